What follows belongs to an exercise in optimizing a design on an open flow for small area; a production flow would make more cautious choices. Only simulation tests tie the RTL to the original design; equivalence was not proved. Runs are listed by start time; runs that overlapped did not see each other's results, and the first one shown may already differ from the original design. The series may have gaps, and a smaller design here may also do less where the tests do not look. Power figures rest on the tool's default switching activity, not on a simulated workload.

==> flow/design.v <==
module arp_ctrl #(
    parameter logic [31:0] P_RETRY_CYCLES = 32'd1000,
    parameter int unsigned P_MAX_RETRY    = 3
) (
    input  logic        i_clk,
    input  logic        i_rst,
    input  logic [47:0] i_rx_mac,
    input  logic [31:0] i_rx_ip,
    input  logic        i_rx_valid,
    input  logic        i_trig_reply,
    input  logic [31:0] i_lookup_ip,
    input  logic        i_lookup_valid,
    output logic        o_lookup_ready,
    output logic [47:0] o_lookup_mac,
    output logic        o_lookup_done,
    output logic        o_lookup_fail,
    output logic        o_tx_valid,
    input  logic        i_tx_ready,
    output logic [15:0] o_tx_op,
    output logic [31:0] o_tx_dst_ip,
    output logic [47:0] o_tx_dst_mac
);
    localparam int unsigned LP_ENTRIES = 4;
    localparam int unsigned LP_PTR_W   = 2;
    localparam int unsigned LP_IP_W    = 32;
    localparam int unsigned LP_MAC_W   = 48;
    localparam int unsigned LP_OP_W    = 16;
    localparam int unsigned LP_TMR_W   = 32;
    localparam int unsigned LP_RTY_W   = 8;
    localparam logic [LP_OP_W-1:0]  LP_OP_REQ = 16'd1;
    localparam logic [LP_OP_W-1:0]  LP_OP_RPL = 16'd2;
    localparam logic [LP_MAC_W-1:0] LP_BCAST  = '1;
    typedef enum logic [2:0] {IDLE, CHECK, SEND_REQ, WAIT_RSP, SEND_RPL, DONE} state_t;
    state_t                r_state;
    state_t                r_ret;
    logic                  r_cache_v   [LP_ENTRIES];
    logic [LP_IP_W-1:0]    r_cache_ip  [LP_ENTRIES];
    logic [LP_MAC_W-1:0]   r_cache_mac [LP_ENTRIES];
    logic [LP_PTR_W-1:0]   r_ptr;
    logic [LP_IP_W-1:0]    r_ip;
    logic [LP_TMR_W-1:0]   r_timer;
    logic [LP_RTY_W-1:0]   r_retry;
    logic                  r_pending;
    logic                  r_rpl_new;
    logic [LP_IP_W-1:0]    r_rpl_ip;
    logic [LP_MAC_W-1:0]   r_rpl_mac;
    logic                  w_rx_hit;
    logic [LP_PTR_W-1:0]   w_rx_idx;
    logic                  w_chk_hit;
    logic [LP_MAC_W-1:0]   w_chk_mac;
    logic                  w_rsp_match;
    logic                  w_tx_acc;
    logic                  w_timeout;
    logic                  w_retry_left;
    logic                  w_go_rpl;
    logic                  w_go_req;
    always_comb begin
        w_rx_hit  = 1'b0;
        w_rx_idx  = '0;
        w_chk_hit = 1'b0;
        w_chk_mac = '0;
        for (int unsigned i = 0; i < LP_ENTRIES; i++) begin
            if (r_cache_v[i] && (r_cache_ip[i] == i_rx_ip)) begin
                w_rx_hit = 1'b1;
                w_rx_idx = LP_PTR_W'(i);
            end
            if (r_cache_v[i] && (r_cache_ip[i] == r_ip)) begin
                w_chk_hit = 1'b1;
                w_chk_mac = r_cache_mac[i];
            end
        end
    end
    assign w_rsp_match  = i_rx_valid && (i_rx_ip == r_ip);
    assign w_tx_acc     = o_tx_valid && i_tx_ready;
    assign w_timeout    = (r_timer == (P_RETRY_CYCLES - 32'd1));
    assign w_retry_left = (r_retry < LP_RTY_W'(P_MAX_RETRY));
    always_comb begin
        w_go_rpl = r_pending && ((r_state == IDLE) || (r_state == CHECK) ||
                                 ((r_state == WAIT_RSP) && !w_rsp_match));
        w_go_req = !r_pending &&
                   (((r_state == CHECK) && !w_chk_hit && !w_rsp_match) ||
                    ((r_state == WAIT_RSP) && !w_rsp_match && w_timeout && w_retry_left));
    end
    always_ff @(posedge i_clk or posedge i_rst) begin
        if (i_rst) begin
            r_state   <= IDLE;
            r_ret     <= IDLE;
            for (int unsigned i = 0; i < LP_ENTRIES; i++) begin
                r_cache_v[i]   <= 1'b0;
                r_cache_ip[i]  <= '0;
                r_cache_mac[i] <= '0;
            end
            r_ptr     <= '0;
            r_ip      <= '0;
            r_timer   <= '0;
            r_retry   <= '0;
            r_pending <= 1'b0;
            r_rpl_new <= 1'b0;
            r_rpl_ip  <= '0;
            r_rpl_mac <= '0;
            o_lookup_ready <= 1'b0;
            o_lookup_mac   <= '0;
            o_lookup_done  <= 1'b0;
            o_lookup_fail  <= 1'b0;
            o_tx_valid     <= 1'b0;
            o_tx_op        <= '0;
            o_tx_dst_ip    <= '0;
            o_tx_dst_mac   <= '0;
        end else begin
            o_lookup_done <= 1'b0;
            o_lookup_fail <= 1'b0;
            if (i_rx_valid) begin
                if (w_rx_hit) begin
                    r_cache_mac[w_rx_idx] <= i_rx_mac;
                end else begin
                    r_cache_v[r_ptr]   <= 1'b1;
                    r_cache_ip[r_ptr]  <= i_rx_ip;
                    r_cache_mac[r_ptr] <= i_rx_mac;
                    r_ptr              <= r_ptr + 2'd1;
                end
            end
            if (i_trig_reply) begin
                r_rpl_ip  <= i_rx_ip;
                r_rpl_mac <= i_rx_mac;
                r_pending <= 1'b1;
            end
            case (r_state)
                IDLE: begin
                    if (w_go_rpl) begin
                        r_state               <= SEND_RPL;
                        o_lookup_ready <= 1'b0;
                    end else if (i_lookup_valid && o_lookup_ready) begin
                        r_ip                  <= i_lookup_ip;
                        r_retry               <= '0;
                        o_lookup_ready <= 1'b0;
                        o_lookup_mac   <= '0;
                        r_state               <= CHECK;
                    end else begin
                        o_lookup_ready <= !i_trig_reply;
                    end
                end
                CHECK: begin
                    if (w_go_rpl) begin
                        r_state <= SEND_RPL;
                    end else if (w_rsp_match || w_chk_hit) begin
                        r_state              <= DONE;
                        o_lookup_done <= 1'b1;
                        o_lookup_mac  <= w_rsp_match ? i_rx_mac : w_chk_mac;
                    end else begin
                        r_state <= SEND_REQ;
                    end
                end
                SEND_REQ: begin
                    if (w_tx_acc) begin
                        o_tx_valid <= 1'b0;
                        r_retry           <= r_retry + LP_RTY_W'(1);
                        r_timer           <= '0;
                        r_state           <= WAIT_RSP;
                    end
                end
                WAIT_RSP: begin
                    if (w_rsp_match) begin
                        r_state              <= DONE;
                        o_lookup_done <= 1'b1;
                        o_lookup_mac  <= i_rx_mac;
                    end else if (w_go_rpl) begin
                        r_state <= SEND_RPL;
                    end else if (w_timeout) begin
                        if (w_retry_left) begin
                            r_state <= SEND_REQ;
                        end else begin
                            r_state              <= DONE;
                            o_lookup_fail <= 1'b1;
                        end
                    end else begin
                        r_timer <= r_timer + 32'd1;
                    end
                end
                SEND_RPL: begin
                    if (w_tx_acc) begin
                        o_tx_valid <= 1'b0;
                        r_pending         <= i_trig_reply || r_rpl_new;
                        r_rpl_new         <= 1'b0;
                        r_state           <= r_ret;
                        if (r_ret == IDLE) begin
                            o_lookup_ready <= !(i_trig_reply || r_rpl_new);
                        end
                    end else if (i_trig_reply) begin
                        r_rpl_new <= 1'b1;
                    end
                end
                DONE: begin
                    r_state               <= IDLE;
                    o_lookup_ready <= !(r_pending || i_trig_reply);
                end
                default: r_state <= IDLE;
            endcase
            if (w_go_rpl) begin
                r_ret               <= r_state;
                r_rpl_new           <= i_trig_reply;
                o_tx_valid   <= 1'b1;
                o_tx_op      <= LP_OP_RPL;
                o_tx_dst_ip  <= r_rpl_ip;
                o_tx_dst_mac <= r_rpl_mac;
            end
            if (w_go_req) begin
                o_tx_valid   <= 1'b1;
                o_tx_op      <= LP_OP_REQ;
                o_tx_dst_ip  <= r_ip;
                o_tx_dst_mac <= LP_BCAST;
            end
        end
    end
endmodule
==> flow/run.sh <==
#!/bin/bash
# synth_recipe.tcl (not shown) runs the flow's synth.tcl, then flattens the netlist and writes it again
# the make line also repeats each setting of config.mk as NAME=value (left out here)
make -C /OpenROAD-flow-scripts/flow DESIGN_CONFIG=/design/flow/config.mk WORK_HOME=/design/flow/orfs CLKGATE_MAP_FILE= SYNTH_SCRIPT=/design/flow/synth_recipe.tcl finish
==> flow/config.mk <==
export PLATFORM = sky130hd
export DESIGN_NAME = arp_ctrl
export DESIGN_NICKNAME = arp_ctrl
export VERILOG_FILES = /design/flow/design.v
export SDC_FILE = /design/flow/constraint.sdc
export NUM_CORES = 4
export LEC_CHECK = 0
export CAP_MARGIN = 20
export CORE_MARGIN = 2
export CORE_UTILIZATION = 40
export SLEW_MARGIN = 20
==> flow/constraint.sdc <==
create_clock -name core_clock -period 5.0 [get_ports {i_clk}]
set_input_delay 1.0000 -clock core_clock [delete_from_list [all_inputs] [get_ports {i_clk}]]
set_output_delay 1.0000 -clock core_clock [all_outputs]
set_load 0.01 [all_outputs]
==> summary.md, run 1 <==
| Metric | Value |
|---|---|
| Status | `no timing/DRC/antenna violations` |
| Routed WL per cell | `25.6 um` |
| Setup Fix Bufs, Post-CTS | `0` |
| Met3 routed WL | `6260 um` |
| Ys async rst share | `1.00` |
| Die Area | `77,800 um^2` |
| Fin nets | `2,927` |
| Dpl hpwl | `66,900 um` |
| MaxCap Viol Count | `0` |
| Residual DRC count | `0` |
| All-Layer GR Usage | `0.254` |
| Proportion of layout cells with a drive suffix above 1 | `0.193` |
| Synth-to-layout area growth | `20.5%` |
| Actual slew at the worst max-slew pin | `1040 ps` |
| Clock tree buffer depth | `3` |
| Tmin final | `4200 ps` |
| Final RePlAce weighted congestion | `0.914` |
| Critical path startpoint category | `input port` |
| CTS tree | `done` |
| Uppermost layer routed | `met5` |
| Clock-pin slew on the worst setup and hold paths | `60 ps` |
| Dpl ws | `262 ps` |
| Die W | `279 um` |
| Cell Rows | `100` |
| Top cells by count, synth | `620 x dfrtp_1, 311 x mux2_2, 191 x nor2_1, 175 x xor2_1, 147 x xnor2_1` |
| Post-synth top area cell | `dfrtp_1` |
| Root Driver | `clkbuf_16` |
| Synthesis-stage register bit count | `620` |
| Number of CTS-inserted buffers | `70` |
| Lkg Pwr | `0.0151 uW` |
| Antenna fix cells | `0` |
| Final hold violations | `0` |
| H-tree depth | `3` |
| Core Area | `74,600 um^2` |
| Setup crit start | `i_rx_ip[31]` |
| Rel. slew slack | `0.309` |
| Crit-path max FO | `32` |
| Wl on met1 | `44,800 um` |
| Worst-Skew Late Latency | `620 ps` |
| Initial DRC count | `1,932` |
| Crit. End Element | `flop` |
| First-pass detailed-route iteration total | `5` |
| WL final | `98,100 um` |
| Hold_buf cts | `0` |
| Largest cells by area after synthesis | `dfrtp_1 51%, mux2_2 12%, xor2_1 5.1%, mux2_1 4.4%, xnor2_1 4.3%` |
| Post-synth top area share | `0.513` |
| Clk_skew | `28.0 ps` |
| Sequential area share after synthesis | `0.513` |
| Pin count of the biggest net entering global routing | `136` |
| IO Port Bufs | `251` |
| Synthesis Warnings | `4` |
| Final Core Density | `0.488` |
| R2r startpoint | `r_ip[27]` |
| Arr. time, crit path | `4730 ps` |
| Setup TNS | `0 ps` |
| Min-Delay Path Class | `reg -> reg` |
| F_max | `238 MHz` |
| Post-Synthesis Cells | `2,587` |
| Initial Utilization | `0.405` |
| Most frequent cell after synthesis | `dfrtp_1` |
| Top_reg_cell synth | `dfrtp_1` |
| Worst setup slack after layout | `803 ps` |
| Max-slew violation count | `0` |
| Part of the cycle the worst path needs | `0.839` |
| Post-Syn Area | `30,200 um^2` |
| Hold_sp | `r_cache_mac[0][45]` |
| IO Count | `266` |
| Vias in the first global route | `22,433` |
| DRT antenna net count | `0` |
| Syn Area/Cell | `11.7 um^2` |
| Routed met2 length | `44,300 um` |
| Cts repair resizes | `0` |
| Power density over cell area | `583 nW/um^2` |
| Congestion Overflow GR | `0` |
| Yosys cell types | `65` |
| RSZ-0062 raised after global routing | `false` |
| Via density | `5.69` |
| Crit path required time | `5540 ps` |
| Initial antenna violation count | `1` |
| Final setup fails | `0` |
| Peak VDD IR | `0.265 mV` |
| Die Y | `279 um` |
| First-pass GRT wire length | `148,000 um` |
| Crit path kind | `in -> reg` |
| EDFF count, synth | `0` |
| Clock sink total | `620` |
| Vias after detailed routing | `21,793` |
==> worst paths after layout <==
path,slack (ps),cells after the start,end
max in group asynchronous,3030,3,o_lookup_mac[38]
max,800,9,o_tx_dst_ip[23]
min in group asynchronous,850,2,r_cache_ip[3][4]
min reg2reg,480,1,r_cache_mac[0][45]
max reg2reg,940,8,o_tx_dst_ip[23]
min,480,1,r_cache_mac[0][45]
==> cells in the final DEF, fill, tap and decap left out, types with 18 or more instances in the layout <==
cell and count:
dfrtp_1 620, mux2_2 311, clkdlybuf4s50_1 250, nor2_1 191, xor2_1 175, xnor2_1 147, mux2_1 117, nor3_1 78
buf_4 74, clkbuf_16 71, nor4_1 65, nand2_1 59, a21oi_1 59, a211oi_1 51, o22ai_1 48, nor3b_1 48
nand4_1 44, a221o_1 43, a211o_1 39, a22oi_1 37, and2_1 36, nand3_1 32, buf_12 26, clkbuf_1 19
o21ai_0 18
==> routing by layer <==
layer,vias up,track usage
met5,-,0
met3,137,0.0469
met4,2,0.0798
met2,683,0.392
li1,9690,-
met1,11281,0.361
==> cells by family (layout without fill, tap and decap cells) <==
logic type / count (synthesis) / count (layout) / synth area share
simple gates: 636 / 636 / 0.112
xor+xnor: 322 / 322 / 0.0933
fa+ha+maj: 6 / 6 / 0.00248
mux: 430 / 430 / 0.160
other cells: 1 / 14 / 0.000124
flops: 620 / 620 / 0.513
buf+inv: 237 / 496 / 0.0378
compound gates: 335 / 335 / 0.0802
==> final cells by class <==
class                   instances  area (um^2)
inverters                      18         71.3
clock buffers                 104         2040
flip-flops and latches        620        15500
well taps                     969         1210
repair buffers                350         3580
multi-input cells            1743        13700
clock inverters                24          260
fillers                      6655        38200
==> power by group <==
group          switching [uW]  internal, uW
Sequential               1930          6910
Clock                    2160          3010
Combinational            3550          3680
==> flip-flops by register name, summed over array words and instances, names as in the netlist, 2 cells and up <==
| name | count |
|---|---|
| r_state | 3 |
| r_rpl_mac | 48 |
| o_tx_dst_ip | 32 |
| o_tx_dst_mac | 48 |
| o_lookup_mac | 48 |
| o_tx_op | 2 |
| r_cache_ip | 128 |
| r_cache_mac | 192 |
| r_ptr | 2 |
| r_retry | 8 |
| r_ret | 3 |
| r_ip | 32 |
| r_timer | 32 |
| r_rpl_ip | 32 |
| r_cache_v | 4 |
==> per-stage QoR <==
step / std cells / instance area [um^2] / power [uW] / hold WS [ps]
after floorplan: 2600 / 30300 / 13100 / 449
after global placement: 3700 / 34100 / 15900 / 459
after detailed placement: 3700 / 34100 / 16100 / 468
after CTS: 3828 / 36400 / 21300 / 482
after global routing: 3828 / 36400 / 22400 / 493
final: 3828 / 36400 / 21200 / 479
==> critical path: stages <==
cell	delay, ps
clkdlybuf4s50_1	970
xor2_1	170
or4_1	630
nor3_1	330
a31oi_1	290
o21a_4	420
a21oi_2	170
buf_4	440
a221o_1	250
==> run 2, diff against run 1 <==
==> flow/design.v (replaced) <==
module arp_ctrl #(
    parameter logic [31:0] P_RETRY_CYCLES = 32'd1000,
    parameter int unsigned P_MAX_RETRY    = 3
) (
    input  logic        i_clk,
    input  logic        i_rst,
    input  logic [47:0] i_rx_mac,
    input  logic [31:0] i_rx_ip,
    input  logic        i_rx_valid,
    input  logic        i_trig_reply,
    input  logic [31:0] i_lookup_ip,
    input  logic        i_lookup_valid,
    output logic        o_lookup_ready,
    output logic [47:0] o_lookup_mac,
    output logic        o_lookup_done,
    output logic        o_lookup_fail,
    output logic        o_tx_valid,
    input  logic        i_tx_ready,
    output logic [15:0] o_tx_op,
    output logic [31:0] o_tx_dst_ip,
    output logic [47:0] o_tx_dst_mac
);
    function automatic int unsigned f_bits(input logic [32:0] n);
        int unsigned b;
        b = 1;
        for (int unsigned k = 1; k < 33; k = k + 1)
            if ((33'd1 << k) < n) b = k + 1;
        f_bits = b;
    endfunction
    localparam int unsigned LP_ENTRIES = 4;
    localparam int unsigned LP_IP_W    = 32;
    localparam int unsigned LP_MAC_W   = 48;
    localparam int unsigned LP_TMR_W   = f_bits({1'b0, P_RETRY_CYCLES});
    localparam int unsigned LP_RTY_W   = f_bits(33'(P_MAX_RETRY) + 33'd1);
    localparam logic [3:0] S_IDLE  = 4'b0000;
    localparam logic [3:0] S_CHECK = 4'b0001;
    localparam logic [3:0] S_WAIT  = 4'b0010;
    localparam logic [3:0] S_INIT  = 4'b0011;   
    localparam logic [3:0] S_DONE  = 4'b0100;
    localparam logic [3:0] S_FAIL  = 4'b0101;
    localparam logic [3:0] S_REQ   = 4'b1000;
    localparam logic [3:0] S_RPL   = 4'b1100;   
    logic [3:0]            r_state;
    logic                  r_pend;      
    logic [1:0]            r_ptr;
    logic                  r_full;
    logic [LP_IP_W-1:0]    r_cache_ip  [LP_ENTRIES];
    logic [LP_MAC_W-1:0]   r_cache_mac [LP_ENTRIES];
    logic [LP_IP_W-1:0]    r_ip;
    logic [LP_TMR_W-1:0]   r_timer;
    logic [LP_RTY_W-1:0]   r_retry;
    logic [LP_IP_W-1:0]    r_rpl_ip;
    logic [LP_MAC_W-1:0]   r_rpl_mac;
    logic [LP_IP_W-1:0]    r_tx_ip;
    logic [LP_MAC_W-1:0]   r_tx_mac;
    logic                  w_idle, w_check, w_wait, w_req, w_rpl, w_tx;
    logic [LP_ENTRIES-1:0] w_v;
    logic [LP_ENTRIES-1:0] w_rx_eq;
    logic                  w_rx_hit;
    logic [LP_ENTRIES-1:0] w_we;
    logic [LP_ENTRIES-1:0] w_chk_eq;
    logic                  w_chk_hit;
    logic [LP_MAC_W-1:0]   w_chk_mac;
    logic                  w_rsp_match;
    logic                  w_timeout;
    logic                  w_retry_left;
    logic                  w_go_rpl;
    logic [3:0]            w_state_nx;
    assign w_idle  = (r_state == S_IDLE);
    assign w_check = (r_state == S_CHECK);
    assign w_wait  = (r_state == S_WAIT);
    assign w_tx    = r_state[3];
    assign w_req   = r_state[3] && !r_state[2];
    assign w_rpl   = r_state[3] && r_state[2];
    assign w_v[0] = r_full || (r_ptr != 2'd0);
    assign w_v[1] = r_full || r_ptr[1];
    assign w_v[2] = r_full || (r_ptr == 2'd3);
    assign w_v[3] = r_full;
    always_comb begin
        w_chk_mac = '0;
        for (int unsigned i = 0; i < LP_ENTRIES; i++) begin
            w_rx_eq[i]  = w_v[i] && (r_cache_ip[i] == i_rx_ip);
            w_chk_eq[i] = w_v[i] && (r_cache_ip[i] == r_ip);
            if (w_chk_eq[i]) w_chk_mac = w_chk_mac | r_cache_mac[i];
        end
        w_rx_hit  = |w_rx_eq;
        w_chk_hit = |w_chk_eq;
        for (int unsigned i = 0; i < LP_ENTRIES; i++)
            w_we[i] = i_rx_valid && (w_rx_eq[i] || (!w_rx_hit && (r_ptr == 2'(i))));
    end
    assign w_rsp_match  = i_rx_valid && (i_rx_ip == r_ip);
    assign w_timeout    = (r_timer == LP_TMR_W'(P_RETRY_CYCLES - 32'd1));
    assign w_retry_left = (r_retry < LP_RTY_W'(P_MAX_RETRY));
    assign w_go_rpl     = r_pend && (w_idle || w_check || (w_wait && !w_rsp_match));
    always_comb begin
        w_state_nx = r_state;
        if (w_go_rpl) begin
            w_state_nx = S_RPL | r_state;
        end else if (w_tx) begin
            if (i_tx_ready) w_state_nx = w_rpl ? {2'b00, r_state[1:0]} : S_WAIT;
        end else begin
            case (r_state)
                S_IDLE:  if (i_lookup_valid) w_state_nx = S_CHECK;
                S_CHECK: w_state_nx = (w_rsp_match || w_chk_hit) ? S_DONE : S_REQ;
                S_WAIT:  begin
                    if (w_rsp_match)    w_state_nx = S_DONE;
                    else if (w_timeout) w_state_nx = w_retry_left ? S_REQ : S_FAIL;
                end
                default: w_state_nx = S_IDLE;
            endcase
        end
    end
    always_ff @(posedge i_clk or posedge i_rst) begin
        if (i_rst) begin
            r_state <= S_INIT;
            r_pend  <= 1'b0;
            r_ptr   <= '0;
            r_full  <= 1'b0;
        end else begin
            r_state <= w_state_nx;
            r_pend  <= w_go_rpl ? i_trig_reply : (r_pend || i_trig_reply);
            if (i_rx_valid && !w_rx_hit) begin
                r_ptr <= r_ptr + 2'd1;
                if (r_ptr == 2'd3) r_full <= 1'b1;
            end
        end
    end
    always_ff @(posedge i_clk) begin
        for (int unsigned i = 0; i < LP_ENTRIES; i++) begin
            if (w_we[i]) begin
                r_cache_ip[i]  <= i_rx_ip;
                r_cache_mac[i] <= i_rx_mac;
            end
        end
        if (i_trig_reply) begin
            r_rpl_ip  <= i_rx_ip;
            r_rpl_mac <= i_rx_mac;
        end
        if (w_idle) r_ip <= i_lookup_ip;
        if (w_check) r_retry <= '0;
        else if (w_req && i_tx_ready) r_retry <= r_retry + LP_RTY_W'(1);
        if (w_req) r_timer <= '0;
        else if (w_wait && !r_pend) r_timer <= r_timer + LP_TMR_W'(1);
        if (!w_tx) begin
            r_tx_ip <= r_rpl_ip;
            if (w_go_rpl) r_tx_mac <= r_rpl_mac;
            else if (w_rsp_match) r_tx_mac <= i_rx_mac;
            else if (w_chk_hit && w_check) r_tx_mac <= w_chk_mac;
            else r_tx_mac <= '1;
        end
    end
    assign o_lookup_ready = w_idle && !r_pend;
    assign o_lookup_done  = (r_state == S_DONE);
    assign o_lookup_fail  = (r_state == S_FAIL);
    assign o_lookup_mac   = r_tx_mac;
    assign o_tx_valid     = w_tx;
    assign o_tx_op        = {14'd0, r_state[2], !r_state[2]};
    assign o_tx_dst_ip    = r_state[2] ? r_tx_ip : r_ip;
    assign o_tx_dst_mac   = r_tx_mac;
endmodule
==> run 2 against run 1 <==
Sequential power down 24%; via count down 40%; non-clock buffer count down 60; cell count down 36%; total power down 31%; critical path depth down 1; sequential share of layout area up 15 points; first-iteration DRC count down 28%; wire length down 36%; synthesized cell count down 44%; combinational power down 47%; clock power down 19%.
==> summary.md, run 2 <==
| Metric | Value |
|---|---|
| Ys async rst share | `0.0150 (-0.985)` |
| Vias in the first global route | `13,092 (-42%)` |
| Proportion of layout cells with a drive suffix above 1 | `0.103 (-0.0894)` |
| Worst-Skew Late Latency | `660 ps (+40 ps)` |
| Hold_buf cts | `0 (unchanged)` |
| Routed WL per cell | `25.8 um (+0.86%)` |
| Synthesis Warnings | `3 (-1)` |
| Post-synth top area share | `0.685 (+0.171)` |
| Setup TNS | `0 ps (unchanged)` |
| Clock share of power | `0.284 (+0.040)` |
| Fin nets | `1,762 (-40%)` |
| Syn Area/Cell | `15.5 um^2 (+33%)` |
| Arr. time, crit path | `4360 ps (-370 ps)` |
| Crit. End Element | `flop` |
| Crit path required time | `5320 ps (-220 ps)` |
| Dpl hpwl | `42,300 um (-37%)` |
| Reg power frac | `0.457 (+0.041)` |
| EDFF count, synth | `512 (+512)` |
| CTS tree | `done` |
| Core Area | `55,300 um^2 (-26%)` |
| Lkg Pwr | `0.00912 uW (-40%)` |
| Rel. slew slack | `0.405 (+0.0965)` |
| Final RePlAce weighted congestion | `0.929 (+1.6%)` |
| Initial Utilization | `0.406 (+0.000758)` |
| Number of CTS-inserted buffers | `55 (-21%)` |
| IO Port Bufs | `251 (unchanged)` |
| Die Area | `58,100 um^2 (-25%)` |
| Initial DRC count | `1,393 (-28%)` |
| Combinational share of power | `0.259 (-0.081)` |
| Power, Total | `14,700 uW (-31%)` |
| Min-Delay Path Class | `reg -> reg` |
| Tmin final | `4030 ps (-162 ps)` |
| Most common cell after layout, fill and taps aside | `edfxtp_1` |
| Clock-pin slew on the worst setup and hold paths | `70 ps (about the same)` |
| Residual DRC count | `0 (unchanged)` |
| Root Driver | `clkbuf_16` |
| RSZ-0062 raised after global routing | `false` |
| Actual slew at the worst max-slew pin | `892 ps (-145 ps)` |
| Die W | `241 um (-14%)` |
| Setup Fix Bufs, Post-CTS | `0 (unchanged)` |
| Most frequent cell after synthesis | `edfxtp_1` |
| IO Count | `266 (unchanged)` |
| Status | `no timing/DRC/antenna violations` |
| Part of the cycle the worst path needs | `0.807 (-0.0325)` |
| Vias after detailed routing | `13,105 (-40%)` |
| Clk_skew | `86.9 ps (+58.9 ps)` |
| Max-slew violation count | `0 (unchanged)` |
| Pin count of the biggest net entering global routing | `56 (-59%)` |
| Sequential area share after synthesis | `0.704 (+0.191)` |
| Crit path kind | `in -> reg` |
| Number of flip-flops in the largest register | `192 (unchanged)` |
| Clock sink total | `532 (-14%)` |
| Int Power | `10,100 uW (-26%)` |
| Post-Synthesis Cells | `1,449 (-44%)` |
| Initial antenna violation count | `4 (+3)` |
| First-pass detailed-route iteration total | `7 (+2)` |
| Sw power | `4640 uW (-39%)` |
| Clock tree buffer depth | `3 (unchanged)` |
| Synth-to-layout area growth | `21.9%` |
| Post-synth top area cell | `edfxtp_1` |
| Cell Rows | `86 (-14%)` |
| Post-Syn Area | `22,500 um^2 (-26%)` |
| First-pass GRT wire length | `89,800 um (-39%)` |
| Top cells by count, synth | `512 x edfxtp_1, 269 x xor2_1, 69 x nor4_1, 64 x buf_4` |
| Largest Register | `r_cache_mac` |
| Crit-path max FO | `21 (-34%)` |
| Final hold violations | `0 (unchanged)` |
| Largest cells by area after synthesis | `edfxtp_1 68%, xor2_1 10%, buf_4 2.1%, a22o_1 2.0%, nor4_1 1.9%` |
| MaxCap Viol Count | `0 (unchanged)` |
| F_max | `248 MHz (+4.0%)` |
| Peak VDD IR | `0.320 mV (+21%)` |
| Yosys cell types | `52 (-20%)` |
| H-tree depth | `2 (-1)` |
| All-Layer GR Usage | `0.215 (-0.0384)` |
| Synthesis-stage register bit count | `532 (-14%)` |
| Hold WS | `351 ps (-127 ps)` |
| Congestion Overflow GR | `0 (unchanged)` |
| Switching share of power | `0.315 (-0.0447)` |
| Via density | `5.38 (-5.4%)` |
| WL final | `62,900 um (-36%)` |
| Critical path startpoint category | `input port` |
| DRT antenna net count | `0 (unchanged)` |
| Die Y | `241 um (-14%)` |
| Most frequent cells in the layout | `512 x edfxtp_1, 269 x xor2_1, 250 x clkdlybuf4s50_1` |
| Power density over cell area | `538 nW/um^2 (-7.7%)` |
| Cts repair resizes | `0 (unchanged)` |
| Biggest regs | `r_cache_mac x192, r_cache_ip x128` |
| Top_reg_cell synth | `edfxtp_1` |
| Final setup fails | `0 (unchanged)` |
## run 2: worst max-delay path: stages
cell,delay (ps)
clkdlybuf4s50_1,730
xor2_1,300
nor4_1,630
nand4_1,220
nor4_1,640
nor4_2,210
a22o_4,380
buf_12,200
## run 2: power by group through the flow
stage          Sequential, uW  Combinational, uW  Clock (uW)
3_5_place_dp             6810               3830           0
6_report                 6740               3810        4190
4_1_cts                  6740               3860        4270
5_1_grt                  6820               4070        4440
3_3_place_gp             6790               3840           0
2_1_floorplan            6540               2150           0
## run 2: routing by layer
| layer | GRT usage | vias to the layer above | part of all wire |
|---|---|---|---|
| li1 | - | 5829 | - |
| met1 | 0.307 | 6667 | 0.44 |
| met2 | 0.333 | 507 | 0.46 |
| met3 | 0.0433 | 98 | 0.067 |
| met4 | 0.0647 | 4 | 0.026 |
| met5 | 0 | - | 0.00054 |
## run 2: area by class of cell
type | count | area [um^2]
Inverter | 11 | 42.5
Antenna cell | 2 | 5.00
Fill cell | 4748 | 27900
Clock inverter | 39 | 457
Timing Repair Buffer | 290 | 2940
Tap cell | 748 | 936
Sequential cell | 532 | 15800
Multi-Input combinational cell | 748 | 5770
Clock buffer | 64 | 1410
## run 2: logic make-up after synthesis
logic type / share of synthesized area
and+or+nand+nor: 0.0460
other: 0.000167
DFF: 0.704
AOI/OAI and AO/OA: 0.0705
xor gates and xnor gates: 0.115
muxes: 0.0160
buffers and inverters: 0.0442
adders and majority gates: 0.00334
## run 2: final timing paths
path                        startpoint            endpoint  slack [ps]  cells past startpoint
setup / recovery           i_rx_ip[19]  r_cache_mac[1][44]         970                      8
hold / removal             r_rpl_ip[3]          r_tx_ip[3]         350                      0
setup reg to reg              r_ip[11]        r_tx_mac[42]        1350                      8
hold reg to reg            r_rpl_ip[3]          r_tx_ip[3]         350                      0
max in group asynchronous        i_rst          r_state[0]        3860                      2
min in group asynchronous        i_rst            r_ptr[0]         760                      2
## run 2: stage by stage
step / util / setup slack (ps) / cell area (um^2) / instances
2_1_floorplan: - / 320 / 22500 / 1462
3_3_place_gp: 0.461 / 298 / 25500 / 2329
3_5_place_dp: 0.461 / 386 / 25500 / 2329
4_1_cts: 0.495 / 1000 / 27400 / 2432
5_1_grt: 0.495 / 768 / 27400 / 2433
6_report: 0.495 / 965 / 27400 / 2434
==> run 3, diff against run 2 <==
==> flow/flow/run.sh (new file) <==
#!/bin/bash
# Standard ORFS layout, with port buffers of the smallest buffer cell and
# clock tree synthesis without dummy loads.
set -e
cp standard.sh flow/standard.sh.copy 2>/dev/null || true
export BUFFER_PORTS_ARGS="-buffer_cell sky130_fd_sc_hd__buf_1"
export CTS_ARGS="-sink_clustering_enable -repair_clock_nets -dont_use_dummy_load"
bash standard.sh > standard.log 2>&1
==> flow/flow/standard.sh.copy (new file) <==
#!/bin/bash
# The standard flow's own layout of this design, on the ORFS make targets given (by default finish). After
# finish it leaves the final layout's DEF at /design/flow/out/final.def.
set -euo pipefail
make -C /OpenROAD-flow-scripts/flow DESIGN_CONFIG=/design/flow/config.mk WORK_HOME=/design/flow/orfs CLKGATE_MAP_FILE= SYNTH_SCRIPT=/design/flow/synth_recipe.tcl CAP_MARGIN=20 CORE_MARGIN=2 CORE_UTILIZATION=40 SLEW_MARGIN=20 "${@:-finish}"
if [[ -f /design/flow/orfs/results/sky130hd/arp_ctrl/base/6_final.odb ]]; then
  : # left out here: write the final layout as DEF
fi
==> flow/standard.sh (new file) <==
#!/bin/bash
# synth_recipe.tcl (not shown) runs the flow's synth.tcl, then flattens the netlist and writes it again
# the make line also repeats each setting of config.mk as NAME=value (left out here)
make -C /OpenROAD-flow-scripts/flow DESIGN_CONFIG=/design/flow/config.mk WORK_HOME=/design/flow/orfs CLKGATE_MAP_FILE= SYNTH_SCRIPT=/design/flow/synth_recipe.tcl "${@:-finish}"
removed: flow/run.sh
==> run 3 against run 2 <==
Still clean on timing, DRC and antenna; clock skew rose by 33 ps; clock power fell by 17%; combinational power down 19%; register-to-register slack better by 50 ps; non-clock buffer count increased by 3; utilization shrank 3.7 points; first-iteration DRC count shrank 20%; cell count decreased by 1.8%; total power down 9.6%; maximum frequency rose by 7.7%; clock-buffer cell count shrank 9; wire length down 1.5%; critical path type unchanged.
==> summary.md, run 3 <==
| Metric | Value |
|---|---|
| Fraction of synthesized area in multiplexers | `0.0160 (unchanged)` |
| Min-Delay Path Class | `in -> async` |
| First-pass detailed-route iteration total | `5 (-2)` |
| Syn Area/Cell | `15.5 um^2 (unchanged)` |
| Hold_buf cts | `0 (unchanged)` |
| Crit. End Element | `flop` |
| Setup TNS | `0 ps (unchanged)` |
| Root Driver | `clkbuf_16` |
| IO Port Bufs | `251 (unchanged)` |
| WL final | `62,000 um (-1.5%)` |
| Tmin final | `3750 ps (-290 ps)` |
| EDFF count, synth | `512 (unchanged)` |
| Placed Area | `24,000 um^2 (-6.1%)` |
| Die W | `241 um (unchanged)` |
| Synthesis Warnings | `3 (unchanged)` |
| Fin nets | `1,765 (+0.17%)` |
| Max-slew violation count | `0 (unchanged)` |
| Arr. time, crit path | `4020 ps (-340 ps)` |
| Adder-cell share of the synthesized area | `0.00334 (unchanged)` |
| Critical path startpoint category | `input port` |
| Final setup fails | `0 (unchanged)` |
| Actual slew at the worst max-slew pin | `1070 ps (+177 ps)` |
| Rel. slew slack | `0.287 (-0.118)` |
| Post-synth top area cell | `edfxtp_1` |
| Clock-pin slew on the worst setup and hold paths | `50 ps (-20 ps)` |
| Yosys cell types | `52 (unchanged)` |
| Initial Utilization | `0.406 (unchanged)` |
| Final hold violations | `0 (unchanged)` |
| Cell Rows | `86 (unchanged)` |
| Most frequent cells in the layout | `512 x edfxtp_1, 269 x xor2_1, 250 x buf_1` |
| Final Core Density | `0.458 (-0.0369)` |
| Crit path kind | `in -> reg` |
| Top cells by count, synth | `512 x edfxtp_1, 269 x xor2_1, 69 x nor4_1, 64 x buf_4` |
| Lkg Pwr | `0.00821 uW (-10%)` |
| Hold WS | `293 ps (-58.2 ps)` |
| Top_reg_cell synth | `edfxtp_1` |
| Finished Cell Area | `25,300 um^2 (-7.5%)` |
| H-tree depth | `2 (unchanged)` |
| Congestion Overflow GR | `0 (unchanged)` |
| Dpl hpwl | `41,100 um (-2.9%)` |
| Largest Register | `r_cache_mac` |
| Crit-path max FO | `30 (+43%)` |
| Largest family of logic cells by synthesized area | `XOR/XNOR gates` |
| Via density | `5.44 (+1.0%)` |
| Die Area | `58,100 um^2 (unchanged)` |
| Register Area | `15,800 um^2 (unchanged)` |
| Clock tree buffer depth | `3 (unchanged)` |
| Crit path required time | `5280 ps (-40 ps)` |
| Ys async rst share | `0.0150 (unchanged)` |
| Initial antenna violation count | `11 (+7)` |
| Fillers | `4,923 (+3.7%)` |
| Post-synth top area share | `0.685 (unchanged)` |
| Routed WL per cell | `25.9 um (+0.30%)` |
| Peak VDD IR | `0.334 mV (+4.4%)` |
| Clk_skew | `120 ps (+33.4 ps)` |
| Power, Total | `13,300 uW (-9.6%)` |
| CTS tree | `done` |
| Vias after detailed routing | `13,003 (-0.78%)` |
| Setup Fix Bufs, Post-CTS | `0 (unchanged)` |
| Synth-to-layout area growth | `12.8%` |
| Core Area | `55,300 um^2 (unchanged)` |
| Power density over cell area | `526 nW/um^2 (-2.3%)` |
| Clock sink total | `532 (unchanged)` |
| Initial DRC count | `1,118 (-20%)` |
| F_max | `267 MHz (+7.7%)` |
| Pin count of the biggest net entering global routing | `51 (-8.9%)` |
| RSZ-0062 raised after global routing | `false` |
| Compound-cell area share of the yosys netlist | `0.0705 (unchanged)` |
| Synthesis-stage register bit count | `532 (unchanged)` |
| Synthesized-area fraction occupied by and/or/nand/nor cells | `0.0460 (unchanged)` |
| Largest cells by area after synthesis | `edfxtp_1 68%, xor2_1 10%, buf_4 2.1%, a22o_1 2.0%, nor4_1 1.9%` |
| Number of CTS-inserted buffers | `55 (unchanged)` |
| Status | `no timing/DRC/antenna violations` |
| Xor/xnor share of the synthesized area | `0.115 (unchanged)` |
| Sequential area share after synthesis | `0.704 (unchanged)` |
| MaxCap Viol Count | `0 (unchanged)` |
| Post-Synthesis Cells | `1,449 (unchanged)` |
| Final RePlAce weighted congestion | `0.959 (+3.2%)` |
| Number of flip-flops in the largest register | `192 (unchanged)` |
| Die Y | `241 um (unchanged)` |
| Most common cell after layout, fill and taps aside | `edfxtp_1` |
| Most frequent cell after synthesis | `edfxtp_1` |
| First-pass GRT wire length | `88,700 um (-1.3%)` |
| Biggest regs | `r_cache_mac x192, r_cache_ip x128` |
| Part of the cycle the worst path needs | `0.749 (-0.0579)` |
| Post-Syn Area | `22,500 um^2 (unchanged)` |
| DRT antenna net count | `0 (unchanged)` |
| Vias in the first global route | `12,955 (-1.0%)` |
| Residual DRC count | `0 (unchanged)` |
| Proportion of layout cells with a drive suffix above 1 | `0.0909 (-0.0124)` |
| Worst-Skew Late Latency | `650 ps (about the same)` |
| Cts repair resizes | `0 (unchanged)` |
| IO Count | `266 (unchanged)` |
| Area of the multi-input gates | `5770 um^2 (unchanged)` |
| All-Layer GR Usage | `0.211 (-0.00390)` |
==> run 3: cell counts after synthesis <==
No cell type changed its count.
==> run 3: worst max-delay path, cell delays in order <==
cell and delay (ps):
buf_1 480, xor2_1 180, nor4_1 680, nand4_1 210, nor3_1 500, nor4_2 210
a22o_4 470, buf_4 270
==> run 3: cells by family (layout without fill, tap and decap cells) <==
| kind of cell | Yosys count | after routing |
|---|---|---|
| flip-flops | 532 | 532 |
| XOR/XNOR | 296 | 296 |
| AO/OA/AOI/OAI | 219 | 219 |
| buffers and inverters | 182 | 359 |
| AND/OR/NAND/NOR | 181 | 181 |
| multiplexers | 32 | 32 |
| adder cells (fa/ha/maj) | 6 | 6 |
| other | 1 | 17 |
==> run 3: metal layers <==
layer | track usage | share of wire | vias to the layer above
met5 | 0 | 0.0018 | -
met4 | 0.0569 | 0.024 | 16
li1 | - | - | 5799
met3 | 0.0455 | 0.078 | 107
met1 | 0.302 | 0.44 | 6553
met2 | 0.327 | 0.46 | 528
==> run 3: worst paths after layout <==
kind,slack (ps),cells past startpoint,start,endpoint
max,1250,8,i_rx_ip[15],r_cache_ip[1][31]
min,290,2,i_rst,r_state[3]
max reg2reg,1400,8,r_ip[2],r_tx_mac[40]
min reg2reg,370,0,r_rpl_ip[22],r_tx_ip[22]
max in group asynchronous,4320,2,i_rst,r_state[1]
min in group core_clock,370,0,r_rpl_ip[22],r_tx_ip[22]
==> run 3: cell type report <==
| type | count | area share |
|---|---|---|
| antenna | 3 | 0.000296 |
| tap | 748 | 0.0369 |
| sequential | 532 | 0.624 |
| multi-input combinational | 748 | 0.228 |
| timing repair buffer | 293 | 0.0547 |
| inverter | 11 | 0.00173 |
| clock buffer | 55 | 0.0543 |
==> run 3: metrics by stage <==
step / setup slack, ps / instances
6_report: 1250 / 2390
5_1_grt: 1130 / 2387
4_1_cts: 1160 / 2387
3_5_place_dp: 621 / 2332
3_3_place_gp: 653 / 2332
2_1_floorplan: 320 / 1462
==> run 3: power by group <==
part | internal (uW) | total (uW) | switching [uW]
clock network | 1910 | 3470 | 1560
registers | 6050 | 6770 | 718
logic | 1010 | 3090 | 2080
==> run 4, diff against run 3 <==
==> flow/flow/run.sh (replaced) <==
#!/bin/bash
# Standard ORFS layout, with port buffers of the smallest buffer cell and
# clock tree synthesis with small clock buffers and without dummy loads.
set -e
export BUFFER_PORTS_ARGS="-buffer_cell sky130_fd_sc_hd__buf_1"
export CTS_ARGS="-sink_clustering_enable -repair_clock_nets -dont_use_dummy_load -buf_list sky130_fd_sc_hd__clkbuf_8 -sink_clustering_size 14 -sink_clustering_max_diameter 50"
bash standard.sh > standard.log 2>&1
removed: flow/flow/standard.sh.copy
==> run 4 against run 3 <==
Design area shrank 2.5%; cell count about the same; highest routed layer unchanged; synthesized cell count unchanged; wire length about the same; global-route usage down 0.054 points; maximum frequency shrank 1.4%; largest cell class unchanged.
==> summary.md, run 4 <==
| Metric | Value |
|---|---|
| MaxCap Viol Count | `0 (unchanged)` |
| Hold_buf cts | `0 (unchanged)` |
| Rel. slew slack | `0.315 (+0.0277)` |
| Max-slew violation count | `0 (unchanged)` |
| Layout Cells excl Fill | `2,389 (-0.042%)` |
| All-Layer GR Usage | `0.211 (-0.000542)` |
| H-tree depth | `2 (unchanged)` |
| Final hold violations | `0 (unchanged)` |
| Dpl ws | `621 ps (unchanged)` |
| Vias after detailed routing | `12,960 (-0.33%)` |
| Yosys cell types | `52 (unchanged)` |
| Die W | `241 um (unchanged)` |
| Synthesis-stage register bit count | `532 (unchanged)` |
| Synthesis Warnings | `3 (unchanged)` |
| Post-synth top area share | `0.685 (unchanged)` |
| Status | `no timing/DRC/antenna violations` |
| Root Driver | `clkbuf_8` |
| Area of the multi-input gates | `5770 um^2 (unchanged)` |
| CTS tree | `done` |
| IO Count | `266 (unchanged)` |
| Core Area | `55,300 um^2 (unchanged)` |
| Most frequent cell after synthesis | `edfxtp_1` |
| Top_reg_cell synth | `edfxtp_1` |
| Final setup fails | `0 (unchanged)` |
| Setup crit start | `i_rx_ip[15]` |
| Part of the cycle the worst path needs | `0.760 (+0.0107)` |
| Crit. End Element | `flop` |
| Critical path startpoint category | `input port` |
| Clock tree buffer depth | `3 (unchanged)` |
| IO Port Bufs | `251 (unchanged)` |
| Post-Synthesis Cells | `1,449 (unchanged)` |
| First-pass detailed-route iteration total | `5 (unchanged)` |
| Min-Delay Path Class | `in -> async` |
| Final RePlAce weighted congestion | `0.959 (unchanged)` |
| Clk_skew | `135 ps (+14.9 ps)` |
| Number of flip-flops in the largest register | `192 (unchanged)` |
| Die Area | `58,100 um^2 (unchanged)` |
| Fillers | `5,006 (+1.7%)` |
| Synth-to-layout area growth | `9.98%` |
| First-pass GRT wire length | `88,200 um (-0.54%)` |
| Initial antenna violation count | `13 (+2)` |
| Ys async rst share | `0.0150 (unchanged)` |
| EDFF count, synth | `512 (unchanged)` |
| Post-synth top area cell | `edfxtp_1` |
| Arr. time, crit path | `4180 ps (+160 ps)` |
| Register Area | `15,800 um^2 (unchanged)` |
| Actual slew at the worst max-slew pin | `1030 ps (-41.6 ps)` |
| Via density | `5.42 (-0.29%)` |
| Die Y | `241 um (unchanged)` |
| Crit-path max FO | `30 (unchanged)` |
| Largest Register | `r_cache_mac` |
| WL final | `62,000 um (about the same)` |
| Proportion of layout cells with a drive suffix above 1 | `0.0898 (-0.00111)` |
| Lkg Pwr | `0.00791 uW (-3.6%)` |
| Power density over cell area | `494 nW/um^2 (-6.0%)` |
| Cell Rows | `86 (unchanged)` |
| Vias in the first global route | `12,864 (-0.70%)` |
| DRT antenna net count | `0 (unchanged)` |
| Crit path kind | `in -> reg` |
| Crit path required time | `5380 ps (+100 ps)` |
| Routed WL per cell | `25.9 um (+0.11%)` |
| Number of CTS-inserted buffers | `53 (-3.6%)` |
| Setup Fix Bufs, Post-CTS | `0 (unchanged)` |
| Worst-Skew Late Latency | `720 ps (+70 ps)` |
| Post-Syn Area | `22,500 um^2 (unchanged)` |
| Top cells by count, synth | `512 x edfxtp_1, 269 x xor2_1, 69 x nor4_1, 64 x buf_4` |
| Cells after DPL | `2,332 (unchanged)` |
| Worst setup slack after layout | `1200 ps (-53.5 ps)` |
| Fin nets | `1,763 (-0.11%)` |
| Cts repair resizes | `0 (unchanged)` |
| Pin count of the biggest net entering global routing | `51 (unchanged)` |
| Congestion Overflow GR | `0 (unchanged)` |
| Most common cell after layout, fill and taps aside | `edfxtp_1` |
| Syn Area/Cell | `15.5 um^2 (unchanged)` |
| Initial Utilization | `0.406 (unchanged)` |
| Peak VDD IR | `0.309 mV (-7.5%)` |
| Clock-pin slew on the worst setup and hold paths | `90 ps (+40 ps)` |
| Most frequent cells in the layout | `512 x edfxtp_1, 269 x xor2_1, 250 x buf_1` |
| RSZ-0062 raised after global routing | `false` |
| Dpl hpwl | `41,100 um (unchanged)` |
| Setup TNS | `0 ps (unchanged)` |
| R2r startpoint | `r_ip[2]` |
| F_max | `263 MHz (-1.4%)` |
| Tmin final | `3800 ps (+53.5 ps)` |
| Sequential area share after synthesis | `0.704 (unchanged)` |
| Residual DRC count | `0 (unchanged)` |
| Biggest regs | `r_cache_mac x192, r_cache_ip x128` |
| Initial DRC count | `1,163 (+4.0%)` |
| Clock sink total | `532 (unchanged)` |
| Largest cells by area after synthesis | `edfxtp_1 68%, xor2_1 10%, buf_4 2.1%, a22o_1 2.0%, nor4_1 1.9%` |
-- run 4: per-stage QoR --
step                      hold slack, ps  area, um^2  total power, uW  utilization
after floorplan                      400       22500             8690            -
after global placement               401       24000             9960        0.433
after detailed placement             405       24000             9970        0.433
after CTS                            247       24700            12300        0.446
after global routing                 292       24700            12800        0.446
final                                267       24700            12200        0.447
-- run 4: area by class of cell --
| cell class | instances | share of cell area |
|---|---|---|
| Timing Repair Buffer | 293 | 0.0561 |
| Tap cell | 748 | 0.0379 |
| Clock buffer | 53 | 0.0295 |
| Multi-Input combinational cell | 748 | 0.234 |
| Antenna cell | 4 | 0.000405 |
| Sequential cell | 532 | 0.641 |
| Inverter | 11 | 0.00177 |
-- run 4: logic make-up after synthesis --
logic type / Yosys count / synth area share
simple gates: 181 / 0.0460
mux: 32 / 0.0160
buf+inv: 182 / 0.0442
other cells: 1 / 0.000167
fa+ha+maj: 6 / 0.00334
flops: 532 / 0.704
compound gates: 219 / 0.0705
xor+xnor: 296 / 0.115
-- run 4: critical path, stage by stage --
cell and delay [ps]:
buf_1 460, xor2_1 170, nor4_1 830, nand4_1 220, nor3_1 510, nor4_2 210, a22o_4 470, buf_12 270
-- run 4: power breakdown --
| part | internal [uW] | switching [uW] |
|---|---|---|
| registers | 6040 | 719 |
| clock network | 938 | 1410 |
| logic | 1010 | 2090 |
-- run 4: metal layers --
layer,global-route usage,vias up,part of all wire
met5,0,-,0.0021
met2,0.321,504,0.46
met1,0.298,6554,0.43
met4,0.0629,18,0.027
li1,-,5783,-
met3,0.0538,101,0.081
-- run 4: final timing paths --
check | cells after the start | to | slack [ps]
min in group core_clock | 0 | r_tx_ip[18] | 340
min | 2 | r_ptr[0] | 270
min reg2reg | 0 | r_tx_ip[18] | 340
max | 8 | r_cache_mac[1][1] | 1200
max in group asynchronous | 2 | r_state[1] | 4410
max reg2reg | 8 | r_tx_mac[16] | 1380
==> run 5, diff against run 4 <==
==> flow/flow/run.sh (replaced) <==
#!/bin/bash
# Standard ORFS layout, with port buffers of the smallest buffer cell and
# clock tree synthesis with small clock buffers and without dummy loads.
set -e
export BUFFER_PORTS_ARGS="-buffer_cell sky130_fd_sc_hd__buf_1"
export CTS_ARGS="-sink_clustering_enable -repair_clock_nets -dont_use_dummy_load -buf_list sky130_fd_sc_hd__clkbuf_4 -sink_clustering_size 10 -sink_clustering_max_diameter 40"
bash standard.sh > standard.log 2>&1
==> run 5 against run 4 <==
Clock skew grew 45 ps; worst hold slack worse by 170 ps; die area stayed put; critical path depth decreased by 4; cell count increased by 1.4%; largest power group unchanged; utilization is 0.19 points lower; global-route usage grew 0.23 points; via count rose by 1.4%; combinational power hardly changed; synthesized cell count unchanged; non-clock buffer count unchanged; highest routed layer unchanged.
==> summary.md, run 5 <==
| Metric | Value |
|---|---|
| CP delay by family, top | `flip-flops` |
| Area of the multi-input gates | `5770 um^2 (unchanged)` |
| Int Power | `7790 uW (-2.5%)` |
| Register Area | `15,800 um^2 (unchanged)` |
| Final setup fails | `0 (unchanged)` |
| Root Driver | `clkbuf_4` |
| WL final | `62,000 um (about the same)` |
| Most common cell after layout, fill and taps aside | `edfxtp_1` |
| Worst setup slack after layout | `1370 ps (+173 ps)` |
| Slowest cell on the critical path | `dfrtp_2` |
| Reg power frac | `0.564 (+0.010)` |
| Most frequent cells in the layout | `512 x edfxtp_1, 269 x xor2_1, 250 x buf_1` |
| Routed WL per cell | `25.6 um (-1.4%)` |
| Post-synth top area share | `0.685 (unchanged)` |
| IO Count | `266 (unchanged)` |
| Hold_buf cts | `0 (unchanged)` |
| Top cells by count, synth | `512 x edfxtp_1, 269 x xor2_1, 69 x nor4_1, 64 x buf_4` |
| DRT antenna net count | `0 (unchanged)` |
| Core Area | `55,300 um^2 (unchanged)` |
| Clock tree buffer depth | `3 (unchanged)` |
| Vias after detailed routing | `13,145 (+1.4%)` |
| Most frequent cell after synthesis | `edfxtp_1` |
| Actual slew at the worst max-slew pin | `1060 ps (+27.8 ps)` |
| Clock share of power | `0.178 (-0.014)` |
| Number of flip-flops in the largest register | `192 (unchanged)` |
| Clock-pin slew on the worst setup and hold paths | `90 ps (about the same)` |
| Setup Fix Bufs, Post-CTS | `0 (unchanged)` |
| Sw power | `4200 uW (-0.33%)` |
| IO Port Bufs | `251 (unchanged)` |
| Biggest regs | `r_cache_mac x192, r_cache_ip x128` |
| Synth-to-layout area growth | `9.51%` |
| Clk_skew | `180 ps (+45.0 ps)` |
| Sequential area share after synthesis | `0.704 (unchanged)` |
| Crit path cell chain | `inv_1 -> nand3_1 -> nor3_1 -> buf_1` |
| Crit. End Element | `output pin` |
| Ys async rst share | `0.0150 (unchanged)` |
| Combinational share of power | `0.258 (+0.004)` |
| Crit path required time | `4000 ps (-1380 ps)` |
| Routing usage on met2 | `0.323 (+0.00270)` |
| Peak VDD IR | `0.309 mV (+0.13%)` |
| Synthesis Warnings | `3 (unchanged)` |
| Post-synth top area cell | `edfxtp_1` |
| First-pass GRT wire length | `88,700 um (+0.51%)` |
| CTS tree | `done` |
| EDFF count, synth | `512 (unchanged)` |
| Proportion of layout cells with a drive suffix above 1 | `0.105 (+0.0153)` |
| First-pass detailed-route iteration total | `5 (unchanged)` |
| Final hold violations | `0 (unchanged)` |
| Top_reg_cell synth | `edfxtp_1` |
| Final RePlAce weighted congestion | `0.959 (unchanged)` |
| Rel. slew slack | `0.296 (-0.0185)` |
| Clock sink total | `532 (unchanged)` |
| Tmin final | `3630 ps (-173 ps)` |
| Pin count of the biggest net entering global routing | `51 (unchanged)` |
| Syn Area/Cell | `15.5 um^2 (unchanged)` |
| Number of CTS-inserted buffers | `81 (+53%)` |
| Initial DRC count | `1,093 (-6.0%)` |
| Arr. time, crit path | `2630 ps (-1550 ps)` |
| Synthesis-stage register bit count | `532 (unchanged)` |
| Part of the cycle the worst path needs | `0.725 (-0.0346)` |
| Critical path startpoint category | `flop` |
| Largest cells by area after synthesis | `edfxtp_1 68%, xor2_1 10%, buf_4 2.1%, a22o_1 2.0%, nor4_1 1.9%` |
| GRT busiest layer | `met2` |
| Largest Register | `r_cache_mac` |
| Dpl ws | `621 ps (unchanged)` |
| Setup TNS | `0 ps (unchanged)` |
| Vias in the first global route | `13,139 (+2.1%)` |
| Die W | `241 um (unchanged)` |
| RSZ-0062 raised after global routing | `false` |
| Via density | `5.43 (about the same)` |
| Die Area | `58,100 um^2 (unchanged)` |
| Crit path buffers/inverters | `2 (unchanged)` |
| Congestion Overflow GR | `0 (unchanged)` |
| F_max | `276 MHz (+4.8%)` |
| Crit path kind | `reg -> out` |
| Met3 GRT Util | `0.0606 (+0.00686)` |
| Cts repair resizes | `0 (unchanged)` |
| All-Layer GR Usage | `0.213 (+0.00233)` |
| R2r startpoint | `r_ip[22]` |
| Residual DRC count | `0 (unchanged)` |
| Post-Synthesis Cells | `1,449 (unchanged)` |
| H-tree depth | `3 (+1)` |
| Die Y | `241 um (unchanged)` |
| Initial antenna violation count | `15 (+2)` |
| Fin nets | `1,791 (+1.6%)` |
| Setup crit start | `r_state[2]` |
| Slowest cell delay on critical path | `1070 ps (+240 ps)` |
| Dpl hpwl | `41,100 um (unchanged)` |
| MaxCap Viol Count | `0 (unchanged)` |
| Power density over cell area | `488 nW/um^2 (-1.3%)` |
| Crit-path max FO | `40 (+33%)` |
| Cell Rows | `86 (unchanged)` |
| Yosys cell types | `52 (unchanged)` |
| Min-Delay Path Class | `in -> async` |
| Status | `no timing/DRC/antenna violations` |
| Lkg Pwr | `0.00790 uW (-0.11%)` |
| Met1 usage | `0.294 (-0.00423)` |
| Initial Utilization | `0.406 (unchanged)` |
| Post-Syn Area | `22,500 um^2 (unchanged)` |
| Worst-Skew Late Latency | `900 ps (+180 ps)` |
| Fillers | `5,031 (+0.50%)` |
| Max-slew violation count | `0 (unchanged)` |
| Switching share of power | `0.351 (+0.00496)` |
run 5: final timing paths:
check / endpoint / slack [ps] / cells past startpoint
worst max-delay path: o_lookup_ready / 1370 / 4
worst min-delay path: r_ptr[0] / 90 / 2
worst max register to register: r_tx_mac[40] / 1430 / 8
worst min register to register: r_tx_ip[3] / 370 / 0
max in group asynchronous: r_state[1] / 4580 / 2
min in group core_clock: r_ip[3] / 310 / 1
run 5: cell families (layout without fill, tap and decap cells):
kind of cell | after synthesis | in the layout | synth area share
xor gates and xnor gates | 296 | 296 | 0.115
adders and majority gates | 6 | 6 | 0.00334
buffers and inverters | 182 | 385 | 0.0442
muxes | 32 | 32 | 0.0160
and+or+nand+nor | 181 | 181 | 0.0460
other | 1 | 24 | 0.000167
AOI/OAI and AO/OA | 219 | 219 | 0.0705
DFF | 532 | 532 | 0.704
run 5: cell type report:
class,count,share of cell area
Sequential cell,532,0.643
Multi-Input combinational cell,748,0.235
Timing Repair Buffer,293,0.0564
Tap cell,748,0.0381
Clock buffer,81,0.0247
Inverter,11,0.00178
Antenna cell,10,0.00102
run 5: power by group through the flow:
stage          Clock, uW  Combinational, uW  Sequential, uW
2_1_floorplan          0               2150            6540
3_3_place_gp           0               3120            6830
3_5_place_dp           0               3120            6850
4_1_cts             2220               3130            6770
5_1_grt             2380               3350            6850
6_report            2130               3100            6760
run 5: metal layers:
layer  vias to the layer above  part of all wire
li1                       5880                 -
met1                      6567              0.42
met2                       556              0.46
met3                       124             0.088
met4                        18             0.030
met5                         -            0.0020
run 5: stage by stage:
| stage | utilization | power (uW) | instances | hold WS (ps) | instance area, um^2 |
|---|---|---|---|---|---|
| 5_1_grt | 0.444 | 12600 | 2420 | 65.7 | 24600 |
| 3_3_place_gp | 0.433 | 9960 | 2332 | 401 | 24000 |
| 3_5_place_dp | 0.433 | 9970 | 2332 | 405 | 24000 |
| 2_1_floorplan | - | 8690 | 1462 | 400 | 22500 |
| 6_report | 0.445 | 12000 | 2423 | 95.0 | 24600 |
| 4_1_cts | 0.444 | 12100 | 2413 | 36.9 | 24600 |
==> run 6, diff against run 5 <==
==> flow/flow/run.sh (replaced) <==
#!/bin/bash
# Standard ORFS layout (standard.sh), with two changes:
#  - port buffers use the smallest buffer cell (buf_1) instead of the default pick;
#  - clock tree synthesis uses clkbuf_4 cells in small clusters and no dummy loads.
set -e
export BUFFER_PORTS_ARGS="-buffer_cell sky130_fd_sc_hd__buf_1"
export CTS_ARGS="-sink_clustering_enable -repair_clock_nets -dont_use_dummy_load -buf_list sky130_fd_sc_hd__clkbuf_4 -sink_clustering_size 10 -sink_clustering_max_diameter 40"
bash standard.sh > standard.log 2>&1
==> run 6 against run 5 <==
Area after synthesis stayed put; total power unchanged; register-to-register slack hardly changed; largest power group unchanged; sequential share of layout area unchanged; still clean on timing, DRC and antenna.
==> summary.md, run 6 <==
| Metric | Value |
|---|---|
| Wl on met1 | `26,300 um (unchanged)` |
| Cts repair resizes | `0 (unchanged)` |
| Biggest regs | `r_cache_mac x192, r_cache_ip x128` |
| Crit path buffers/inverters | `2 (unchanged)` |
| Synthesis Warnings | `3 (unchanged)` |
| Min-Delay Path Class | `in -> async` |
| Power, Total | `12,000 uW (unchanged)` |
| Post-synth top area share | `0.685 (unchanged)` |
| Sequential area share after synthesis | `0.704 (unchanged)` |
| First-pass GRT wire length | `88,700 um (unchanged)` |
| Dpl hpwl | `41,100 um (unchanged)` |
| Most common cell after layout, fill and taps aside | `edfxtp_1` |
| Fin nets | `1,791 (unchanged)` |
| DRT antenna net count | `0 (unchanged)` |
| Core Area | `55,300 um^2 (unchanged)` |
| R2R cell count | `8 (unchanged)` |
| Clk_skew | `180 ps (unchanged)` |
| Pin count of the biggest net entering global routing | `51 (unchanged)` |
| Initial Utilization | `0.406 (unchanged)` |
| Number of CTS-inserted buffers | `81 (unchanged)` |
| Largest Register | `r_cache_mac` |
| F_max | `276 MHz (unchanged)` |
| Syn Area/Cell | `15.5 um^2 (unchanged)` |
| Setup Fix Bufs, Post-CTS | `0 (unchanged)` |
| Final hold violations | `0 (unchanged)` |
| Arr. time, crit path | `2630 ps (about the same)` |
| Final RePlAce weighted congestion | `0.959 (unchanged)` |
| Uppermost layer routed | `met5` |
| Yosys cell types | `52 (unchanged)` |
| Most frequent cells in the layout | `512 x edfxtp_1, 269 x xor2_1, 250 x buf_1` |
| Die W | `241 um (unchanged)` |
| Vias after detailed routing | `13,145 (unchanged)` |
| Post-Synthesis Cells | `1,449 (unchanged)` |
| Reg2reg setup slack | `1430 ps (about the same)` |
| Root Driver | `clkbuf_4` |
| Die Y | `241 um (unchanged)` |
| MaxCap Viol Count | `0 (unchanged)` |
| RSZ-0062 raised after global routing | `false` |
| H-tree depth | `3 (unchanged)` |
| Initial DRC count | `1,093 (unchanged)` |
| Crit path kind | `reg -> out` |
| Crit. End Element | `output pin` |
| Number of flip-flops in the largest register | `192 (unchanged)` |
| Largest cells by area after synthesis | `edfxtp_1 68%, xor2_1 10%, buf_4 2.1%, a22o_1 2.0%, nor4_1 1.9%` |
| Max-slew violation count | `0 (unchanged)` |
| Crit path required time | `4000 ps (about the same)` |
| Routed WL per cell | `25.6 um (unchanged)` |
| Part of the cycle the worst path needs | `0.725 (unchanged)` |
| IO Count | `266 (unchanged)` |
| Lkg Pwr | `0.00790 uW (unchanged)` |
| Clock tree buffer depth | `3 (unchanged)` |
| Crit path cell chain | `inv_1 -> nand3_1 -> nor3_1 -> buf_1` |
| All-Layer GR Usage | `0.213 (unchanged)` |
| Post-synth top area cell | `edfxtp_1` |
| Peak VDD IR | `0.309 mV (unchanged)` |
| Tmin final | `3630 ps (unchanged)` |
| Residual DRC count | `0 (unchanged)` |
| Actual slew at the worst max-slew pin | `1060 ps (unchanged)` |
| EDFF count, synth | `512 (unchanged)` |
| Setup TNS | `0 ps (unchanged)` |
| Power density over cell area | `488 nW/um^2 (unchanged)` |
| Slowest cell delay on critical path | `1070 ps (about the same)` |
| Vias in the first global route | `13,139 (unchanged)` |
| CTS tree | `done` |
| Critical path startpoint category | `flop` |
| Crit-path max FO | `40 (unchanged)` |
| Die Area | `58,100 um^2 (unchanged)` |
| Initial antenna violation count | `15 (unchanged)` |
| Placed Area | `24,000 um^2 (unchanged)` |
| R2r startpoint | `r_ip[22]` |
| Worst-Skew Late Latency | `900 ps (about the same)` |
| Via density | `5.43 (unchanged)` |
| Hold_buf cts | `0 (unchanged)` |
| Met3 routed WL | `5460 um (unchanged)` |
| IO Port Bufs | `251 (unchanged)` |
| Synth-to-layout area growth | `9.51% (unchanged)` |
| Finished Cell Area | `24,600 um^2 (unchanged)` |
| Rel. slew slack | `0.296 (unchanged)` |
| WL final | `62,000 um (unchanged)` |
| Proportion of layout cells with a drive suffix above 1 | `0.105 (unchanged)` |
| Slowest cell on the critical path | `dfrtp_2` |
| Cell Rows | `86 (unchanged)` |
| CP delay by family, top | `flip-flops` |
| Synthesis-stage register bit count | `532 (unchanged)` |
| Top cells by count, synth | `512 x edfxtp_1, 269 x xor2_1, 69 x nor4_1, 64 x buf_4` |
| Final setup fails | `0 (unchanged)` |
| Clock-pin slew on the worst setup and hold paths | `90 ps (about the same)` |
| First-pass detailed-route iteration total | `5 (unchanged)` |
| Ys async rst share | `0.0150 (unchanged)` |
| Status | `no timing/DRC/antenna violations` |
| Routed met2 length | `28,300 um (unchanged)` |
| Post-Syn Area | `22,500 um^2 (unchanged)` |
| Clock sink total | `532 (unchanged)` |
| Congestion Overflow GR | `0 (unchanged)` |
| Reg2Reg Capture Point | `r_tx_mac[40]` |
| Most frequent cell after synthesis | `edfxtp_1` |
| Top_reg_cell synth | `edfxtp_1` |
## run 6: layout make-up
cell class	count	area (um^2)
fill	5031	30700
sequential	532	15800
multi-input combinational	748	5770
timing repair buffer	293	1390
tap	748	936
clock buffer	81	608
inverter	11	43.8
antenna	10	25.0
## run 6: how the worst max path moves through the flow
| stage | from | to | slack (ps) | depth (start not counted) |
|---|---|---|---|---|
| global route | r_state[2] | o_lookup_ready | 1150 | 4 |
| detailed placement | i_rx_ip[15] | r_cache_mac[3][22] | 620 | 9 |
| CTS | r_state[2] | o_lookup_ready | 1250 | 4 |
| global placement | i_rx_ip[17] | r_cache_mac[3][35] | 650 | 9 |
| floorplan | i_rx_ip[25] | r_cache_ip[1][0] | 320 | 7 |
| finish | r_state[2] | o_lookup_ready | 1370 | 4 |
## run 6: power by group
part / total (uW) / switching [uW] / internal [uW]
Sequential: 6760 / 719 / 6040
Combinational: 3100 / 2090 / 1010
Clock: 2130 / 1390 / 741
## run 6: cells by family after synthesis
group                    synth area share
AND/OR/NAND/NOR                    0.0460
flip-flops                          0.704
adder cells (fa/ha/maj)           0.00334
other                            0.000167
multiplexers                       0.0160
buffers and inverters              0.0442
AO/OA/AOI/OAI                      0.0705
XOR/XNOR                            0.115
## run 6: per-layer routing
metal  global-route usage  vias up
met4               0.0737       18
met3               0.0606      124
met5                    0        -
met1                0.294     6567
met2                0.323      556
li1                     -     5880
## run 6: per-stage QoR
step                      instances   util  worst slack, ps  hold slack (ps)
after floorplan                1462      -              320              400
after global placement         2332  0.433              653              401
after detailed placement       2332  0.433              621              405
after CTS                      2413  0.444             1250             36.9
after global routing           2420  0.444             1150             65.7
final                          2423  0.445             1370             95.0
==> run 7, diff against run 6 <==
--- a/flow/config.mk
+++ b/flow/config.mk
@@ -7,5 +7,5 @@
 export LEC_CHECK = 0
 export CAP_MARGIN = 20
 export CORE_MARGIN = 2
-export CORE_UTILIZATION = 40
+export CORE_UTILIZATION = 65
 export SLEW_MARGIN = 20
==> run 7 against run 6 <==
Still clean; largest power group unchanged; wire length down 9.6%; largest cell class unchanged; combinational power about the same; via count up 0.39%.
==> summary.md, run 7 <==
| Metric | Value |
|---|---|
| Crit. End Element | `flop` |
| Syn Area/Cell | `15.5 um^2 (unchanged)` |
| Setup TNS | `0 ps (unchanged)` |
| IO Port Bufs | `251 (unchanged)` |
| Arr. time, crit path | `4090 ps (+1460 ps)` |
| Most frequent cells in the layout | `512 x edfxtp_1, 269 x xor2_1, 250 x buf_1` |
| MaxCap Viol Count | `0 (unchanged)` |
| WL final | `56,100 um (-9.6%)` |
| Post-synth top area cell | `edfxtp_1` |
| Fin nets | `1,782 (-0.50%)` |
| Layout Cells excl Fill | `2,113 (-13%)` |
| Root Driver | `clkbuf_4` |
| Congestion Overflow GR | `0 (unchanged)` |
| Synthesis Warnings | `3 (unchanged)` |
| Setup Fix Bufs, Post-CTS | `0 (unchanged)` |
| CTS tree | `done` |
| Tmin final | `3620 ps (-1.40 ps)` |
| Most common cell after layout, fill and taps aside | `edfxtp_1` |
| Crit path kind | `in -> reg` |
| Critical path startpoint category | `input port` |
| Final RePlAce weighted congestion | `1.02 (+6.7%)` |
| Number of CTS-inserted buffers | `70 (-14%)` |
| DRT antenna net count | `0 (unchanged)` |
| Final hold violations | `0 (unchanged)` |
| Clock-pin slew on the worst setup and hold paths | `100 ps (about the same)` |
| Cell Rows | `68 (-21%)` |
| Clock tree buffer depth | `3 (unchanged)` |
| Max-slew violation count | `0 (unchanged)` |
| Synthesis-stage register bit count | `532 (unchanged)` |
| Hold_buf cts | `0 (unchanged)` |
| Die W | `190 um (-21%)` |
| Yosys cell types | `52 (unchanged)` |
| Clk_skew | `66.0 ps (-114 ps)` |
| All-Layer GR Usage | `0.314 (+0.101)` |
| Number of flip-flops in the largest register | `192 (unchanged)` |
| Slowest cell on the critical path | `buf_1` |
| Cells after DPL | `2,040 (-13%)` |
| Post-Synthesis Cells | `1,449 (unchanged)` |
| Peak VDD IR | `0.548 mV (+77%)` |
| Power density over cell area | `488 nW/um^2 (about the same)` |
| Largest cells by area after synthesis | `edfxtp_1 68%, xor2_1 10%, buf_4 2.1%, a22o_1 2.0%, nor4_1 1.9%` |
| Biggest regs | `r_cache_mac x192, r_cache_ip x128` |
| First-pass detailed-route iteration total | `5 (unchanged)` |
| Synth-to-layout area growth | `7.37%` |
| Slowest cell delay on critical path | `610 ps (-460 ps)` |
| Power, Total | `11,800 uW (-1.9%)` |
| Via density | `6.25 (+15%)` |
| Final setup fails | `0 (unchanged)` |
| Crit path cell chain | `buf_1 -> xor2_1 -> nor4_1 -> nand4_1 -> nor3_1 -> nor4_2 -> a22o_4 -> buf_4` |
| Core Area | `34,300 um^2 (-38%)` |
| H-tree depth | `3 (unchanged)` |
| Pin count of the biggest net entering global routing | `62 (+22%)` |
| Part of the cycle the worst path needs | `0.725 (about the same)` |
| Min-Delay Path Class | `in -> async` |
| Worst setup slack after layout | `1380 ps (+1.40 ps)` |
| Hold WS | `178 ps (+83.4 ps)` |
| Clock sink total | `532 (unchanged)` |
| Cts repair resizes | `0 (unchanged)` |
| Largest Register | `r_cache_mac` |
| Lkg Pwr | `0.00786 uW (-0.56%)` |
| RSZ-0062 raised after global routing | `false` |
| Sequential area share after synthesis | `0.704 (unchanged)` |
| Worst-Skew Late Latency | `770 ps (-130 ps)` |
| Crit path required time | `5460 ps (+1460 ps)` |
| Ys async rst share | `0.0150 (unchanged)` |
| EDFF count, synth | `512 (unchanged)` |
| Top cells by count, synth | `512 x edfxtp_1, 269 x xor2_1, 69 x nor4_1, 64 x buf_4` |
| Dpl hpwl | `37,000 um (-10%)` |
| IO Count | `266 (unchanged)` |
| Proportion of layout cells with a drive suffix above 1 | `0.100 (-0.00486)` |
| Initial Utilization | `0.655 (+0.249)` |
| Post-Syn Area | `22,500 um^2 (unchanged)` |
| Initial DRC count | `1,263 (+16%)` |
| Crit-path max FO | `30 (-25%)` |
| Post-synth top area share | `0.685 (unchanged)` |
| Die Y | `190 um (-21%)` |
| First-pass GRT wire length | `82,200 um (-7.2%)` |
| Status | `no timing/DRC/antenna violations` |
| Top_reg_cell synth | `edfxtp_1` |
| Initial antenna violation count | `1 (-14)` |
| Most frequent cell after synthesis | `edfxtp_1` |
| Residual DRC count | `0 (unchanged)` |
| Rel. slew slack | `0.311 (+0.0148)` |
| Vias in the first global route | `12,969 (-1.3%)` |
| Actual slew at the worst max-slew pin | `1030 ps (-22.2 ps)` |
| Routed WL per cell | `26.5 um (+3.7%)` |
| F_max | `276 MHz (about the same)` |
| Vias after detailed routing | `13,196 (+0.39%)` |
| Die Area | `36,100 um^2 (-38%)` |
| Dpl ws | `611 ps (-10.1 ps)` |
run 7: cell counts after synthesis:
Identical to the previous run, type by type.
run 7: worst max-delay path, delay by kind of cell:
kind,cells,cell delay (ps)
AO/OA/AOI/OAI,1,440
AND/OR/NAND/NOR,4,1520
XOR/XNOR,1,150
buffers and inverters,2,910
run 7: path summary, 6_finish.rpt:
| check | startpoint | to | slack [ps] | cells past startpoint |
|---|---|---|---|---|
| worst max-delay path | i_rx_ip[29] | r_cache_mac[1][8] | 1380 | 8 |
| worst min-delay path | i_rst | r_pend | 180 | 2 |
| worst max register to register | r_ip[2] | r_tx_mac[10] | 1410 | 8 |
| worst min register to register | r_rpl_ip[20] | r_tx_ip[20] | 400 | 0 |
| max in group asynchronous | i_rst | r_state[1] | 4490 | 2 |
| min in group core_clock | r_rpl_ip[20] | r_tx_ip[20] | 400 | 0 |
run 7: cells by family (layout without fill, tap and decap cells):
logic type / after synthesis / count (layout) / share of synthesized area
XOR/XNOR: 296 / 296 / 0.115
multiplexers: 32 / 32 / 0.0160
flip-flops: 532 / 532 / 0.704
buffers and inverters: 182 / 376 / 0.0442
other: 1 / 16 / 0.000167
AND/OR/NAND/NOR: 181 / 181 / 0.0460
adder cells (fa/ha/maj): 6 / 6 / 0.00334
AO/OA/AOI/OAI: 219 / 219 / 0.0705
run 7: area by class of cell:
cell class / instances / area (um^2)
Clock buffer: 70 / 526
Fill cell: 2342 / 10200
Antenna cell: 2 / 5.00
Timing Repair Buffer: 295 / 1380
Tap cell: 455 / 569
Sequential cell: 532 / 15800
Multi-Input combinational cell: 748 / 5770
Inverter: 11 / 43.8
run 7: metrics by stage:
step	instance area, um^2	utilization
6_report	24100	0.703
5_1_grt	24100	0.703
4_1_cts	24100	0.702
3_5_place_dp	23600	0.687
3_3_place_gp	23600	0.687
2_1_floorplan	22500	-
run 7: layer usage:
metal / track usage / vias to the layer above / routed length, um
met1: 0.458 / 6680 / 23900
met4: 0.0921 / 0 / 1170
li1: - / 5830 / -
met2: 0.492 / 608 / 26700
met5: 0 / - / 0
met3: 0.0557 / 78 / 4350
run 7: report_power, final:
group	total [uW]	switching, uW	internal, uW
Clock	1980	1330	647
Combinational	3070	2050	1020
Sequential	6720	684	6030
Total	11800	4060	7700
==> run 8, diff against run 7 <==
--- a/flow/config.mk
+++ b/flow/config.mk
@@ -5,7 +5,7 @@
 export SDC_FILE = /design/flow/constraint.sdc
 export NUM_CORES = 4
 export LEC_CHECK = 0
-export CAP_MARGIN = 20
+export CAP_MARGIN = 0
 export CORE_MARGIN = 2
 export CORE_UTILIZATION = 65
-export SLEW_MARGIN = 20
+export SLEW_MARGIN = 0
==> run 8 against run 7 <==
Cell count about the same; setup slack worse by 46 ps; critical endpoint is now r_tx_mac[15]; maximum frequency fell by 1.3%; sequential share of layout area increased by 0.072 points; first-iteration DRC count shrank 0.24%; combinational power about the same; largest cell class unchanged; sequential power about the same; critical path depth unchanged; register-to-register slack got worse by 80 ps; design area shrank 0.11%; worst hold slack worse by 19 ps; die area unchanged.
==> summary.md, run 8 <==
| Metric | Value |
|---|---|
| Peak VDD IR | `0.576 mV (+5.1%)` |
| Post-synth top area share | `0.685 (unchanged)` |
| IO Count | `266 (unchanged)` |
| First-pass GRT wire length | `82,200 um (unchanged)` |
| Largest Register | `r_cache_mac` |
| Slowest cell delay on critical path | `760 ps (+150 ps)` |
| Clk_skew | `67.5 ps (+1.50 ps)` |
| Min-Delay Path Class | `in -> async` |
| Setup Fix Bufs, Post-CTS | `0 (unchanged)` |
| Placed Area | `23,600 um^2 (unchanged)` |
| Slowest cell on the critical path | `nor4_1` |
| CP delay by family, top | `simple AND/OR/NAND/NOR gates` |
| Power density over cell area | `488 nW/um^2 (about the same)` |
| Congestion Overflow GR | `0 (unchanged)` |
| Die Area | `36,100 um^2 (unchanged)` |
| Crit. End Element | `flop` |
| Routed WL per cell | `26.5 um (-0.20%)` |
| Number of CTS-inserted buffers | `70 (unchanged)` |
| Ys async rst share | `0.0150 (unchanged)` |
| WL final | `55,900 um (-0.24%)` |
| Initial DRC count | `1,260 (-0.24%)` |
| Biggest regs | `r_cache_mac x192, r_cache_ip x128` |
| H-tree depth | `3 (unchanged)` |
| Top cells by count, synth | `512 x edfxtp_1, 269 x xor2_1, 69 x nor4_1, 64 x buf_4` |
| Post-Syn Area | `22,500 um^2 (unchanged)` |
| Cts repair resizes | `0 (unchanged)` |
| Vias after detailed routing | `13,169 (-0.20%)` |
| Finished Cell Area | `24,100 um^2 (-0.11%)` |
| Most common cell after layout, fill and taps aside | `edfxtp_1` |
| Met1 usage | `0.458 (unchanged)` |
| Via density | `6.24 (-0.16%)` |
| Syn Area/Cell | `15.5 um^2 (unchanged)` |
| Rel. slew slack | `0.216 (-0.0950)` |
| Post-Synthesis Cells | `1,449 (unchanged)` |
| Die W | `190 um (unchanged)` |
| All-Layer GR Usage | `0.314 (unchanged)` |
| Residual DRC count | `0 (unchanged)` |
| Setup crit start | `r_ip[2]` |
| Final setup fails | `0 (unchanged)` |
| IO Port Bufs | `251 (unchanged)` |
| Sequential area share after synthesis | `0.704 (unchanged)` |
| Most frequent cell after synthesis | `edfxtp_1` |
| Post-synth top area cell | `edfxtp_1` |
| Setup TNS | `0 ps (unchanged)` |
| Status | `no timing/DRC/antenna violations` |
| CTS tree | `done` |
| Vias in the first global route | `12,969 (unchanged)` |
| Final RePlAce weighted congestion | `1.02 (unchanged)` |
| Pin count of the biggest net entering global routing | `62 (unchanged)` |
| Clock tree buffer depth | `3 (unchanged)` |
| GRT busiest layer | `met2` |
| Crit path cell chain | `xor2_1 -> nor4_1 -> nand4_1 -> nor3_2 -> or2_2 -> o311a_2 -> buf_4 -> a21oi_1` |
| DRT antenna net count | `0 (unchanged)` |
| Final hold violations | `0 (unchanged)` |
| Synthesis Warnings | `3 (unchanged)` |
| Number of flip-flops in the largest register | `192 (unchanged)` |
| Most frequent cells in the layout | `512 x edfxtp_1, 269 x xor2_1, 250 x buf_1` |
| Worst-Skew Late Latency | `780 ps (about the same)` |
| MaxCap Viol Count | `0 (unchanged)` |
| RSZ-0062 raised after global routing | `false` |
| Layout Cells excl Fill | `2,112 (-0.047%)` |
| Met3 GRT Util | `0.0557 (unchanged)` |
| Root Driver | `clkbuf_4` |
| Crit path required time | `5440 ps (-20 ps)` |
| Cells after DPL | `2,040 (unchanged)` |
| Lkg Pwr | `0.00785 uW (-0.13%)` |
| Fin nets | `1,781 (-0.056%)` |
| Routing usage on met2 | `0.492 (unchanged)` |
| Dpl hpwl | `37,000 um (unchanged)` |
| Max-slew violation count | `0 (unchanged)` |
| Largest cells by area after synthesis | `edfxtp_1 68%, xor2_1 10%, buf_4 2.1%, a22o_1 2.0%, nor4_1 1.9%` |
| Synth-to-layout area growth | `7.25%` |
| Critical path startpoint category | `flop` |
| Yosys cell types | `52 (unchanged)` |
| Crit path buffers/inverters | `1 (-1)` |
| R2r startpoint | `r_ip[2]` |
| Initial Utilization | `0.655 (unchanged)` |
| Arr. time, crit path | `4110 ps (+20 ps)` |
| Hold_buf cts | `0 (unchanged)` |
| Initial antenna violation count | `1 (unchanged)` |
| Synthesis-stage register bit count | `532 (unchanged)` |
| Tmin final | `3670 ps (+45.9 ps)` |
| Proportion of layout cells with a drive suffix above 1 | `0.0991 (-0.00115)` |
| Cell Rows | `68 (unchanged)` |
| First-pass detailed-route iteration total | `7 (+2)` |
| Crit path kind | `reg -> reg` |
| Top_reg_cell synth | `edfxtp_1` |
| Clock sink total | `532 (unchanged)` |
| Clock-pin slew on the worst setup and hold paths | `100 ps (about the same)` |
| EDFF count, synth | `512 (unchanged)` |
| F_max | `272 MHz (-1.3%)` |
| Part of the cycle the worst path needs | `0.734 (+0.00918)` |
| Actual slew at the worst max-slew pin | `1170 ps (+140 ps)` |
| Core Area | `34,300 um^2 (unchanged)` |
| Die Y | `190 um (unchanged)` |
| Crit-path max FO | `48 (+60%)` |
[run 8: cells by family after synthesis]
kind of cell	count (synthesis)	share of synthesized area
compound gates	219	0.0705
mux	32	0.0160
buf+inv	182	0.0442
simple gates	181	0.0460
other cells	1	0.000167
fa+ha+maj	6	0.00334
flops	532	0.704
xor+xnor	296	0.115
[run 8: report_power, final]
| part | internal [uW] | switching, uW |
|---|---|---|
| sequential | 6040 | 682 |
| clock | 647 | 1340 |
| combinational | 1010 | 2040 |
[run 8: stage by stage]
step / total power [uW] / utilization / worst slack [ps] / hold slack [ps]
CTS: 11800 / 0.702 / 1300 / 108
finish: 11700 / 0.702 / 1330 / 159
global route: 12300 / 0.702 / 1180 / 157
global placement: 9780 / 0.687 / 725 / 401
detailed placement: 9850 / 0.687 / 611 / 405
floorplan: 8690 / - / 320 / 400
[run 8: layer usage]
layer	share of wire	vias up
met3	0.078	85
met1	0.43	6632
met4	0.021	0
met2	0.48	613
met5	0	-
li1	-	5839
[run 8: area by class of cell]
cell class | instances | area [um^2]
fillers | 2344 | 10200
multi-input cells | 748 | 5770
flip-flops and latches | 532 | 15800
inverters | 11 | 43.8
repair buffers | 294 | 1360
clock buffers | 70 | 526
well taps | 455 | 569
diodes | 2 | 5.00
[run 8: worst register-to-register path: cells and delay by family, from the launching register on]
kind / cells / cell delay, ps
XOR/XNOR: 1 / 250
flip-flops: 1 / 630
buffers and inverters: 1 / 550
AND/OR/NAND/NOR: 4 / 1500
AO/OA/AOI/OAI: 2 / 400
[run 8: worst paths after layout]
| check | end | slack [ps] | cells past startpoint |
|---|---|---|---|
| min in group core_clock | r_ip[31] | 380 | 1 |
| worst min register to register | r_tx_ip[20] | 400 | 0 |
| worst max register to register | r_tx_mac[15] | 1330 | 8 |
| max in group asynchronous | r_state[1] | 4490 | 2 |
| worst min-delay path | r_state[3] | 160 | 2 |
| worst max-delay path | r_tx_mac[15] | 1330 | 8 |
==> run 9, diff against run 8 <==
==> flow/flow/run.sh (replaced) <==
#!/bin/bash
# Standard ORFS layout (standard.sh), with two changes:
#  - port buffers use the smallest buffer cell (buf_1) instead of the default pick;
#  - clock tree synthesis uses clkbuf_4 cells in small clusters and no dummy loads.
set -e
export BUFFER_PORTS_ARGS="-buffer_cell sky130_fd_sc_hd__buf_1"
export CTS_ARGS="-sink_clustering_enable -repair_clock_nets -dont_use_dummy_load -buf_list sky130_fd_sc_hd__clkbuf_16 -sink_clustering_size 30 -sink_clustering_max_diameter 60"
bash standard.sh > standard.log 2>&1
--- a/flow/config.mk
+++ b/flow/config.mk
@@ -5,7 +5,7 @@
 export SDC_FILE = /design/flow/constraint.sdc
 export NUM_CORES = 4
 export LEC_CHECK = 0
-export CAP_MARGIN = 0
+export CAP_MARGIN = 20
 export CORE_MARGIN = 2
 export CORE_UTILIZATION = 65
-export SLEW_MARGIN = 0
+export SLEW_MARGIN = 20
==> run 9 against run 8 <==
Still clean on timing, DRC and antenna; setup slack got worse by 160 ps; maximum frequency fell by 4.2%; sequential cell count stayed put; critical path type is now in -> reg; largest power group unchanged.
==> summary.md, run 9 <==
| Metric | Value |
|---|---|
| Status | `no timing/DRC/antenna violations` |
| Finished Cell Area | `24,500 um^2 (+1.6%)` |
| Top_reg_cell synth | `edfxtp_1` |
| Clock tree buffer depth | `3 (unchanged)` |
| Top cells by count, synth | `512 x edfxtp_1, 269 x xor2_1, 69 x nor4_1, 64 x buf_4` |
| Power, Total | `12,400 uW (+5.2%)` |
| Slowest cell on the critical path | `nor4_1` |
| F_max | `261 MHz (-4.2%)` |
| Clk_skew | `80.2 ps (+12.7 ps)` |
| Most common cell after layout, fill and taps aside | `edfxtp_1` |
| Setup TNS | `0 ps (unchanged)` |
| WL final | `55,300 um (-1.0%)` |
| Most frequent cell after synthesis | `edfxtp_1` |
| IO Count | `266 (unchanged)` |
| Most frequent cells in the layout | `512 x edfxtp_1, 269 x xor2_1, 250 x buf_1` |
| CP delay by family, top | `simple AND/OR/NAND/NOR gates` |
| Fin nets | `1,747 (-1.9%)` |
| Actual slew at the worst max-slew pin | `1020 ps (-155 ps)` |
| Final RePlAce weighted congestion | `1.02 (unchanged)` |
| Dpl hpwl | `37,000 um (unchanged)` |
| Synthesis-stage register bit count | `532 (unchanged)` |
| Vias in the first global route | `12,704 (-2.0%)` |
| First-pass GRT wire length | `80,600 um (-2.0%)` |
| Peak VDD IR | `0.531 mV (-7.8%)` |
| IO Port Bufs | `251 (unchanged)` |
| Congestion Overflow GR | `0 (unchanged)` |
| Via density | `6.26 (+0.38%)` |
| Initial Utilization | `0.655 (unchanged)` |
| Fillers | `2,296 (-2.0%)` |
| Slowest cell delay on critical path | `620 ps (-140 ps)` |
| Die Y | `190 um (unchanged)` |
| RSZ-0062 raised after global routing | `false` |
| Pin count of the biggest net entering global routing | `62 (unchanged)` |
| Reg2reg setup slack | `1460 ps (+130 ps)` |
| Clock sink total | `532 (unchanged)` |
| Critical path startpoint category | `input port` |
| Register Area | `15,800 um^2 (unchanged)` |
| Largest cells by area after synthesis | `edfxtp_1 68%, xor2_1 10%, buf_4 2.1%, a22o_1 2.0%, nor4_1 1.9%` |
| Area of the multi-input gates | `5770 um^2 (+0.11%)` |
| All-Layer GR Usage | `0.306 (-0.00752)` |
| Synth-to-layout area growth | `8.94%` |
| Number of CTS-inserted buffers | `35 (-50%)` |
| Tmin final | `3830 ps (+163 ps)` |
| Vias after detailed routing | `13,013 (-1.2%)` |
| Yosys cell types | `52 (unchanged)` |
| Max-slew violation count | `0 (unchanged)` |
| Proportion of layout cells with a drive suffix above 1 | `0.0808 (-0.0183)` |
| Root Driver | `clkbuf_16` |
| EDFF count, synth | `512 (unchanged)` |
| Worst setup slack after layout | `1170 ps (-163 ps)` |
| MaxCap Viol Count | `0 (unchanged)` |
| Crit path cell chain | `buf_1 -> xor2_1 -> nor4_1 -> nand4_1 -> nor3_1 -> nor4_2 -> a22o_4 -> buf_4` |
| Post-Syn Area | `22,500 um^2 (unchanged)` |
| CTS tree | `done` |
| Crit-path max FO | `30 (-38%)` |
| Largest Register | `r_cache_mac` |
| Crit path buffers/inverters | `2 (+1)` |
| Post-Synthesis Cells | `1,449 (unchanged)` |
| Lkg Pwr | `0.00797 uW (+1.5%)` |
| Cts repair resizes | `0 (unchanged)` |
| Hold_buf cts | `0 (unchanged)` |
| DRT antenna net count | `0 (unchanged)` |
| Crit path kind | `in -> reg` |
| Sequential area share after synthesis | `0.704 (unchanged)` |
| Placed Area | `23,600 um^2 (unchanged)` |
| Cell Rows | `68 (unchanged)` |
| First-pass detailed-route iteration total | `5 (-2)` |
| Post-synth top area share | `0.685 (unchanged)` |
| H-tree depth | `2 (-1)` |
| Power density over cell area | `505 nW/um^2 (+3.6%)` |
| Residual DRC count | `0 (unchanged)` |
| Initial DRC count | `1,377 (+9.3%)` |
| Post-synth top area cell | `edfxtp_1` |
| Syn Area/Cell | `15.5 um^2 (unchanged)` |
| Biggest regs | `r_cache_mac x192, r_cache_ip x128` |
| Final hold violations | `0 (unchanged)` |
| Ys async rst share | `0.0150 (unchanged)` |
| Arr. time, crit path | `4090 ps (-20 ps)` |
| Initial antenna violation count | `4 (+3)` |
| Core Area | `34,300 um^2 (unchanged)` |
| Setup Fix Bufs, Post-CTS | `0 (unchanged)` |
| Die W | `190 um (unchanged)` |
| Die Area | `36,100 um^2 (unchanged)` |
| Part of the cycle the worst path needs | `0.767 (+0.0325)` |
| Dpl ws | `611 ps (unchanged)` |
| Routed WL per cell | `26.6 um (+0.53%)` |
| Synthesis Warnings | `3 (unchanged)` |
| Clock-pin slew on the worst setup and hold paths | `90 ps (about the same)` |
| Worst-Skew Late Latency | `550 ps (-230 ps)` |
| Crit. End Element | `flop` |
| Min-Delay Path Class | `reg -> reg` |
| Crit path required time | `5260 ps (-180 ps)` |
| Final setup fails | `0 (unchanged)` |
| Rel. slew slack | `0.322 (+0.105)` |
| Number of flip-flops in the largest register | `192 (unchanged)` |
-- run 9: cell counts after synthesis --
No cell type changed its count.
-- run 9: per-stage QoR --
stage / util / hold WS, ps / std cells
6_report: 0.714 / 394 / 2079
5_1_grt: 0.713 / 398 / 2077
4_1_cts: 0.713 / 395 / 2075
3_5_place_dp: 0.687 / 405 / 2040
3_3_place_gp: 0.687 / 401 / 2040
2_1_floorplan: - / 400 / 1462
-- run 9: cell type report --
cell class              count  area share
well taps                 455      0.0233
flip-flops and latches    532       0.647
clock buffers              35      0.0358
repair buffers            295      0.0563
multi-input cells         748       0.236
diodes                      3    0.000307
inverters                  11     0.00179
-- run 9: final timing paths --
kind / startpoint / endpoint / cells after the start
worst min-delay path: r_rpl_ip[7] / r_tx_ip[7] / 0
max in group asynchronous: i_rst / r_state[1] / 2
worst min register to register: r_rpl_ip[7] / r_tx_ip[7] / 0
min in group asynchronous: i_rst / r_state[3] / 2
worst max register to register: r_ip[27] / r_tx_mac[35] / 8
worst max-delay path: i_rx_ip[29] / r_cache_mac[1][8] / 8
-- run 9: cells by family (layout without fill, tap and decap cells) --
| group | after synthesis | after routing | share of synthesized area |
|---|---|---|---|
| AND/OR/NAND/NOR | 181 | 181 | 0.0460 |
| buffers and inverters | 182 | 341 | 0.0442 |
| flip-flops | 532 | 532 | 0.704 |
| XOR/XNOR | 296 | 296 | 0.115 |
| other | 1 | 17 | 0.000167 |
| AO/OA/AOI/OAI | 219 | 219 | 0.0705 |
| adder cells (fa/ha/maj) | 6 | 6 | 0.00334 |
| multiplexers | 32 | 32 | 0.0160 |
-- run 9: routing by layer --
metal	GRT usage	routed length [um]	vias to the layer above	part of all wire
met5	0	28	-	0.00051
met4	0.0829	1480	4	0.027
met3	0.0483	4540	86	0.082
met2	0.486	26200	640	0.47
met1	0.448	23100	6532	0.42
li1	-	-	5751	-
-- run 9: report_power, final --
part	leakage, uW	internal (uW)	switching [uW]	total (uW)
sequential	0.00492	6040	680	6720
combinational	0.00262	1020	2040	3070
clock	0.000431	1240	1330	2570
==> run 10, diff against run 9 <==
==> flow/flow/run.sh (replaced) <==
#!/bin/bash
# Standard ORFS layout (standard.sh), with two changes:
#  - port buffers use the smallest buffer cell (buf_1) instead of the default pick;
#  - clock tree synthesis uses clkbuf_4 cells in small clusters and no dummy loads.
set -e
export BUFFER_PORTS_ARGS="-buffer_cell sky130_fd_sc_hd__buf_1"
export REMOVE_ABC_BUFFERS=1
export CTS_ARGS="-sink_clustering_enable -repair_clock_nets -dont_use_dummy_load -buf_list sky130_fd_sc_hd__clkbuf_4 -sink_clustering_size 10 -sink_clustering_max_diameter 40"
bash standard.sh > standard.log 2>&1
--- a/flow/config.mk
+++ b/flow/config.mk
@@ -8,4 +8,5 @@
 export CAP_MARGIN = 20
 export CORE_MARGIN = 2
 export CORE_UTILIZATION = 65
+export GPL_TIMING_DRIVEN = 0
 export SLEW_MARGIN = 20
==> run 10 against run 9 <==
Critical path depth up 1; utilization fell by 0.74 points; critical endpoint is now r_cache_mac[3][16]; worst hold slack got worse by 190 ps; clock power fell by 22%.
==> summary.md, run 10 <==
| Metric | Value |
|---|---|
| Slowest cell delay on critical path | `730 ps (+110 ps)` |
| Fillers | `2,369 (+3.2%)` |
| Min-Delay Path Class | `in -> async` |
| Number of CTS-inserted buffers | `73 (+110%)` |
| Routed WL per cell | `25.9 um (-2.9%)` |
| Post-synth top area cell | `edfxtp_1` |
| Synthesis-stage register bit count | `532 (unchanged)` |
| Clock tree buffer depth | `3 (unchanged)` |
| Final setup fails | `0 (unchanged)` |
| DRT antenna net count | `0 (unchanged)` |
| Post-synth top area share | `0.685 (unchanged)` |
| Arr. time, crit path | `4770 ps (+680 ps)` |
| RSZ-0062 raised after global routing | `false` |
| Lkg Pwr | `0.00788 uW (-1.1%)` |
| WL final | `54,500 um (-1.6%)` |
| Initial Utilization | `0.655 (unchanged)` |
| CP delay by family, top | `simple AND/OR/NAND/NOR gates` |
| R2R cell count | `11 (+3)` |
| Sequential area share after synthesis | `0.704 (unchanged)` |
| Most common cell after layout, fill and taps aside | `edfxtp_1` |
| R2r startpoint | `r_ip[1]` |
| Die W | `190 um (unchanged)` |
| All-Layer GR Usage | `0.303 (-0.00269)` |
| GRT busiest layer | `met2` |
| Largest cells by area after synthesis | `edfxtp_1 68%, xor2_1 10%, buf_4 2.1%, a22o_1 2.0%, nor4_1 1.9%` |
| Largest Register | `r_cache_mac` |
| Most frequent cells in the layout | `512 x edfxtp_1, 269 x xor2_1, 250 x buf_1` |
| Clk_skew | `78.9 ps (-1.34 ps)` |
| Die Area | `36,100 um^2 (unchanged)` |
| Proportion of layout cells with a drive suffix above 1 | `0.0959 (+0.0151)` |
| EDFF count, synth | `512 (unchanged)` |
| Met3 GRT Util | `0.0611 (+0.0127)` |
| Top_reg_cell synth | `edfxtp_1` |
| Post-Synthesis Cells | `1,449 (unchanged)` |
| Setup Fix Bufs, Post-CTS | `0 (unchanged)` |
| Syn Area/Cell | `15.5 um^2 (unchanged)` |
| Power density over cell area | `487 nW/um^2 (-3.7%)` |
| Part of the cycle the worst path needs | `0.865 (+0.0983)` |
| First-pass detailed-route iteration total | `5 (unchanged)` |
| Core Area | `34,300 um^2 (unchanged)` |
| Most used cell, CP | `nor4_1` |
| Pin count of the biggest net entering global routing | `49 (-21%)` |
| Vias after detailed routing | `13,052 (+0.30%)` |
| Cts repair resizes | `0 (unchanged)` |
| Worst-Skew Late Latency | `760 ps (+210 ps)` |
| Fin nets | `1,774 (+1.5%)` |
| Critical path startpoint category | `input port` |
| Routing usage on met2 | `0.469 (-0.0171)` |
| Biggest regs | `r_cache_mac x192, r_cache_ip x128` |
| Actual slew at the worst max-slew pin | `1020 ps (+2.56 ps)` |
| Crit path required time | `5450 ps (+190 ps)` |
| Cells after DPL | `2,030 (-0.49%)` |
| Peak VDD IR | `0.309 mV (-42%)` |
| Most frequent cell after synthesis | `edfxtp_1` |
| F_max | `231 MHz (-11%)` |
| Register Area | `15,800 um^2 (unchanged)` |
| Final hold violations | `0 (unchanged)` |
| Reg2reg setup slack | `900 ps (-560 ps)` |
| Vias in the first global route | `12,751 (+0.37%)` |
| Residual DRC count | `0 (unchanged)` |
| Congestion Overflow GR | `0 (unchanged)` |
| Slowest cell on the critical path | `nor4_1` |
| Initial DRC count | `1,052 (-24%)` |
| Cell Rows | `68 (unchanged)` |
| Crit-path max FO | `44 (+47%)` |
| Tmin final | `4320 ps (+492 ps)` |
| Status | `no timing/DRC/antenna violations` |
| Number of flip-flops in the largest register | `192 (unchanged)` |
| Yosys cell types | `52 (unchanged)` |
| Layout Cells excl Fill | `2,106 (+1.3%)` |
| Top cells by count, synth | `512 x edfxtp_1, 269 x xor2_1, 69 x nor4_1, 64 x buf_4` |
| First-pass GRT wire length | `79,000 um (-2.0%)` |
| Crit path kind | `in -> reg` |
| Area of the multi-input gates | `5790 um^2 (+0.26%)` |
| Hold_buf cts | `0 (unchanged)` |
| Final RePlAce weighted congestion | `0.912 (-11%)` |
| Max-slew violation count | `0 (unchanged)` |
| Ys async rst share | `0.0150 (unchanged)` |
| Dpl hpwl | `36,600 um (-0.88%)` |
| H-tree depth | `3 (+1)` |
| Hold WS | `202 ps (-193 ps)` |
| Crit path buffers/inverters | `2 (unchanged)` |
| Rel. slew slack | `0.314 (-0.00798)` |
| IO Port Bufs | `251 (unchanged)` |
| Clock sink total | `532 (unchanged)` |
| Reg2Reg Capture Point | `r_tx_mac[33]` |
| Crit. End Element | `flop` |
| Met1 usage | `0.417 (-0.0316)` |
| Clock-pin slew on the worst setup and hold paths | `80 ps (about the same)` |
| Initial antenna violation count | `3 (-1)` |
| CTS tree | `done` |
| Via density | `6.20 (-0.99%)` |
| MaxCap Viol Count | `0 (unchanged)` |
| IO Count | `266 (unchanged)` |
| Root Driver | `clkbuf_4` |
| Synth-to-layout area growth | `7.81%` |
| Crit path cell chain | `buf_1 -> xor2_1 -> nor4_1 -> nand4_1 -> nor4_1 -> nor4_2 -> nand2_1 -> nand2_4 -> buf_16` |
| Synthesis Warnings | `3 (unchanged)` |
| Die Y | `190 um (unchanged)` |
| Post-Syn Area | `22,500 um^2 (unchanged)` |
## run 10: layout make-up
class	instances	share of cell area
sequential	532	0.653
multi-input combinational	748	0.239
timing repair buffer	284	0.0591
tap	455	0.0235
clock buffer	73	0.0226
inverter	11	0.00191
antenna	3	0.000310
## run 10: worst register-to-register path: cells and delay by family (launching register included)
kind / cells / cell delay (ps)
flops: 1 / 610
xor+xnor: 1 / 250
simple gates: 3 / 1760
buf+inv: 4 / 900
compound gates: 3 / 410
## run 10: per-layer routing
metal	routed length, um	vias up
li1	-	5833
met1	22300	6507
met2	25600	599
met3	4220	113
met4	2340	0
met5	0	-
## run 10: cell families (layout without fill, tap and decap cells)
logic type                 Yosys count  count (layout)  share of synthesized area
AOI/OAI and AO/OA                  219             219                     0.0705
xor gates and xnor gates           296             296                      0.115
adders and majority gates            6               6                    0.00334
buffers and inverters              182             368                     0.0442
DFF                                532             532                      0.704
muxes                               32              32                     0.0160
other                                1              17                   0.000167
and+or+nand+nor                    181             181                     0.0460
## run 10: metrics by stage
step | utilization | power [uW] | setup TNS, ps | instance area [um^2] | setup WS, ps
detailed placement | 0.690 | 9860 | -2800 | 23600 | -68.1
floorplan | - | 8350 | -16930 | 21600 | -353
finish | 0.706 | 11800 | 0 | 24200 | 676
global route | 0.706 | 12300 | 0 | 24200 | 661
CTS | 0.706 | 11900 | 0 | 24200 | 767
global placement | 0.673 | 9700 | -1008650 | 23100 | -5560
## run 10: how the worst max path moves through the flow
stage                 from                 end  slack (ps)  depth (start not counted)
2_1_floorplan     r_ip[12]         r_tx_mac[0]        -350                          7
3_3_place_gp       r_ip[2]        r_tx_mac[33]       -5560                          7
3_5_place_dp   i_rx_ip[17]  r_cache_mac[3][14]         -70                          9
4_1_cts        i_rx_ip[17]  r_cache_mac[3][16]         770                          9
5_1_grt        i_rx_ip[17]  r_cache_mac[3][32]         660                          9
6_report       i_rx_ip[17]  r_cache_mac[3][16]         680                          9
## run 10: report_power, final
group | internal [uW] | switching [uW]
combinational | 1080 | 1990
clock | 673 | 1340
sequential | 6030 | 669
total | 7780 | 4000
==> run 11, diff against run 10 <==
==> flow/flow/run.sh (replaced) <==
#!/bin/bash
# Standard ORFS layout (standard.sh), with these changes:
#  - port buffers use the smallest buffer cell (buf_1) instead of the default pick;
#  - clock tree synthesis uses clkbuf_4 cells in clusters of at most 9 sinks
#    and no dummy loads;
#  - the single tie-low cell from synthesis is kept instead of one per output.
set -e
export BUFFER_PORTS_ARGS="-buffer_cell sky130_fd_sc_hd__buf_1"
export SKIP_REPAIR_TIE_FANOUT=1
export CTS_ARGS="-sink_clustering_enable -repair_clock_nets -dont_use_dummy_load -buf_list sky130_fd_sc_hd__clkbuf_4 -sink_clustering_size 9 -sink_clustering_max_diameter 80"
bash standard.sh > standard.log 2>&1
--- a/flow/config.mk
+++ b/flow/config.mk
@@ -8,5 +8,4 @@
 export CAP_MARGIN = 20
 export CORE_MARGIN = 2
 export CORE_UTILIZATION = 65
-export GPL_TIMING_DRIVEN = 0
 export SLEW_MARGIN = 20
==> run 11 against run 10 <==
Clock skew rose by 23 ps; area after synthesis stayed put; design area down 0.67%.
==> summary.md, run 11 <==
| Metric | Value |
|---|---|
| First-pass GRT wire length | `81,600 um (+3.2%)` |
| Most used cell, CP | `nor4_1` |
| Peak VDD IR | `0.305 mV (-1.1%)` |
| WP depth | `9 (unchanged)` |
| Root Driver | `clkbuf_4` |
| Final hold violations | `0 (unchanged)` |
| Biggest regs | `r_cache_mac x192, r_cache_ip x128` |
| Clock sink total | `532 (unchanged)` |
| Setup Fix Bufs, Post-CTS | `0 (unchanged)` |
| DRT antenna net count | `0 (unchanged)` |
| Congestion Overflow GR | `0 (unchanged)` |
| Clock-pin slew on the worst setup and hold paths | `120 ps (+40 ps)` |
| Crit path cell chain | `buf_1 -> buf_4 -> xor2_1 -> nor4_1 -> nand3_1 -> nor4_1 -> nor4_1 -> a22o_4 -> buf_4` |
| Layout Cells excl Fill | `2,104 (-0.095%)` |
| Cell Rows | `68 (unchanged)` |
| Post-synth top area cell | `edfxtp_1` |
| Final RePlAce weighted congestion | `0.989 (+8.5%)` |
| Sequential area share after synthesis | `0.704 (unchanged)` |
| Tmin final | `3700 ps (-624 ps)` |
| Synthesis Warnings | `3 (unchanged)` |
| Die Y | `190 um (unchanged)` |
| Worst-Skew Late Latency | `810 ps (+50 ps)` |
| Via density | `6.28 (+1.4%)` |
| Most frequent cells in the layout | `512 x edfxtp_1, 269 x xor2_1, 250 x buf_1` |
| Dpl ws | `612 ps (+680 ps)` |
| F_max | `270 MHz (+17%)` |
| Slowest cell on the critical path | `nor4_1` |
| Pin count of the biggest net entering global routing | `62 (+27%)` |
| Synth-to-layout area growth | `7.08%` |
| Number of CTS-inserted buffers | `69 (-5.5%)` |
| EDFF count, synth | `512 (unchanged)` |
| Dpl hpwl | `37,200 um (+1.5%)` |
| Yosys cell types | `52 (unchanged)` |
| MaxCap Viol Count | `0 (unchanged)` |
| RSZ-0062 raised after global routing | `false` |
| R2R cell count | `8 (-3)` |
| Part of the cycle the worst path needs | `0.740 (-0.125)` |
| Max-slew violation count | `0 (unchanged)` |
| Crit. End Element | `flop` |
| Actual slew at the worst max-slew pin | `1060 ps (+38.2 ps)` |
| Clock tree buffer depth | `3 (unchanged)` |
| Core Area | `34,300 um^2 (unchanged)` |
| CP delay by family, top | `simple AND/OR/NAND/NOR gates` |
| CTS tree | `done` |
| Initial DRC count | `1,194 (+13%)` |
| Post-synth top area share | `0.685 (unchanged)` |
| Most common cell after layout, fill and taps aside | `edfxtp_1` |
| Critical path startpoint category | `input port` |
| Vias in the first global route | `12,821 (+0.55%)` |
| Largest cells by area after synthesis | `edfxtp_1 68%, xor2_1 10%, buf_4 2.1%, a22o_1 2.0%, nor4_1 1.9%` |
| Crit-path max FO | `38 (-14%)` |
| Residual DRC count | `0 (unchanged)` |
| Lkg Pwr | `0.00781 uW (-0.84%)` |
| First-pass detailed-route iteration total | `7 (+2)` |
| Vias after detailed routing | `13,219 (+1.3%)` |
| Ys async rst share | `0.0150 (unchanged)` |
| Most frequent cell after synthesis | `edfxtp_1` |
| Crit path buffers/inverters | `3 (+1)` |
| Crit path kind | `in -> reg` |
| Initial antenna violation count | `4 (+1)` |
| Number of flip-flops in the largest register | `192 (unchanged)` |
| Worst setup slack after layout | `1300 ps (+624 ps)` |
| Top_reg_cell synth | `edfxtp_1` |
| Status | `no timing/DRC/antenna violations` |
| Slowest cell delay on critical path | `900 ps (+170 ps)` |
| Largest Register | `r_cache_mac` |
| Cts repair resizes | `0 (unchanged)` |
| Routed WL per cell | `26.7 um (+3.3%)` |
| Post-Syn Area | `22,500 um^2 (unchanged)` |
| Power density over cell area | `490 nW/um^2 (+0.60%)` |
| Die Area | `36,100 um^2 (unchanged)` |
| Post-Synthesis Cells | `1,449 (unchanged)` |
| Setup TNS | `0 ps (unchanged)` |
| Proportion of layout cells with a drive suffix above 1 | `0.101 (+0.00510)` |
| Clk_skew | `102 ps (+23.3 ps)` |
| WL final | `56,200 um (+3.2%)` |
| Hold_buf cts | `0 (unchanged)` |
| Arr. time, crit path | `4120 ps (-650 ps)` |
| Cells after DPL | `2,030 (unchanged)` |
| Die W | `190 um (unchanged)` |
| All-Layer GR Usage | `0.314 (+0.0104)` |
| Synthesis-stage register bit count | `532 (unchanged)` |
| IO Count | `266 (unchanged)` |
| Crit path required time | `5420 ps (-30 ps)` |
| Initial Utilization | `0.655 (unchanged)` |
| Syn Area/Cell | `15.5 um^2 (unchanged)` |
| Min-Delay Path Class | `in -> async` |
| Final setup fails | `0 (unchanged)` |
| Top cells by count, synth | `512 x edfxtp_1, 269 x xor2_1, 69 x nor4_1, 64 x buf_4` |
| Rel. slew slack | `0.288 (-0.0257)` |
| IO Port Bufs | `251 (unchanged)` |
| H-tree depth | `3 (unchanged)` |
| Fin nets | `1,770 (-0.23%)` |
[run 11: cell counts after synthesis]
Identical to the previous run, type by type.
[run 11: metrics by stage]
stage | total power (uW) | util | hold WS, ps | cell area [um^2]
4_1_cts | 11800 | 0.701 | 132 | 24000
6_report | 11800 | 0.701 | 173 | 24000
5_1_grt | 12300 | 0.701 | 125 | 24000
3_3_place_gp | 9800 | 0.685 | 401 | 23500
3_5_place_dp | 9870 | 0.686 | 405 | 23500
2_1_floorplan | 8690 | - | 400 | 22500
[run 11: report_power, final]
| part | switching [uW] | total [uW] | internal, uW | leakage (uW) |
|---|---|---|---|---|
| clock | 1330 | 1970 | 637 | 0.000317 |
| combinational | 2070 | 3090 | 1020 | 0.00258 |
| sequential | 676 | 6710 | 6040 | 0.00492 |
[run 11: final timing paths]
| kind | startpoint | to | slack [ps] |
|---|---|---|---|
| worst min register to register | r_rpl_ip[23] | r_tx_ip[23] | 410 |
| worst min-delay path | i_rst | r_ptr[1] | 170 |
| min in group core_clock | i_lookup_ip[12] | r_ip[12] | 380 |
| max in group asynchronous | i_rst | r_state[1] | 4490 |
| worst max register to register | r_cache_ip[3][26] | r_cache_ip[0][7] | 1480 |
| worst max-delay path | i_rx_ip[24] | r_cache_ip[0][7] | 1300 |
[run 11: layout make-up]
cell class	count	area, um^2
diodes	5	12.5
clock buffers	69	518
fillers	2316	10200
inverters	11	43.8
multi-input cells	735	5720
flip-flops and latches	532	15800
well taps	455	569
repair buffers	297	1370
[run 11: routing by layer]
layer,routed length (um),global-route usage,part of all wire
met1,22900,0.457,0.41
met3,5140,0.0659,0.091
met5,18,0,0.00032
met4,1680,0.103,0.030
met2,26500,0.481,0.47
[run 11: cell families after synthesis]
group | share of synthesized area
AO/OA/AOI/OAI | 0.0705
XOR/XNOR | 0.115
adder cells (fa/ha/maj) | 0.00334
buffers and inverters | 0.0442
flip-flops | 0.704
multiplexers | 0.0160
other | 0.000167
AND/OR/NAND/NOR | 0.0460
==> run 12, diff against run 11 <==
==> flow/flow/run.sh (replaced) <==
#!/bin/bash
# Standard ORFS layout (standard.sh), with two changes:
#  - port buffers use the smallest buffer cell (buf_1) instead of the default pick;
#  - clock tree synthesis uses clkbuf_4 cells in small clusters and no dummy loads.
set -e
export BUFFER_PORTS_ARGS="-buffer_cell sky130_fd_sc_hd__buf_1"
export CTS_ARGS="-sink_clustering_enable -repair_clock_nets -dont_use_dummy_load -buf_list sky130_fd_sc_hd__clkbuf_4 -sink_clustering_size 10 -sink_clustering_max_diameter 80"
bash standard.sh > standard.log 2>&1
==> run 12 against run 11 <==
Still clean on timing, DRC and antenna; sequential power is essentially flat; synthesized cell count is the same; clock skew shrank 53 ps; clock-buffer cell count shrank 10; critical path type is now reg -> out.
==> summary.md, run 12 <==
| Metric | Value |
|---|---|
| Most common cell after layout, fill and taps aside | `edfxtp_1` |
| Dpl ws | `611 ps (-1.10 ps)` |
| Most frequent cells in the layout | `512 x edfxtp_1, 269 x xor2_1, 250 x buf_1` |
| Layout Cells excl Fill | `2,104 (unchanged)` |
| Synthesis-stage register bit count | `532 (unchanged)` |
| Critical path startpoint category | `flop` |
| MaxCap Viol Count | `0 (unchanged)` |
| Setup Fix Bufs, Post-CTS | `0 (unchanged)` |
| Sequential area share after synthesis | `0.704 (unchanged)` |
| Reg2reg setup slack | `1400 ps (-80 ps)` |
| Number of flip-flops in the largest register | `192 (unchanged)` |
| Power, Total | `11,600 uW (-1.2%)` |
| Tmin final | `3660 ps (-40.6 ps)` |
| Post-synth top area share | `0.685 (unchanged)` |
| Top cells by count, synth | `512 x edfxtp_1, 269 x xor2_1, 69 x nor4_1, 64 x buf_4` |
| Initial DRC count | `1,280 (+7.2%)` |
| Crit path kind | `reg -> out` |
| Proportion of layout cells with a drive suffix above 1 | `0.0942 (-0.00675)` |
| First-pass GRT wire length | `81,200 um (-0.39%)` |
| Initial antenna violation count | `3 (-1)` |
| Routed WL per cell | `26.5 um (-0.79%)` |
| Die Y | `190 um (unchanged)` |
| Setup TNS | `0 ps (unchanged)` |
| Die Area | `36,100 um^2 (unchanged)` |
| Vias after detailed routing | `13,134 (-0.64%)` |
| Top_reg_cell synth | `edfxtp_1` |
| Post-Syn Area | `22,500 um^2 (unchanged)` |
| Root Driver | `clkbuf_4` |
| Post-synth top area cell | `edfxtp_1` |
| WL final | `55,800 um (-0.79%)` |
| RSZ-0062 raised after global routing | `false` |
| Reg2Reg Capture Point | `r_tx_mac[35]` |
| Largest cells by area after synthesis | `edfxtp_1 68%, xor2_1 10%, buf_4 2.1%, a22o_1 2.0%, nor4_1 1.9%` |
| R2R cell count | `8 (unchanged)` |
| Crit path cell chain | `inv_1 -> nand3_1 -> nor3_1 -> buf_1` |
| Crit. End Element | `output pin` |
| Worst-Skew Late Latency | `850 ps (+40 ps)` |
| Clock tree buffer depth | `3 (unchanged)` |
| Number of CTS-inserted buffers | `59 (-14%)` |
| Slowest cell on the critical path | `dfrtp_2` |
| F_max | `273 MHz (+1.1%)` |
| All-Layer GR Usage | `0.311 (-0.00249)` |
| CTS tree | `done` |
| Final hold violations | `0 (unchanged)` |
| Biggest regs | `r_cache_mac x192, r_cache_ip x128` |
| Cell Rows | `68 (unchanged)` |
| Hold_buf cts | `0 (unchanged)` |
| Most frequent cell after synthesis | `edfxtp_1` |
| Power density over cell area | `484 nW/um^2 (-1.2%)` |
| Post-Synthesis Cells | `1,449 (unchanged)` |
| Slowest cell delay on critical path | `1060 ps (+160 ps)` |
| Final setup fails | `0 (unchanged)` |
| Min-Delay Path Class | `in -> async` |
| Initial Utilization | `0.655 (unchanged)` |
| EDFF count, synth | `512 (unchanged)` |
| Crit-path max FO | `40 (+5.3%)` |
| Actual slew at the worst max-slew pin | `1040 ps (-20.4 ps)` |
| Crit path buffers/inverters | `2 (-1)` |
| IO Count | `266 (unchanged)` |
| Residual DRC count | `0 (unchanged)` |
| Crit path required time | `4000 ps (-1420 ps)` |
| Status | `no timing/DRC/antenna violations` |
| Max-slew violation count | `0 (unchanged)` |
| Lkg Pwr | `0.00781 uW (about the same)` |
| Synthesis Warnings | `3 (unchanged)` |
| Arr. time, crit path | `2660 ps (-1460 ps)` |
| Ys async rst share | `0.0150 (unchanged)` |
| Synth-to-layout area growth | `7.03% (about the same)` |
| Cts repair resizes | `0 (unchanged)` |
| Clock sink total | `532 (unchanged)` |
| Part of the cycle the worst path needs | `0.732 (-0.00811)` |
| CP delay by family, top | `flip-flops` |
| Cells after DPL | `2,040 (+0.49%)` |
| Dpl hpwl | `37,000 um (-0.60%)` |
| Vias in the first global route | `12,901 (+0.62%)` |
| Final RePlAce weighted congestion | `1.02 (+3.4%)` |
| WP depth | `4 (-5)` |
| Congestion Overflow GR | `0 (unchanged)` |
| Rel. slew slack | `0.308 (+0.0201)` |
| Die W | `190 um (unchanged)` |
| IO Port Bufs | `251 (unchanged)` |
| Clk_skew | `49.7 ps (-52.5 ps)` |
| Worst setup slack after layout | `1340 ps (+40.6 ps)` |
| DRT antenna net count | `0 (unchanged)` |
| Largest Register | `r_cache_mac` |
| Yosys cell types | `52 (unchanged)` |
| H-tree depth | `2 (-1)` |
| Via density | `6.24 (-0.64%)` |
| Peak VDD IR | `0.542 mV (+77%)` |
| Pin count of the biggest net entering global routing | `62 (unchanged)` |
| Core Area | `34,300 um^2 (unchanged)` |
| Clock-pin slew on the worst setup and hold paths | `110 ps (about the same)` |
| Syn Area/Cell | `15.5 um^2 (unchanged)` |
| First-pass detailed-route iteration total | `5 (-2)` |
| Fin nets | `1,771 (+0.056%)` |
| R2r startpoint | `r_ip[2]` |
-- run 12: cell count changes in the layout (fill, tap and decap cells not counted), sizes merged --
cell    change
clkbuf     -10
conb       +13
diode       -1
buf         -2
-- run 12: worst max-delay path by stage --
| stage | slack [ps] | from | endpoint |
|---|---|---|---|
| floorplan | 320 | i_rx_ip[25] | r_cache_ip[1][0] |
| global placement | 720 | i_rx_ip[24] | r_cache_mac[1][13] |
| detailed placement | 610 | i_rx_ip[24] | r_cache_mac[1][8] |
| CTS | 1230 | r_state[2] | o_lookup_ready |
| global route | 1120 | r_state[2] | o_lookup_ready |
| finish | 1340 | r_state[2] | o_lookup_ready |
-- run 12: kinds of logic (layout without fill, tap and decap cells) --
kind of cell / Yosys count / count (layout) / synth area share
mux: 32 / 32 / 0.0160
fa+ha+maj: 6 / 6 / 0.00334
other cells: 1 / 18 / 0.000167
buf+inv: 182 / 365 / 0.0442
compound gates: 219 / 219 / 0.0705
xor+xnor: 296 / 296 / 0.115
simple gates: 181 / 181 / 0.0460
flops: 532 / 532 / 0.704
-- run 12: through the flow --
step	util	instance area (um^2)	hold slack, ps
2_1_floorplan	-	22500	400
3_5_place_dp	0.687	23600	405
5_1_grt	0.701	24000	89.5
4_1_cts	0.700	24000	34.9
6_report	0.701	24000	94.1
3_3_place_gp	0.687	23600	401
-- run 12: layout make-up --
class | count | area (um^2)
sequential | 532 | 15800
fill | 2367 | 10300
multi-input combinational | 748 | 5770
timing repair buffer | 295 | 1380
tap | 455 | 569
clock buffer | 59 | 443
inverter | 11 | 43.8
antenna | 4 | 10.0
-- run 12: routing by layer --
layer,vias up,part of all wire,GRT usage
li1,5814,-,-
met1,6543,0.42,0.451
met2,674,0.46,0.479
met3,101,0.083,0.0579
met4,2,0.031,0.113
met5,-,0.00022,0
-- run 12: report_power, final --
group / internal, uW / switching (uW) / total (uW)
registers: 6030 / 683 / 6720
logic: 1020 / 2050 / 3070
clock network: 539 / 1300 / 1840
total: 7590 / 4030 / 11600

-- re-timing with driven ports --
In the flow no input, the clock included, has a driving cell. The finished layouts below were timed again as built, in two steps. Step 1 (the two cells are an assumption about what drives the block):
set clk [get_ports {i_clk}]
set_driving_cell -lib_cell sky130_fd_sc_hd__clkbuf_16 $clk
set_driving_cell -lib_cell sky130_fd_sc_hd__buf_2 [delete_from_list [all_inputs] $clk]
Step 2, shift: input delay + t, output delay - t, t = (earliest + latest rising clock arrival at the registers) / 2. This alone moves slack from input paths to output paths. a / b / c = ideal ports / drivers / drivers and shift; a / b = the first two.
| run | t (ns) | setup slack, ns | worst setup path after step 2 | latest minus earliest clock arrival (ns) | worst data-port slew with drivers (ns) |
|---|---|---|---|---|---|
| run 1 | 0.672 | 0.803 / 0.841 / 0.169 | input to register | 0.028 / 0.028 | 0.10 |
| run 2 | 0.673 | 0.965 / 1.005 / 0.332 | input to register | 0.089 / 0.088 | 0.10 |
| run 3 | 0.649 | 1.255 / 1.290 / 0.640 | input to register | 0.120 / 0.121 | 0.09 |
| run 4 | 0.709 | 1.201 / 1.233 / 0.524 | input to register | 0.135 / 0.135 | 0.10 |
| run 5 | 0.868 | 1.374 / 1.314 / 0.571 | input to register | 0.180 / 0.180 | 0.10 |
| run 6 | 0.868 | 1.374 / 1.314 / 0.571 | input to register | 0.180 / 0.180 | 0.10 |
| run 7 | 0.793 | 1.376 / 1.365 / 0.602 | input to register | 0.067 / 0.067 | 0.07 |
| run 8 | 0.801 | 1.330 / 1.330 / 0.551 | input to register | 0.068 / 0.067 | 0.08 |
| run 9 | 0.566 | 1.167 / 1.190 / 0.624 | input to register | 0.080 / 0.080 | 0.08 |
| run 10 | 0.775 | 0.676 / 0.699 / -0.076 | input to register | 0.079 / 0.079 | 0.07 |
| run 11 | 0.809 | 1.300 / 1.328 / 0.519 | input to register | 0.102 / 0.102 | 0.07 |
| run 12 | 0.879 | 1.340 / 1.285 / 0.669 | input to register | 0.049 / 0.050 | 0.08 |
With both steps, setup timing fails in run 10, where it was met with ideal ports.
